This design comes from an exercise in tuning for small area, a short achievable clock period and few clock cycles per item on the open sky130 flow, not from production work.
The RTL was checked by simulation tests, not by an equivalence proof against the original design.
Order is by start time. A run may have started before the one above it ended, and the first run may already hold edits.
The series may have gaps, and a smaller design here may also do less where the tests do not look.

===== design/flow/design.v =====
module mul_pipe #(
  parameter int WIDTH  = 64,
  parameter int STAGES = 5,
  parameter int TAG_W  = 5
) (
  input  logic             clk,
  input  logic             resetn,
  input  logic             in_valid,
  output logic             in_ready,
  input  logic [WIDTH-1:0] a,
  input  logic [WIDTH-1:0] b,
  input  logic [1:0]       mul_type,
  input  logic [TAG_W-1:0] in_tag,
  input  logic             flush,
  output logic             out_valid,
  input  logic             out_ready,
  output logic [WIDTH-1:0] out_res,
  output logic [TAG_W-1:0] out_tag,
  output logic             busy
);
  localparam int PW = 2 * WIDTH;
  logic              s_a;
  logic              s_b;
  logic              lo;
  logic [PW-1:0]     a_ext;
  logic [PW-1:0]     b_ext;
  logic [PW-1:0]     prod;
  logic [STAGES-1:0] valid;
  logic [STAGES-1:0] move;
  logic [WIDTH-1:0]  res_q;
  logic [TAG_W-1:0]  tag_q;
  assign s_a   = (mul_type != 2'b11);
  assign s_b   = !mul_type[1];
  assign lo    = (mul_type == 2'b00);
  assign a_ext = {{WIDTH{a[WIDTH-1] & s_a}}, a};
  assign b_ext = {{WIDTH{b[WIDTH-1] & s_b}}, b};
  assign prod  = a_ext * b_ext;
  for (genvar g = 0; g < STAGES; g++) begin : g_move
    assign move[g] = out_ready || !(&valid[STAGES-1:g]);
  end
  assign in_ready  = move[0] && !flush;
  assign out_valid = valid[STAGES-1];
  assign busy      = |valid;
  assign out_res   = res_q;
  assign out_tag   = tag_q;
  always_ff @(posedge clk or negedge resetn) begin
    if (!resetn) begin
      valid <= '0;
    end else if (flush) begin
      valid <= '0;
    end else begin
      if (move[0]) valid[0] <= in_valid;
      for (int i = 1; i < STAGES; i++) begin
        if (move[i]) valid[i] <= valid[i-1];
      end
    end
  end
  if (STAGES == 1) begin : g_one
    always_ff @(posedge clk or negedge resetn) begin
      if (!resetn) begin
        res_q <= '0;
        tag_q <= '0;
      end else if (in_valid && in_ready) begin
        res_q <= lo ? prod[WIDTH-1:0] : prod[PW-1:WIDTH];
        tag_q <= in_tag;
      end
    end
  end else begin : g_multi
    logic [PW-1:0]    p_q  [STAGES-1];
    logic [TAG_W-1:0] t_q  [STAGES-1];
    logic [STAGES-2:0] lo_q;
    always_ff @(posedge clk) begin
      if (in_valid && in_ready) begin
        p_q[0]  <= prod;
        t_q[0]  <= in_tag;
        lo_q[0] <= lo;
      end
      for (int i = 1; i < STAGES - 1; i++) begin
        if (move[i] && valid[i-1]) begin
          p_q[i]  <= p_q[i-1];
          t_q[i]  <= t_q[i-1];
          lo_q[i] <= lo_q[i-1];
        end
      end
    end
    always_ff @(posedge clk or negedge resetn) begin
      if (!resetn) begin
        res_q <= '0;
        tag_q <= '0;
      end else if (move[STAGES-1] && valid[STAGES-2]) begin
        res_q <= lo_q[STAGES-2] ? p_q[STAGES-2][WIDTH-1:0]
                                : p_q[STAGES-2][PW-1:WIDTH];
        tag_q <= t_q[STAGES-2];
      end
    end
  end
endmodule

===== design/flow/run.sh =====
#!/bin/bash
# synth_recipe.tcl (not shown) runs the flow's synth.tcl, then flattens the netlist and writes it again
# the make line also repeats each setting of config.mk as NAME=value (left out here)
make -C /OpenROAD-flow-scripts/flow DESIGN_CONFIG=/design/flow/config.mk WORK_HOME=/design/flow/orfs CLKGATE_MAP_FILE= SYNTH_SCRIPT=/design/flow/synth_recipe.tcl finish

===== design/flow/config.mk =====
export PLATFORM = sky130hd
export DESIGN_NAME = mul_pipe
export DESIGN_NICKNAME = mul_pipe
export VERILOG_FILES = /design/flow/design.v
export SDC_FILE = /design/flow/constraint.sdc
export NUM_CORES = 4
export LEC_CHECK = 0
export CAP_MARGIN = 20
export CORE_MARGIN = 2
export CORE_UTILIZATION = 40
export SLEW_MARGIN = 20

===== design/flow/constraint.sdc =====
create_clock -name core_clock -period 16.0 [get_ports {clk}]
set_input_delay 3.2000 -clock core_clock [delete_from_list [all_inputs] [get_ports {clk}]]
set_output_delay 3.2000 -clock core_clock [all_outputs]
set_load 0.01 [all_outputs]

==> impl_metrics.ini, run 1 <==
[cells_and_area]
final_layout_size_suffix_gt1_frac = 0.03381
instances_no_fill = 20930
syn_to_final_growth_pct = 5.462
final_area_mm2 = 0.1675
layout.nets = 20680

[floorplan]
core_mm2 = 0.3957
initial_core_util = 0.4014
die_h_um = 634.1
io_pins = 212
num_rows = 231
die_x_um = 634.1
die_area_mm2 = 0.4021

[clock_network]
cts_tree = built
clock-root-buffer = clkbuf_16
clockBufferDepth = 3
clock_sinks = 610
ctsHoldBuffers = 0
cts_repair_resize_count = 0
numCtsBuffers = 55
insertion_delay_ns = 0.65
clk_pin_slew_ns = 0.06
post_cts_buffers = 0
htree_levels = 2

[sta]
maxClockFrequency_mhz = 69.38
rsz0062_at_grt = false
finClkSkew_ns = 0.05782
setup_tns_ns = 0
setup_viol = 0
slew_violations = 0
slew_headroom = 0.1714
final_hold_viol_count = 0
finalCritPeriodShare = 0.9009
tightest_slew_ns = 1.243
min_period_ns = 14.41

[critical_path]
max_stage_delay_ns = 0.86
startpoint_type = input pin
crit_type = in -> reg
r2r_cells = 7
end_kind = flip-flop
critPathRequiredTime_ns = 16.36
cpMostUsedCell = fa_1
path_max_fanout = 63
cpMaxStageDelayCell = fa_1
rr_startpoint = valid[4]$_DFFE_PN0P_
r2r_end = g_multi.p_q[0][125]$_DFFE_PP_
cp.arrival_ns = 14.77
rrSetupSlack_ns = 12.27

[global_route]
grt_antenna_before_repair = 38
grt_pass1_vias = 118200
grt_start_max_net_pins = 84
grt_pass1_wl_um = 761500
overflow = 0
grt_usage = 0.2547

[min_path]
min_to = g_multi.p_q[3][124]$_DFFE_PP_
holdCritStartpoint = g_multi.p_q[2][124]$_DFFE_PP_
hold_depth = 0
hold_class = reg -> reg

[drt]
num_vias = 107700
wire_per_inst_um = 23.60
drc = 0
drt-total-wl_um = 493900
vias_per_cell = 5.144
postRouteAntennaNets = 0
first_iter_violations = 8452
firstDrtPassIters = 8

[status]
status = complete, no violations

[placement]
port_buffers = 211
placed_area_mm2 = 0.1656
hpwl_um = 409700
gp_congestion = 0.9523
post-place-cells = 20820

[synthesis]
synth_cell_types = 70
synthCells = 16060
ys.flop_type = edfxtp_1
synth-seq-area-share = 0.1130
yosys_warnings = 3
synthArstFlopShare = 0.1213
synth_seq_cells = 610
synth-edff-count = 536
synth.cell_area_mm2 = 0.1588
avgSynthCellArea_um2 = 9.888

[flow_run]
drv_cap = 0
## kinds of logic (layout without fill, tap and decap cells)
logic type,after synthesis,count (layout),share of synthesized area
other cells,0,12,0
simple gates,4650,4650,0.1344
mux,70,70,0.004451
buf+inv,5147,4761,0.1217
flops,610,610,0.1130
compound gates,524,524,0.02005
fa+ha+maj,4913,4913,0.5982
xor+xnor,148,148,0.008162
## cell usage after synthesis, drive strengths merged (12+ instances only)
cell,count,area share
clkbuf,958,0.023
a31oi,13,0.00051
dfrtp,74,0.012
ha,445,0.035
mux2i,65,0.0041
and2,1398,0.055
a21o,54,0.0026
and3,12,0.00047
nor3,21,0.00066
a211oi,12,0.00057
fa,4468,0.56
o21a,22,0.0010
nor2b,12,0.00047
a21oi,229,0.0072
xnor2,99,0.0055
o21bai,26,0.0012
nand2,2883,0.068
xor2,49,0.0027
nand4,46,0.0018
inv,4165,0.098
edfxtp,536,0.10
or2,18,0.00071
buf,24,0.00062
o21ai,96,0.0030
nor2,213,0.0050
## per-layer routing
layer,up-vias,wire [µm],GRT usage
li1,44240,-,-
met1,57670,202100,0.3490
met2,4784,222200,0.3943
met3,969,45780,0.05554
met4,14,23730,0.1022
met5,-,92,0
## worst max-delay path, delay by kind of cell
kind                       cells  cell delay (ns)
adders and majority gates     11             6.04
xor gates and xnor gates       1             0.09
AOI/OAI and AO/OA              9             1.85
and+or+nand+nor                3             0.70
buffers and inverters         10             2.77
## worst max-delay path by stage
| stage | from | end | slack [ns] | depth (start not counted) |
|---|---|---|---|---|
| after floorplan | a[63] | g_multi.p_q[0][125]$_DFFE_PP_ | 1.70 | 31 |
| after global placement | mul_type[0] | g_multi.p_q[0][127]$_DFFE_PP_ | 1.06 | 34 |
| after detailed placement | mul_type[0] | g_multi.p_q[0][127]$_DFFE_PP_ | 0.90 | 34 |
| after CTS | mul_type[0] | g_multi.p_q[0][127]$_DFFE_PP_ | 1.56 | 34 |
| after global routing | mul_type[0] | g_multi.p_q[0][127]$_DFFE_PP_ | 0.84 | 34 |
| final | mul_type[0] | g_multi.p_q[0][127]$_DFFE_PP_ | 1.59 | 34 |
## through the flow
| stage | worst slack [ns] | hold slack, ns | utilization |
|---|---|---|---|
| floorplan | 1.703 | 0.4003 | - |
| finish | 1.586 | 0.3935 | 0.4233 |
| global route | 0.8362 | 0.3777 | 0.4232 |
| global placement | 1.061 | 0.4004 | 0.4186 |
| CTS | 1.557 | 0.3733 | 0.4232 |
| detailed placement | 0.8968 | 0.4045 | 0.4186 |
## layout make-up
type                       instances  area [µm²]
fill                           38320      228200
timing repair buffer             493        3901
clock buffer                      69        1429
antenna                           12       30.03
clock inverter                    34       385.4
multi-input combinational      10310      121600
inverter                        4165       15630
sequential                       610       17950
tap                             5242        6559
## sequential cells by signal, indices dropped and copies added (netlist names)
signal	flops
g_multi.t_q	20
g_multi.p_q	512
g_multi.lo_q	4
valid	5
res_q	64
tag_q	5
## placed cells by master (no fill, tap or decap), types with 7 or more instances in the layout
master / n
and3_1: 12
clkinv_2: 9
nand4_1: 46
o21ai_0: 88
nand2_1: 2883
a21oi_1: 228
nor2b_1: 9
o211ai_1: 9
o21a_1: 22
a21o_1: 54
clkdlybuf4s50_1: 82
edfxtp_1: 536
clkinv_1: 11
a211oi_1: 11
nor2_1: 212
dfrtp_1: 74
xnor2_1: 99
o21bai_1: 26
mux2i_1: 65
buf_12: 23
diode_2: 12
a31oi_1: 13
or2_2: 17
and2_1: 1397
nor3_1: 21
buf_2: 117
clkbuf_1: 14
fa_1: 4466
xor2_1: 49
o21ai_1: 8
buf_4: 271
inv_1: 4165
clkbuf_16: 55
or3_1: 7
ha_1: 445
nand3_1: 11
Testbench counts, summed over its fixed seeds: cycles 14,780, items 4,800.
Power of run 1 is not shown: default switching activity piles up to over one toggle a cycle in this logic, so the estimate is an artifact.
--- run 2: outline of the changes from run 1 ---
design/flow/design.v: 97 -> 4614 lines; modules unchanged: 0
  mul_pipe: edited, 97 -> 4582 lines, shown in part
  mul_bseg: new, 10 lines
  mul_benc: new, 5 lines
  mul_bsel: new, 9 lines
  mul_fa: new, 4 lines
  mul_ha: new, 4 lines
==> module mul_pipe, changes in run 2, first 61 of 4635 lines <==
@@ -20,78 +20,4563 @@
 );
-  localparam int PW = 2 * WIDTH;
-  logic              s_a;
-  logic              s_b;
-  logic              lo;
-  logic [PW-1:0]     a_ext;
-  logic [PW-1:0]     b_ext;
-  logic [PW-1:0]     prod;
-  logic [STAGES-1:0] valid;
-  logic [STAGES-1:0] move;
-  logic [WIDTH-1:0]  res_q;
-  logic [TAG_W-1:0]  tag_q;
-  assign s_a   = (mul_type != 2'b11);
-  assign s_b   = !mul_type[1];
-  assign lo    = (mul_type == 2'b00);
-  assign a_ext = {{WIDTH{a[WIDTH-1] & s_a}}, a};
-  assign b_ext = {{WIDTH{b[WIDTH-1] & s_b}}, b};
-  assign prod  = a_ext * b_ext;
-  for (genvar g = 0; g < STAGES; g++) begin : g_move
-    assign move[g] = out_ready || !(&valid[STAGES-1:g]);
+  logic        s_a, s_b, lo;
+  localparam int SEGS = 3;
+  localparam int SEGW = 66 / SEGS;
+  logic [66:0] am;
+  logic [64:0] bx;
+  logic [31:0] neg;
+  logic [65:0] pp [32];
+  logic [63:0] r32;
+  assign s_a = (mul_type != 2'b11);
+  assign s_b = !mul_type[1];
+  assign lo  = (mul_type == 2'b00);
+  assign am  = {{2{a[63] & s_a}}, a, 1'b0};
+  assign bx  = {b, 1'b0};
+  for (genvar i = 0; i < 32; i++) begin : g_row
+    for (genvar g = 0; g < SEGS; g++) begin : g_seg
+      logic ng;
+      mul_bseg #(.N(SEGW)) u_seg (
+        .y  (bx[2*i+2:2*i]),
+        .am (am[g*SEGW+SEGW:g*SEGW]),
+        .pp (pp[i][g*SEGW+SEGW-1:g*SEGW]),
+        .neg(ng)
+      );
+      if (g == 0) begin : g_neg
+        assign neg[i] = ng;
+      end
+    end
   end
-  assign in_ready  = move[0] && !flush;
-  assign out_valid = valid[STAGES-1];
-  assign busy      = |valid;
-  assign out_res   = res_q;
+  assign r32 = a & {64{b[63] & !s_b}};
+  logic [313:0] cs_d, cs_q;
+  logic ts0, tc0;
+  logic ts1, tc1;
+  logic ts2, tc2;
+  logic ts3, tc3;
+  logic ts4, tc4;
+  logic ts5, tc5;
+  logic ts6, tc6;
==> module mul_bseg as of run 2 <==
module mul_bseg #(parameter int N = 22) (
  input  logic [2:0] y,
  input  logic [N:0] am,
  output logic [N-1:0] pp,
  output logic neg
);
  logic one, two;
  mul_benc u_enc (.y(y), .one(one), .two(two), .neg(neg));
  mul_bsel #(.N(N)) u_sel (.one(one), .two(two), .neg(neg), .am(am), .pp(pp));
endmodule
==> module mul_benc as of run 2 <==
module mul_benc (input logic [2:0] y, output logic one, two, neg);
  assign neg = y[2] & !(y[1] & y[0]);
  assign one = y[1] ^ y[0];
  assign two = (y[2] & !y[1] & !y[0]) | (!y[2] & y[1] & y[0]);
endmodule
==> module mul_bsel as of run 2 <==
module mul_bsel #(parameter int N = 22) (
  input  logic one, two, neg,
  input  logic [N:0] am,
  output logic [N-1:0] pp
);
  for (genvar k = 0; k < N; k++) begin : g_bit
    assign pp[k] = ((one & am[k+1]) | (two & am[k])) ^ neg;
  end
endmodule
==> module mul_fa as of run 2 <==
module mul_fa (input logic x, y, z, output logic s, c);
  assign s = x ^ y ^ z;
  assign c = (x & y) | (x & z) | (y & z);
endmodule
==> module mul_ha as of run 2 <==
module mul_ha (input logic x, y, output logic s, c);
  assign s = x ^ y;
  assign c = x & y;
endmodule
removed: design/flow/run.sh
==> design/flow/flow/run.sh (new file) <==
#!/bin/bash
# Standard layout, with timing repair aiming at a tighter setup margin than the
# 16 ns clock needs, so the repair steps size and buffer the critical paths.
set -euo pipefail
bash standard.sh SETUP_SLACK_MARGIN=8.5 finish > make_finish.log 2>&1
==> design/flow/standard.sh (new file) <==
#!/bin/bash
# synth_recipe.tcl (not shown) runs the flow's synth.tcl, then flattens the netlist and writes it again
# the make line also repeats each setting of config.mk as NAME=value (left out here)
make -C /OpenROAD-flow-scripts/flow DESIGN_CONFIG=/design/flow/config.mk WORK_HOME=/design/flow/orfs CLKGATE_MAP_FILE= SYNTH_SCRIPT=/design/flow/synth_recipe.tcl "${@:-finish}"
--- a/design/flow/config.mk
+++ b/design/flow/config.mk
@@ -11 +11,3 @@
 export SLEW_MARGIN = 20
+export SYNTH_HIERARCHICAL = 1
+export SYNTH_MINIMUM_KEEP_SIZE = 0
==> run 2 against run 1 <==
Against the previous run:
- die area shrank 35%
- still clean on timing, DRC and antenna
- critical path depth down 18
- cell count down 36%
- clock skew hardly changed
- register-to-register slack got worse by 3.9 ns
- critical path type is now reg -> out
- cell area is 28% lower
- sequential share of layout area shrank 4.2 points
- wire length grew 7.3%
- via count down 13%
==> impl_metrics.ini, run 2 <==
[status]
status = complete, no violations

[global_route]
overflow = 0
grt_pass1_wl_um = 728600
grt_antenna_before_repair = 25
grt_start_max_net_pins = 50
grt_usage = 0.3905
grt_pass1_vias = 96230

[synthesis]
yosys_warnings = 8
yosys-top-cells-count = xnor2_1 (2,161), a22oi_1 (2,123), fa_1 (1,952), dfxtp_1 (380), ha_1 (349)
synth_seq_cells = 386
ys.flop_type = dfxtp_1
yosysTopAreaCell = fa_1
synthCells = 9624
synth.cell_area_mm2 = 0.1026
synth_most_common_cell = xnor2_1
synth-seq-area-share = 0.07587
synth-edff-count = 5
avgSynthCellArea_um2 = 10.66
synthArstFlopShare = 0.002591
netlist.area_leader.share = 0.3809
synth_cell_types = 87
yosys-top-cells-area = fa_1 (38%), xnor2_1 (18%), a22oi_1 (16%)

[cells_and_area]
regMostFlops = cs_q
reg_top3 = cs_q: 314 flops, hold_q: 64 flops, tag_q: 5 flops
nFillCells = 23280
syn_to_final_growth_pct = 16.80
instances_no_fill = 13390
final_common_cell = xnor2_1
layout.nets = 12400
largest_reg_flops = 314
final_cell_mix = xnor2_1 (2,134), a22oi_1 (2,115), fa_1 (1,615)
final_layout_size_suffix_gt1_frac = 0.2116

[sta]
fin_ws_ns = 7.377
maxClockFrequency_mhz = 116.0
setup_tns_ns = 0
hold_ws_ns = 0.4560
setup_viol = 0
tightest_slew_ns = 1.181
finClkSkew_ns = 0.05792
slew_violations = 0
rsz0062_at_grt = true
slew_headroom = 0.2124
final_hold_viol_count = 0
min_period_ns = 8.623
finalCritPeriodShare = 0.5389

[critical_path]
cp.arrival_ns = 5.42
cpMostUsedCell = ha_4
crit_type = reg -> out
startpoint_type = flip-flop
max_stage_delay_ns = 0.68
critPathRequiredTime_ns = 12.80
rrSetupSlack_ns = 8.40
path_max_fanout = 5
path_cells = fa_2 -> ha_4 -> ha_4 -> nand4_1 -> nor3_1 -> a221oi_2 -> o31ai_2 -> a221o_1 -> nor2b_4 -> a211o_4 -> a41o_4 -> a21oi_2 -> xnor2_1 -> a221oi_4 -> buf_6 -> clkdlybuf4s50_1
cpMaxStageDelayCell = fa_2
end_kind = output pin

[drt]
wire_per_inst_um = 39.56
met3_length_um = 83140
drt-total-wl_um = 529700
m1WireLength_um = 181100
num_vias = 94030
vias_per_cell = 7.022
postRouteAntennaNets = 0
first_iter_violations = 14940
top_layer = met5
firstDrtPassIters = 10
drc = 0
wl_met2_um = 215000

[clock_network]
ctsHoldBuffers = 0
clk_pin_slew_ns = 0.06
clockBufferDepth = 3
clock-root-buffer = clkbuf_16
clock_sinks = 386
cts_tree = built
htree_levels = 2
numCtsBuffers = 56
insertion_delay_ns = 0.76

[placement]
gp_congestion = 1.018
port_buffers = 211
preCtsSetupSlack_ns = 6.536
hpwl_um = 353100
post-place-cells = 12830

[floorplan]
die_x_um = 510.4
initial_core_util = 0.4029
die_area_mm2 = 0.2605
core_mm2 = 0.2546
die_h_um = 510.4
num_rows = 185
io_pins = 212

[flow_run]
drv_cap = 0

[min_path]
hold_class = reg -> reg
-- run 2: cell types whose count changed in the layout (fill, tap and decap cells not counted), moves of 359 or more --
cell	change
nand2_1	-2601
edfxtp_1	-531
a22oi_1	+2114
fa_1	-2851
dfxtp_1	+359
and2_1	-1388
inv_1	-3996
xnor2_1	+2035
-- run 2: area by class of cell --
cell class / instances / area (µm²) / area share
multi-input cells: 8357 / 94320 / 0.7872
clock buffers: 65 / 1495 / 0.01248
well taps: 3366 / 4212 / 0.03515
diodes: 18 / 45.04 / 0.0003760
inverters: 175 / 656.9 / 0.005483
clock inverters: 40 / 519.2 / 0.004334
flip-flops and latches: 386 / 7814 / 0.06522
repair buffers: 983 / 10750 / 0.08974
-- run 2: critical path: cells and delay by family (launching register included) --
| family | cells | cell delay (ns) |
|---|---|---|
| xor+xnor | 1 | 0.11 |
| compound gates | 7 | 1.86 |
| simple gates | 3 | 0.46 |
| flops | 1 | 0.32 |
| buf+inv | 2 | 0.71 |
| fa+ha+maj | 3 | 1.20 |
-- run 2: Yosys stat by module (local to each module, per instance), excerpt --
module    flip-flops and latches  cell area, µm²  times used  cells
mul_pipe                     386           18970           1   2202
mul_benc                       0           41.29          96      5
mul_fa                         0           20.02        1952      1
mul_ha                         0           12.51          94      1
-- run 2: logic make-up (layout without fill, tap and decap cells) --
| family | Yosys count | after routing | share of synthesized area |
|---|---|---|---|
| other | 1 | 59 | 0.00003656 |
| multiplexers | 19 | 19 | 0.001939 |
| buffers and inverters | 935 | 1263 | 0.05914 |
| XOR/XNOR | 2201 | 2201 | 0.1879 |
| AND/OR/NAND/NOR | 905 | 908 | 0.04374 |
| AO/OA/AOI/OAI | 2876 | 2887 | 0.2079 |
| adder cells (fa/ha/maj) | 2301 | 2301 | 0.4235 |
| flip-flops | 386 | 386 | 0.07587 |
-- run 2: per-stage QoR --
step / area, µm² / util
floorplan: 103400 / -
global placement: 107000 / 0.4201
detailed placement: 107100 / 0.4205
CTS: 116400 / 0.4570
global route: 119800 / 0.4704
finish: 119800 / 0.4706
-- run 2: timing repair --
action                                  4_1_cts  5_1_grt
endpoints found under the setup margin      325      171
pin swaps                                   253      249
resized for setup                          1409      566
setup buffers                               244      135
cloned                                       37       17
-- run 2: final timing paths --
check | start | to | cells past startpoint
worst max-delay path | cs_q[17]$_DFF_P_ | out_res[42] | 16
worst min-delay path | hold_q[12]$_DFF_P_ | hold_q[12]$_DFF_P_ | 2
worst max register to register | cs_q[21]$_DFF_P_ | hold_q[7]$_DFF_P_ | 50
worst min register to register | hold_q[12]$_DFF_P_ | hold_q[12]$_DFF_P_ | 2
max in group asynchronous | resetn | valid_q$_DFFE_PN0P_ | 1
min in group asynchronous | resetn | valid_q$_DFFE_PN0P_ | 1
-- run 2: routing by layer --
metal | up-vias | global-route usage
li1 | 34760 | -
met1 | 47280 | 0.4665
met2 | 9232 | 0.5558
met3 | 2721 | 0.1799
met4 | 38 | 0.2659
met5 | - | 0.01809
Testbench counts for the RTL of run 2, summed over its fixed seeds: cycles 4,808, items 4,800.
Power of run 2 is left out for the same reason.
==> inputs of run 3 (changes only) <==
--- a/design/flow/design.v
+++ b/design/flow/design.v
@@ -48,3 +48,3 @@
   assign r32 = a & {64{b[63] & !s_b}};
-  logic [313:0] cs_d, cs_q;
+  logic [262:0] cs_d, cs_q;
   logic ts0, tc0;
@@ -2545,2 +2545,4 @@
   mul_fa u_fa417 (.x(ts414), .y(ts415), .z(tc396), .s(ts417), .c(tc417));
+  mul_fa u_fa418 (.x(ts416), .y(tc397), .z(ts417), .s(ts418), .c(tc418));
+  mul_ha u_ha419 (.x(tc398), .y(tc399), .s(ts419), .c(tc419));
   mul_fa u_fa420 (.x(neg[21]), .y(pp[0][42]), .z(pp[1][40]), .s(ts420), .c(tc420));
@@ -2564,2 +2566,4 @@
   mul_fa u_fa438 (.x(ts435), .y(ts436), .z(tc416), .s(ts438), .c(tc438));
+  mul_fa u_fa439 (.x(ts437), .y(tc417), .z(ts438), .s(ts439), .c(tc439));
+  mul_ha u_ha440 (.x(tc418), .y(ts439), .s(ts440), .c(tc440));
   mul_fa u_fa441 (.x(pp[0][43]), .y(pp[1][41]), .z(pp[2][39]), .s(ts441), .c(tc441));
@@ -2583,2 +2587,4 @@
   mul_fa u_fa459 (.x(tc436), .y(ts457), .z(tc437), .s(ts459), .c(tc459));
+  mul_fa u_fa460 (.x(ts458), .y(tc438), .z(ts459), .s(ts460), .c(tc460));
+  mul_ha u_ha461 (.x(tc439), .y(ts460), .s(ts461), .c(tc461));
   mul_fa u_fa462 (.x(neg[22]), .y(pp[0][44]), .z(pp[1][42]), .s(ts462), .c(tc462));
@@ -2603,2 +2609,4 @@
   mul_fa u_fa481 (.x(ts478), .y(ts479), .z(tc458), .s(ts481), .c(tc481));
+  mul_fa u_fa482 (.x(ts480), .y(tc459), .z(ts481), .s(ts482), .c(tc482));
+  mul_ha u_ha483 (.x(tc460), .y(ts482), .s(ts483), .c(tc483));
   mul_fa u_fa484 (.x(pp[0][45]), .y(pp[1][43]), .z(pp[2][41]), .s(ts484), .c(tc484));
@@ -2623,2 +2631,4 @@
   mul_fa u_fa503 (.x(ts500), .y(ts501), .z(tc480), .s(ts503), .c(tc503));
+  mul_fa u_fa504 (.x(ts502), .y(tc481), .z(ts503), .s(ts504), .c(tc504));
+  mul_ha u_ha505 (.x(tc482), .y(ts504), .s(ts505), .c(tc505));
   mul_fa u_fa506 (.x(neg[23]), .y(pp[0][46]), .z(pp[1][44]), .s(ts506), .c(tc506));
@@ -2644,2 +2654,4 @@
   mul_fa u_fa526 (.x(ts523), .y(ts524), .z(tc502), .s(ts526), .c(tc526));
+  mul_fa u_fa527 (.x(ts525), .y(tc503), .z(ts526), .s(ts527), .c(tc527));
+  mul_ha u_ha528 (.x(tc504), .y(ts527), .s(ts528), .c(tc528));
   mul_fa u_fa529 (.x(pp[0][47]), .y(pp[1][45]), .z(pp[2][43]), .s(ts529), .c(tc529));
@@ -2665,2 +2677,4 @@
   mul_fa u_fa549 (.x(ts546), .y(ts547), .z(tc525), .s(ts549), .c(tc549));
+  mul_fa u_fa550 (.x(ts548), .y(tc526), .z(ts549), .s(ts550), .c(tc550));
+  mul_ha u_ha551 (.x(tc527), .y(ts550), .s(ts551), .c(tc551));
   mul_fa u_fa552 (.x(neg[24]), .y(pp[0][48]), .z(pp[1][46]), .s(ts552), .c(tc552));
@@ -2687,2 +2701,4 @@
   mul_fa u_fa573 (.x(tc547), .y(ts571), .z(tc548), .s(ts573), .c(tc573));
+  mul_fa u_fa574 (.x(ts572), .y(tc549), .z(ts573), .s(ts574), .c(tc574));
+  mul_ha u_ha575 (.x(tc550), .y(ts574), .s(ts575), .c(tc575));
   mul_fa u_fa576 (.x(pp[0][49]), .y(pp[1][47]), .z(pp[2][45]), .s(ts576), .c(tc576));
@@ -2709,2 +2725,4 @@
   mul_fa u_fa597 (.x(tc571), .y(ts595), .z(tc572), .s(ts597), .c(tc597));
+  mul_fa u_fa598 (.x(ts596), .y(tc573), .z(ts597), .s(ts598), .c(tc598));
+  mul_ha u_ha599 (.x(tc574), .y(ts598), .s(ts599), .c(tc599));
   mul_fa u_fa600 (.x(neg[25]), .y(pp[0][50]), .z(pp[1][48]), .s(ts600), .c(tc600));
@@ -2732,2 +2750,4 @@
   mul_fa u_fa622 (.x(tc595), .y(ts620), .z(tc596), .s(ts622), .c(tc622));
+  mul_fa u_fa623 (.x(ts621), .y(tc597), .z(ts622), .s(ts623), .c(tc623));
+  mul_ha u_ha624 (.x(tc598), .y(ts623), .s(ts624), .c(tc624));
   mul_fa u_fa625 (.x(pp[0][51]), .y(pp[1][49]), .z(pp[2][47]), .s(ts625), .c(tc625));
@@ -2755,2 +2775,4 @@
   mul_fa u_fa647 (.x(tc620), .y(ts645), .z(tc621), .s(ts647), .c(tc647));
+  mul_fa u_fa648 (.x(ts646), .y(tc622), .z(ts647), .s(ts648), .c(tc648));
+  mul_ha u_ha649 (.x(tc623), .y(ts648), .s(ts649), .c(tc649));
   mul_fa u_fa650 (.x(neg[26]), .y(pp[0][52]), .z(pp[1][50]), .s(ts650), .c(tc650));
@@ -2779,2 +2801,4 @@
   mul_fa u_fa673 (.x(tc645), .y(ts671), .z(tc646), .s(ts673), .c(tc673));
+  mul_fa u_fa674 (.x(ts672), .y(tc647), .z(ts673), .s(ts674), .c(tc674));
+  mul_ha u_ha675 (.x(tc648), .y(ts674), .s(ts675), .c(tc675));
   mul_fa u_fa676 (.x(pp[0][53]), .y(pp[1][51]), .z(pp[2][49]), .s(ts676), .c(tc676));
@@ -2803,2 +2827,4 @@
   mul_fa u_fa699 (.x(tc671), .y(ts697), .z(tc672), .s(ts699), .c(tc699));
+  mul_fa u_fa700 (.x(ts698), .y(tc673), .z(ts699), .s(ts700), .c(tc700));
+  mul_ha u_ha701 (.x(tc674), .y(ts700), .s(ts701), .c(tc701));
   mul_fa u_fa702 (.x(neg[27]), .y(pp[0][54]), .z(pp[1][52]), .s(ts702), .c(tc702));
@@ -2828,2 +2854,4 @@
   mul_fa u_fa726 (.x(tc697), .y(ts724), .z(tc698), .s(ts726), .c(tc726));
+  mul_fa u_fa727 (.x(ts725), .y(tc699), .z(ts726), .s(ts727), .c(tc727));
+  mul_ha u_ha728 (.x(tc700), .y(ts727), .s(ts728), .c(tc728));
   mul_fa u_fa729 (.x(pp[0][55]), .y(pp[1][53]), .z(pp[2][51]), .s(ts729), .c(tc729));
@@ -2853,2 +2881,4 @@
   mul_fa u_fa753 (.x(tc724), .y(ts751), .z(tc725), .s(ts753), .c(tc753));
+  mul_fa u_fa754 (.x(ts752), .y(tc726), .z(ts753), .s(ts754), .c(tc754));
+  mul_ha u_ha755 (.x(tc727), .y(ts754), .s(ts755), .c(tc755));
   mul_fa u_fa756 (.x(neg[28]), .y(pp[0][56]), .z(pp[1][54]), .s(ts756), .c(tc756));
@@ -2879,2 +2909,4 @@
   mul_fa u_fa781 (.x(tc751), .y(ts779), .z(tc752), .s(ts781), .c(tc781));
+  mul_fa u_fa782 (.x(ts780), .y(tc753), .z(ts781), .s(ts782), .c(tc782));
+  mul_ha u_ha783 (.x(tc754), .y(ts782), .s(ts783), .c(tc783));
   mul_fa u_fa784 (.x(pp[0][57]), .y(pp[1][55]), .z(pp[2][53]), .s(ts784), .c(tc784));
@@ -2905,2 +2937,4 @@
   mul_fa u_fa809 (.x(tc779), .y(ts807), .z(tc780), .s(ts809), .c(tc809));
+  mul_fa u_fa810 (.x(ts808), .y(tc781), .z(ts809), .s(ts810), .c(tc810));
+  mul_ha u_ha811 (.x(tc782), .y(ts810), .s(ts811), .c(tc811));
   mul_fa u_fa812 (.x(neg[29]), .y(pp[0][58]), .z(pp[1][56]), .s(ts812), .c(tc812));
@@ -2932,2 +2966,4 @@
   mul_fa u_fa838 (.x(tc807), .y(ts836), .z(tc808), .s(ts838), .c(tc838));
+  mul_fa u_fa839 (.x(ts837), .y(tc809), .z(ts838), .s(ts839), .c(tc839));
+  mul_ha u_ha840 (.x(tc810), .y(ts839), .s(ts840), .c(tc840));
   mul_fa u_fa841 (.x(pp[0][59]), .y(pp[1][57]), .z(pp[2][55]), .s(ts841), .c(tc841));
@@ -2959,2 +2995,4 @@
   mul_fa u_fa867 (.x(ts864), .y(ts865), .z(tc837), .s(ts867), .c(tc867));
+  mul_fa u_fa868 (.x(ts866), .y(tc838), .z(ts867), .s(ts868), .c(tc868));
+  mul_ha u_ha869 (.x(tc839), .y(ts868), .s(ts869), .c(tc869));
   mul_fa u_fa870 (.x(neg[30]), .y(pp[0][60]), .z(pp[1][58]), .s(ts870), .c(tc870));
@@ -2987,2 +3025,3 @@
   mul_fa u_fa897 (.x(ts894), .y(ts895), .z(tc866), .s(ts897), .c(tc897));
+  mul_fa u_fa898 (.x(ts896), .y(tc867), .z(ts897), .s(ts898), .c(tc898));
   mul_fa u_fa900 (.x(pp[0][61]), .y(pp[1][59]), .z(pp[2][57]), .s(ts900), .c(tc900));
@@ -3015,2 +3054,3 @@
   mul_fa u_fa927 (.x(ts924), .y(ts925), .z(tc896), .s(ts927), .c(tc927));
+  mul_fa u_fa928 (.x(ts926), .y(tc897), .z(ts927), .s(ts928), .c(tc928));
   mul_fa u_fa930 (.x(neg[31]), .y(pp[0][62]), .z(pp[1][60]), .s(ts930), .c(tc930));
@@ -3044,2 +3084,3 @@
   mul_fa u_fa958 (.x(ts955), .y(ts956), .z(tc926), .s(ts958), .c(tc958));
+  mul_fa u_fa959 (.x(ts957), .y(tc927), .z(ts958), .s(ts959), .c(tc959));
   mul_fa u_fa961 (.x(pp[0][63]), .y(pp[1][61]), .z(pp[2][59]), .s(ts961), .c(tc961));
@@ -3073,2 +3114,3 @@
   mul_fa u_fa989 (.x(ts986), .y(ts987), .z(tc957), .s(ts989), .c(tc989));
+  mul_fa u_fa990 (.x(ts988), .y(tc958), .z(ts989), .s(ts990), .c(tc990));
   mul_fa u_fa992 (.x(r32[0]), .y(pp[0][64]), .z(pp[1][62]), .s(ts992), .c(tc992));
@@ -3102,2 +3144,3 @@
   mul_fa u_fa1020 (.x(ts1017), .y(tc987), .z(ts1018), .s(ts1020), .c(tc1020));
+  mul_fa u_fa1021 (.x(tc988), .y(ts1019), .z(ts1020), .s(ts1021), .c(tc1021));
   assign ts1023 = ~(r32[1] ^ ~pp[0][65]);
@@ -3133,2 +3176,3 @@
   mul_fa u_fa1052 (.x(ts1049), .y(ts1050), .z(tc1019), .s(ts1052), .c(tc1052));
+  mul_fa u_fa1053 (.x(ts1051), .y(tc1020), .z(ts1052), .s(ts1053), .c(tc1053));
   assign ts1055 = ~(r32[2] ^ pp[1][64]);
@@ -3164,2 +3208,3 @@
   mul_fa u_fa1084 (.x(ts1081), .y(ts1082), .z(tc1051), .s(ts1084), .c(tc1084));
+  mul_fa u_fa1085 (.x(ts1083), .y(tc1052), .z(ts1084), .s(ts1085), .c(tc1085));
   mul_fa u_fa1087 (.x(r32[3]), .y(~pp[1][65]), .z(pp[2][63]), .s(ts1087), .c(tc1087));
@@ -3193,2 +3238,3 @@
   mul_fa u_fa1115 (.x(ts1112), .y(tc1082), .z(ts1113), .s(ts1115), .c(tc1115));
+  mul_fa u_fa1116 (.x(tc1083), .y(ts1114), .z(ts1115), .s(ts1116), .c(tc1116));
   assign ts1118 = ~(r32[4] ^ pp[2][64]);
@@ -3223,2 +3269,3 @@
   mul_fa u_fa1146 (.x(ts1143), .y(ts1144), .z(tc1114), .s(ts1146), .c(tc1146));
+  mul_fa u_fa1147 (.x(ts1145), .y(tc1115), .z(ts1146), .s(ts1147), .c(tc1147));
   mul_fa u_fa1149 (.x(r32[5]), .y(~pp[2][65]), .z(pp[3][63]), .s(ts1149), .c(tc1149));
@@ -3251,2 +3298,3 @@
   mul_fa u_fa1176 (.x(ts1173), .y(tc1144), .z(ts1174), .s(ts1176), .c(tc1176));
+  mul_fa u_fa1177 (.x(tc1145), .y(ts1175), .z(ts1176), .s(ts1177), .c(tc1177));
   assign ts1179 = ~(r32[6] ^ pp[3][64]);
@@ -3280,2 +3328,3 @@
   mul_fa u_fa1206 (.x(ts1203), .y(ts1204), .z(tc1175), .s(ts1206), .c(tc1206));
+  mul_fa u_fa1207 (.x(ts1205), .y(tc1176), .z(ts1206), .s(ts1207), .c(tc1207));
   mul_fa u_fa1209 (.x(r32[7]), .y(~pp[3][65]), .z(pp[4][63]), .s(ts1209), .c(tc1209));
@@ -3307,2 +3356,3 @@
   mul_fa u_fa1235 (.x(tc1203), .y(tc1204), .z(ts1233), .s(ts1235), .c(tc1235));
+  mul_fa u_fa1236 (.x(ts1234), .y(tc1205), .z(ts1235), .s(ts1236), .c(tc1236));
   assign ts1238 = ~(r32[8] ^ pp[4][64]);
@@ -3335,2 +3385,4 @@
   mul_fa u_fa1264 (.x(ts1261), .y(ts1262), .z(tc1234), .s(ts1264), .c(tc1264));
+  mul_fa u_fa1265 (.x(ts1263), .y(tc1235), .z(ts1264), .s(ts1265), .c(tc1265));
+  mul_ha u_ha1266 (.x(tc1236), .y(ts1265), .s(ts1266), .c(tc1266));
   mul_fa u_fa1267 (.x(r32[9]), .y(~pp[4][65]), .z(pp[5][63]), .s(ts1267), .c(tc1267));
@@ -3361,2 +3413,3 @@
   mul_fa u_fa1292 (.x(tc1261), .y(tc1262), .z(ts1290), .s(ts1292), .c(tc1292));
+  mul_fa u_fa1293 (.x(ts1291), .y(tc1263), .z(tc1264), .s(ts1293), .c(tc1293));
   assign ts1295 = ~(r32[10] ^ pp[5][64]);
@@ -3388,2 +3441,4 @@
   mul_fa u_fa1320 (.x(tc1290), .y(ts1318), .z(tc1291), .s(ts1320), .c(tc1320));
+  mul_fa u_fa1321 (.x(ts1319), .y(tc1292), .z(ts1320), .s(ts1321), .c(tc1321));
+  mul_ha u_ha1322 (.x(tc1293), .y(ts1321), .s(ts1322), .c(tc1322));
   mul_fa u_fa1323 (.x(r32[11]), .y(~pp[5][65]), .z(pp[6][63]), .s(ts1323), .c(tc1323));
@@ -3413,2 +3468,3 @@
   mul_fa u_fa1347 (.x(ts1344), .y(tc1318), .z(ts1345), .s(ts1347), .c(tc1347));
+  mul_fa u_fa1348 (.x(tc1319), .y(ts1346), .z(ts1347), .s(ts1348), .c(tc1348));
   assign ts1350 = ~(r32[12] ^ pp[6][64]);
@@ -3439,2 +3495,4 @@
   mul_fa u_fa1374 (.x(tc1345), .y(ts1372), .z(tc1346), .s(ts1374), .c(tc1374));
+  mul_fa u_fa1375 (.x(ts1373), .y(tc1347), .z(ts1374), .s(ts1375), .c(tc1375));
+  mul_ha u_ha1376 (.x(tc1348), .y(ts1375), .s(ts1376), .c(tc1376));
   mul_fa u_fa1377 (.x(r32[13]), .y(~pp[6][65]), .z(pp[7][63]), .s(ts1377), .c(tc1377));
@@ -3463,2 +3521,3 @@
   mul_fa u_fa1400 (.x(ts1397), .y(tc1372), .z(ts1398), .s(ts1400), .c(tc1400));
+  mul_fa u_fa1401 (.x(tc1373), .y(ts1399), .z(ts1400), .s(ts1401), .c(tc1401));
   assign ts1403 = ~(r32[14] ^ pp[7][64]);
@@ -3488,2 +3547,4 @@
   mul_fa u_fa1426 (.x(tc1398), .y(ts1424), .z(tc1399), .s(ts1426), .c(tc1426));
+  mul_fa u_fa1427 (.x(ts1425), .y(tc1400), .z(ts1426), .s(ts1427), .c(tc1427));
+  mul_ha u_ha1428 (.x(tc1401), .y(ts1427), .s(ts1428), .c(tc1428));
   mul_fa u_fa1429 (.x(r32[15]), .y(~pp[7][65]), .z(pp[8][63]), .s(ts1429), .c(tc1429));
@@ -3536,2 +3597,4 @@
   mul_fa u_fa1476 (.x(ts1473), .y(ts1474), .z(tc1450), .s(ts1476), .c(tc1476));
+  mul_fa u_fa1477 (.x(ts1475), .y(tc1451), .z(ts1476), .s(ts1477), .c(tc1477));
+  mul_ha u_ha1478 (.x(tc1452), .y(ts1477), .s(ts1478), .c(tc1478));
   mul_fa u_fa1479 (.x(r32[17]), .y(~pp[8][65]), .z(pp[9][63]), .s(ts1479), .c(tc1479));
@@ -3559,2 +3622,3 @@
   mul_fa u_fa1501 (.x(tc1475), .y(ts1499), .z(ts1500), .s(ts1501), .c(tc1501));
+  mul_fa u_fa1502 (.x(tc1476), .y(ts1501), .z(tc1477), .s(ts1502), .c(tc1502));
   assign ts1503 = ~(r32[18] ^ pp[9][64]);
@@ -3582,2 +3646,4 @@
   mul_fa u_fa1524 (.x(ts1521), .y(ts1522), .z(tc1499), .s(ts1524), .c(tc1524));
+  mul_fa u_fa1525 (.x(ts1523), .y(tc1500), .z(ts1524), .s(ts1525), .c(tc1525));
+  mul_ha u_ha1526 (.x(tc1501), .y(ts1525), .s(ts1526), .c(tc1526));
   mul_fa u_fa1527 (.x(r32[19]), .y(~pp[9][65]), .z(pp[10][63]), .s(ts1527), .c(tc1527));
@@ -3604,2 +3670,3 @@
   mul_fa u_fa1548 (.x(tc1523), .y(ts1546), .z(ts1547), .s(ts1548), .c(tc1548));
+  mul_fa u_fa1549 (.x(tc1524), .y(ts1548), .z(tc1525), .s(ts1549), .c(tc1549));
   assign ts1550 = ~(r32[20] ^ pp[10][64]);
@@ -3626,2 +3693,4 @@
   mul_fa u_fa1570 (.x(tc1545), .y(ts1568), .z(tc1546), .s(ts1570), .c(tc1570));
+  mul_fa u_fa1571 (.x(ts1569), .y(tc1547), .z(ts1570), .s(ts1571), .c(tc1571));
+  mul_ha u_ha1572 (.x(tc1548), .y(ts1571), .s(ts1572), .c(tc1572));
   mul_fa u_fa1573 (.x(r32[21]), .y(~pp[10][65]), .z(pp[11][63]), .s(ts1573), .c(tc1573));
@@ -3647,2 +3716,3 @@
   mul_fa u_fa1593 (.x(tc1569), .y(ts1591), .z(ts1592), .s(ts1593), .c(tc1593));
+  mul_fa u_fa1594 (.x(tc1570), .y(ts1593), .z(tc1571), .s(ts1594), .c(tc1594));
   assign ts1595 = ~(r32[22] ^ pp[11][64]);
@@ -3668,2 +3738,4 @@
   mul_fa u_fa1614 (.x(ts1611), .y(ts1612), .z(tc1591), .s(ts1614), .c(tc1614));
+  mul_fa u_fa1615 (.x(ts1613), .y(tc1592), .z(ts1614), .s(ts1615), .c(tc1615));
+  mul_ha u_ha1616 (.x(tc1593), .y(ts1615), .s(ts1616), .c(tc1616));
   mul_fa u_fa1617 (.x(r32[23]), .y(~pp[11][65]), .z(pp[12][63]), .s(ts1617), .c(tc1617));
@@ -3688,2 +3760,3 @@
   mul_fa u_fa1636 (.x(tc1613), .y(ts1634), .z(ts1635), .s(ts1636), .c(tc1636));
+  mul_fa u_fa1637 (.x(tc1614), .y(ts1636), .z(tc1615), .s(ts1637), .c(tc1637));
   assign ts1638 = ~(r32[24] ^ pp[12][64]);
@@ -3709,2 +3782,3 @@
   mul_fa u_fa1657 (.x(tc1635), .y(ts1655), .z(ts1656), .s(ts1657), .c(tc1657));
+  mul_ha u_ha1658 (.x(tc1636), .y(ts1657), .s(ts1658), .c(tc1658));
   mul_fa u_fa1659 (.x(r32[25]), .y(~pp[12][65]), .z(pp[13][63]), .s(ts1659), .c(tc1659));
@@ -3728,2 +3802,3 @@
   mul_fa u_fa1677 (.x(tc1655), .y(ts1675), .z(ts1676), .s(ts1677), .c(tc1677));
+  mul_fa u_fa1678 (.x(tc1656), .y(ts1677), .z(tc1657), .s(ts1678), .c(tc1678));
   assign ts1679 = ~(r32[26] ^ pp[13][64]);
@@ -3748,2 +3823,3 @@
   mul_fa u_fa1697 (.x(tc1676), .y(ts1695), .z(ts1696), .s(ts1697), .c(tc1697));
+  mul_ha u_ha1698 (.x(tc1677), .y(ts1697), .s(ts1698), .c(tc1698));
   mul_fa u_fa1699 (.x(r32[27]), .y(~pp[13][65]), .z(pp[14][63]), .s(ts1699), .c(tc1699));
@@ -3766,2 +3842,3 @@
   mul_fa u_fa1716 (.x(ts1714), .y(tc1695), .z(ts1715), .s(ts1716), .c(tc1716));
+  mul_fa u_fa1717 (.x(tc1696), .y(ts1716), .z(tc1697), .s(ts1717), .c(tc1717));
   assign ts1718 = ~(r32[28] ^ pp[14][64]);
@@ -3803,2 +3880,3 @@
   mul_fa u_fa1753 (.x(ts1751), .y(tc1733), .z(tc1734), .s(ts1753), .c(tc1753));
+  mul_fa u_fa1754 (.x(ts1752), .y(tc1735), .z(ts1753), .s(ts1754), .c(tc1754));
   assign ts1755 = ~(r32[30] ^ pp[15][64]);
@@ -3838,2 +3916,3 @@
   mul_fa u_fa1788 (.x(tc1769), .y(ts1786), .z(ts1787), .s(ts1788), .c(tc1788));
+  mul_fa u_fa1789 (.x(tc1770), .y(ts1788), .z(tc1771), .s(ts1789), .c(tc1789));
   assign ts1790 = ~(r32[32] ^ pp[16][64]);
@@ -3871,2 +3950,3 @@
   mul_fa u_fa1821 (.x(tc1803), .y(ts1819), .z(ts1820), .s(ts1821), .c(tc1821));
+  mul_fa u_fa1822 (.x(tc1804), .y(ts1821), .z(tc1805), .s(ts1822), .c(tc1822));
   assign ts1823 = ~(r32[34] ^ pp[17][64]);
@@ -4141,415 +4221,284 @@
   mul_fa u_fa2077 (.x(r32[63]), .y(~pp[31][65]), .z(tc2075), .s(ts2077), .c());
-  assign cs_d[0] = ts416;
-  assign cs_d[1] = tc397;
-  assign cs_d[2] = ts417;
-  assign cs_d[3] = tc398;
-  assign cs_d[4] = tc399;
-  assign cs_d[5] = ts437;
-  assign cs_d[6] = tc417;
-  assign cs_d[7] = ts438;
-  assign cs_d[8] = ts458;
-  assign cs_d[9] = tc438;
-  assign cs_d[10] = ts459;
-  assign cs_d[11] = ts480;
-  assign cs_d[12] = tc459;
-  assign cs_d[13] = ts481;
-  assign cs_d[14] = ts502;
-  assign cs_d[15] = tc481;
-  assign cs_d[16] = ts503;
-  assign cs_d[17] = ts525;
-  assign cs_d[18] = tc503;
-  assign cs_d[19] = ts526;
-  assign cs_d[20] = ts548;
-  assign cs_d[21] = tc526;
-  assign cs_d[22] = ts549;
-  assign cs_d[23] = ts572;
-  assign cs_d[24] = tc549;
-  assign cs_d[25] = ts573;
-  assign cs_d[26] = ts596;
-  assign cs_d[27] = tc573;
-  assign cs_d[28] = ts597;
-  assign cs_d[29] = ts621;
-  assign cs_d[30] = tc597;
-  assign cs_d[31] = ts622;
-  assign cs_d[32] = ts646;
-  assign cs_d[33] = tc622;
-  assign cs_d[34] = ts647;
-  assign cs_d[35] = ts672;
-  assign cs_d[36] = tc647;
-  assign cs_d[37] = ts673;
-  assign cs_d[38] = ts698;
-  assign cs_d[39] = tc673;
-  assign cs_d[40] = ts699;
-  assign cs_d[41] = ts725;
-  assign cs_d[42] = tc699;
-  assign cs_d[43] = ts726;
-  assign cs_d[44] = ts752;
-  assign cs_d[45] = tc726;
-  assign cs_d[46] = ts753;
-  assign cs_d[47] = ts780;
-  assign cs_d[48] = tc753;
-  assign cs_d[49] = ts781;
-  assign cs_d[50] = ts808;
-  assign cs_d[51] = tc781;
-  assign cs_d[52] = ts809;
-  assign cs_d[53] = ts837;
-  assign cs_d[54] = tc809;
-  assign cs_d[55] = ts838;
-  assign cs_d[56] = ts866;
-  assign cs_d[57] = tc838;
-  assign cs_d[58] = ts867;
-  assign cs_d[59] = ts896;
-  assign cs_d[60] = tc867;
-  assign cs_d[61] = ts897;
-  assign cs_d[62] = ts926;
-  assign cs_d[63] = tc897;
-  assign cs_d[64] = ts927;
-  assign cs_d[65] = ts957;
-  assign cs_d[66] = tc927;
-  assign cs_d[67] = ts958;
-  assign cs_d[68] = ts988;
-  assign cs_d[69] = tc958;
-  assign cs_d[70] = ts989;
-  assign cs_d[71] = tc988;
-  assign cs_d[72] = ts1019;
-  assign cs_d[73] = ts1020;
-  assign cs_d[74] = tc989;
-  assign cs_d[75] = ts1051;
-  assign cs_d[76] = tc1020;
-  assign cs_d[77] = ts1052;
-  assign cs_d[78] = ts1083;
-  assign cs_d[79] = tc1052;
-  assign cs_d[80] = ts1084;
-  assign cs_d[81] = tc1083;
-  assign cs_d[82] = ts1114;
-  assign cs_d[83] = ts1115;
-  assign cs_d[84] = tc1084;
-  assign cs_d[85] = ts1145;
-  assign cs_d[86] = tc1115;
-  assign cs_d[87] = ts1146;
-  assign cs_d[88] = tc1145;
-  assign cs_d[89] = ts1175;
-  assign cs_d[90] = ts1176;
-  assign cs_d[91] = tc1146;
-  assign cs_d[92] = ts1205;
-  assign cs_d[93] = tc1176;
-  assign cs_d[94] = ts1206;
-  assign cs_d[95] = ts1234;
-  assign cs_d[96] = tc1205;
-  assign cs_d[97] = ts1235;
-  assign cs_d[98] = tc1206;
-  assign cs_d[99] = ts1263;
-  assign cs_d[100] = tc1235;
-  assign cs_d[101] = ts1264;
-  assign cs_d[102] = ts1291;
-  assign cs_d[103] = tc1263;
-  assign cs_d[104] = tc1264;
-  assign cs_d[105] = ts1292;
-  assign cs_d[106] = ts1319;
-  assign cs_d[107] = tc1292;
-  assign cs_d[108] = ts1320;
-  assign cs_d[109] = tc1319;
-  assign cs_d[110] = ts1346;
-  assign cs_d[111] = ts1347;
-  assign cs_d[112] = tc1320;
-  assign cs_d[113] = ts1373;
-  assign cs_d[114] = tc1347;
-  assign cs_d[115] = ts1374;
-  assign cs_d[116] = tc1373;
-  assign cs_d[117] = ts1399;
-  assign cs_d[118] = ts1400;
-  assign cs_d[119] = tc1374;
-  assign cs_d[120] = ts1425;
-  assign cs_d[121] = tc1400;
-  assign cs_d[122] = ts1426;
-  assign cs_d[123] = tc1426;
-  assign cs_d[124] = ts1452;
-  assign cs_d[125] = ts1475;
-  assign cs_d[126] = tc1451;
-  assign cs_d[127] = ts1476;
-  assign cs_d[128] = tc1452;
-  assign cs_d[129] = tc1476;
-  assign cs_d[130] = ts1501;
-  assign cs_d[131] = ts1523;
-  assign cs_d[132] = tc1500;
-  assign cs_d[133] = ts1524;
-  assign cs_d[134] = tc1501;
-  assign cs_d[135] = tc1524;
-  assign cs_d[136] = ts1548;
-  assign cs_d[137] = ts1569;
-  assign cs_d[138] = tc1547;
-  assign cs_d[139] = ts1570;
-  assign cs_d[140] = tc1548;
-  assign cs_d[141] = tc1570;
-  assign cs_d[142] = ts1593;
-  assign cs_d[143] = ts1613;
-  assign cs_d[144] = tc1592;
-  assign cs_d[145] = ts1614;
-  assign cs_d[146] = tc1593;
-  assign cs_d[147] = tc1614;
-  assign cs_d[148] = ts1636;
-  assign cs_d[149] = tc1636;
-  assign cs_d[150] = ts1657;
-  assign cs_d[151] = tc1656;
-  assign cs_d[152] = ts1677;
-  assign cs_d[153] = tc1657;
-  assign cs_d[154] = tc1677;
-  assign cs_d[155] = ts1697;
-  assign cs_d[156] = tc1696;
-  assign cs_d[157] = ts1716;
-  assign cs_d[158] = tc1697;
-  assign cs_d[159] = ts1752;
-  assign cs_d[160] = tc1735;
-  assign cs_d[161] = ts1753;
-  assign cs_d[162] = tc1770;
-  assign cs_d[163] = ts1788;
-  assign cs_d[164] = tc1771;
-  assign cs_d[165] = tc1804;
-  assign cs_d[166] = ts1821;
-  assign cs_d[167] = tc1805;
-  assign cs_d[168] = neg[0];
-  assign cs_d[169] = pp[0][0];
-  assign cs_d[170] = pp[0][1];
-  assign cs_d[171] = pp[1][0];
-  assign cs_d[172] = ts0;
-  assign cs_d[173] = tc0;
-  assign cs_d[174] = ts1;
-  assign cs_d[175] = ts2;
-  assign cs_d[176] = ts3;
-  assign cs_d[177] = tc3;
-  assign cs_d[178] = ts5;
-  assign cs_d[179] = ts7;
-  assign cs_d[180] = ts8;
-  assign cs_d[181] = tc8;
-  assign cs_d[182] = ts11;
-  assign cs_d[183] = tc11;
-  assign cs_d[184] = ts15;
-  assign cs_d[185] = ts18;
-  assign cs_d[186] = ts19;
-  assign cs_d[187] = tc19;
-  assign cs_d[188] = ts24;
-  assign cs_d[189] = tc24;
-  assign cs_d[190] = ts29;
-  assign cs_d[191] = tc29;
-  assign cs_d[192] = ts35;
-  assign cs_d[193] = ts40;
-  assign cs_d[194] = ts41;
-  assign cs_d[195] = tc41;
-  assign cs_d[196] = ts48;
-  assign cs_d[197] = tc48;
-  assign cs_d[198] = ts55;
-  assign cs_d[199] = tc55;
-  assign cs_d[200] = ts63;
-  assign cs_d[201] = tc63;
-  assign cs_d[202] = ts71;
-  assign cs_d[203] = tc71;
-  assign cs_d[204] = ts80;
-  assign cs_d[205] = ts88;
-  assign cs_d[206] = ts89;
-  assign cs_d[207] = tc89;
-  assign cs_d[208] = ts99;
-  assign cs_d[209] = tc99;
-  assign cs_d[210] = ts109;
-  assign cs_d[211] = tc109;
-  assign cs_d[212] = ts120;
-  assign cs_d[213] = tc120;
-  assign cs_d[214] = ts131;
-  assign cs_d[215] = tc131;
-  assign cs_d[216] = ts143;
-  assign cs_d[217] = tc143;
-  assign cs_d[218] = ts155;
-  assign cs_d[219] = tc155;
-  assign cs_d[220] = ts168;
-  assign cs_d[221] = tc168;
-  assign cs_d[222] = ts181;
-  assign cs_d[223] = ts194;
-  assign cs_d[224] = ts195;
-  assign cs_d[225] = tc195;
-  assign cs_d[226] = ts209;
-  assign cs_d[227] = tc209;
-  assign cs_d[228] = ts224;
-  assign cs_d[229] = tc224;
-  assign cs_d[230] = ts239;
-  assign cs_d[231] = tc239;
-  assign cs_d[232] = ts255;
-  assign cs_d[233] = tc255;
-  assign cs_d[234] = ts271;
-  assign cs_d[235] = tc271;
-  assign cs_d[236] = ts288;
-  assign cs_d[237] = tc288;
-  assign cs_d[238] = ts305;
-  assign cs_d[239] = tc305;
-  assign cs_d[240] = ts323;
-  assign cs_d[241] = tc323;
-  assign cs_d[242] = ts341;
-  assign cs_d[243] = tc341;
-  assign cs_d[244] = ts360;
-  assign cs_d[245] = tc360;
-  assign cs_d[246] = ts379;
-  assign cs_d[247] = tc379;
-  assign cs_d[248] = ts399;
-  assign cs_d[249] = ts1736;
-  assign cs_d[250] = tc1736;
-  assign cs_d[251] = ts1772;
-  assign cs_d[252] = tc1772;
-  assign cs_d[253] = ts1806;
-  assign cs_d[254] = tc1806;
-  assign cs_d[255] = ts1838;
-  assign cs_d[256] = tc1838;
-  assign cs_d[257] = ts1853;
-  assign cs_d[258] = ts1868;
-  assign cs_d[259] = tc1853;
-  assign cs_d[260] = tc1868;
-  assign cs_d[261] = ts1882;
-  assign cs_d[262] = ts1896;
-  assign cs_d[263] = tc1882;
-  assign cs_d[264] = tc1896;
-  assign cs_d[265] = ts1909;
-  assign cs_d[266] = ts1922;
-  assign cs_d[267] = tc1909;
-  assign cs_d[268] = tc1922;
-  assign cs_d[269] = ts1934;
-  assign cs_d[270] = ts1946;
-  assign cs_d[271] = tc1934;
-  assign cs_d[272] = tc1946;
-  assign cs_d[273] = ts1957;
-  assign cs_d[274] = ts1968;
-  assign cs_d[275] = tc1957;
-  assign cs_d[276] = tc1968;
-  assign cs_d[277] = ts1978;
-  assign cs_d[278] = ts1988;
-  assign cs_d[279] = tc1978;
-  assign cs_d[280] = tc1988;
-  assign cs_d[281] = ts1997;
-  assign cs_d[282] = ts2006;
-  assign cs_d[283] = tc1997;
-  assign cs_d[284] = tc2006;
-  assign cs_d[285] = ts2014;
-  assign cs_d[286] = ts2022;
-  assign cs_d[287] = tc2014;
-  assign cs_d[288] = tc2022;
-  assign cs_d[289] = ts2029;
-  assign cs_d[290] = ts2036;
-  assign cs_d[291] = tc2029;
-  assign cs_d[292] = tc2036;
-  assign cs_d[293] = ts2042;
-  assign cs_d[294] = ts2048;
-  assign cs_d[295] = tc2042;
-  assign cs_d[296] = tc2048;
-  assign cs_d[297] = ts2053;
-  assign cs_d[298] = ts2058;
-  assign cs_d[299] = tc2053;
-  assign cs_d[300] = tc2058;
-  assign cs_d[301] = ts2062;
-  assign cs_d[302] = ts2066;
-  assign cs_d[303] = tc2062;
-  assign cs_d[304] = tc2066;
-  assign cs_d[305] = ts2069;
-  assign cs_d[306] = ts2072;
-  assign cs_d[307] = tc2069;
-  assign cs_d[308] = tc2072;
-  assign cs_d[309] = ts2074;
-  assign cs_d[310] = ts2076;
-  assign cs_d[311] = tc2074;
-  assign cs_d[312] = tc2076;
-  assign cs_d[313] = ts2077;
-  mul_fa u_fa418 (.x(cs_q[0]), .y(cs_q[1]), .z(cs_q[2]), .s(ts418), .c(tc418));
-  mul_ha u_ha419 (.x(cs_q[3]), .y(cs_q[4]), .s(ts419), .c(tc419));
-  mul_fa u_fa439 (.x(cs_q[5]), .y(cs_q[6]), .z(cs_q[7]), .s(ts439), .c(tc439));
-  mul_ha u_ha440 (.x(tc418), .y(ts439), .s(ts440), .c(tc440));
-  mul_fa u_fa460 (.x(cs_q[8]), .y(cs_q[9]), .z(cs_q[10]), .s(ts460), .c(tc460));
-  mul_ha u_ha461 (.x(tc439), .y(ts460), .s(ts461), .c(tc461));
-  mul_fa u_fa482 (.x(cs_q[11]), .y(cs_q[12]), .z(cs_q[13]), .s(ts482), .c(tc482));
-  mul_ha u_ha483 (.x(tc460), .y(ts482), .s(ts483), .c(tc483));
-  mul_fa u_fa504 (.x(cs_q[14]), .y(cs_q[15]), .z(cs_q[16]), .s(ts504), .c(tc504));
-  mul_ha u_ha505 (.x(tc482), .y(ts504), .s(ts505), .c(tc505));
-  mul_fa u_fa527 (.x(cs_q[17]), .y(cs_q[18]), .z(cs_q[19]), .s(ts527), .c(tc527));
-  mul_ha u_ha528 (.x(tc504), .y(ts527), .s(ts528), .c(tc528));
-  mul_fa u_fa550 (.x(cs_q[20]), .y(cs_q[21]), .z(cs_q[22]), .s(ts550), .c(tc550));
-  mul_ha u_ha551 (.x(tc527), .y(ts550), .s(ts551), .c(tc551));
-  mul_fa u_fa574 (.x(cs_q[23]), .y(cs_q[24]), .z(cs_q[25]), .s(ts574), .c(tc574));
-  mul_ha u_ha575 (.x(tc550), .y(ts574), .s(ts575), .c(tc575));
-  mul_fa u_fa598 (.x(cs_q[26]), .y(cs_q[27]), .z(cs_q[28]), .s(ts598), .c(tc598));
-  mul_ha u_ha599 (.x(tc574), .y(ts598), .s(ts599), .c(tc599));
-  mul_fa u_fa623 (.x(cs_q[29]), .y(cs_q[30]), .z(cs_q[31]), .s(ts623), .c(tc623));
-  mul_ha u_ha624 (.x(tc598), .y(ts623), .s(ts624), .c(tc624));
-  mul_fa u_fa648 (.x(cs_q[32]), .y(cs_q[33]), .z(cs_q[34]), .s(ts648), .c(tc648));
-  mul_ha u_ha649 (.x(tc623), .y(ts648), .s(ts649), .c(tc649));
-  mul_fa u_fa674 (.x(cs_q[35]), .y(cs_q[36]), .z(cs_q[37]), .s(ts674), .c(tc674));
-  mul_ha u_ha675 (.x(tc648), .y(ts674), .s(ts675), .c(tc675));
-  mul_fa u_fa700 (.x(cs_q[38]), .y(cs_q[39]), .z(cs_q[40]), .s(ts700), .c(tc700));
-  mul_ha u_ha701 (.x(tc674), .y(ts700), .s(ts701), .c(tc701));
-  mul_fa u_fa727 (.x(cs_q[41]), .y(cs_q[42]), .z(cs_q[43]), .s(ts727), .c(tc727));
-  mul_ha u_ha728 (.x(tc700), .y(ts727), .s(ts728), .c(tc728));
-  mul_fa u_fa754 (.x(cs_q[44]), .y(cs_q[45]), .z(cs_q[46]), .s(ts754), .c(tc754));
-  mul_ha u_ha755 (.x(tc727), .y(ts754), .s(ts755), .c(tc755));
-  mul_fa u_fa782 (.x(cs_q[47]), .y(cs_q[48]), .z(cs_q[49]), .s(ts782), .c(tc782));
-  mul_ha u_ha783 (.x(tc754), .y(ts782), .s(ts783), .c(tc783));
-  mul_fa u_fa810 (.x(cs_q[50]), .y(cs_q[51]), .z(cs_q[52]), .s(ts810), .c(tc810));
-  mul_ha u_ha811 (.x(tc782), .y(ts810), .s(ts811), .c(tc811));
-  mul_fa u_fa839 (.x(cs_q[53]), .y(cs_q[54]), .z(cs_q[55]), .s(ts839), .c(tc839));
-  mul_ha u_ha840 (.x(tc810), .y(ts839), .s(ts840), .c(tc840));
-  mul_fa u_fa868 (.x(cs_q[56]), .y(cs_q[57]), .z(cs_q[58]), .s(ts868), .c(tc868));
-  mul_ha u_ha869 (.x(tc839), .y(ts868), .s(ts869), .c(tc869));
-  mul_fa u_fa898 (.x(cs_q[59]), .y(cs_q[60]), .z(cs_q[61]), .s(ts898), .c(tc898));
-  mul_ha u_ha899 (.x(tc868), .y(tc869), .s(ts899), .c(tc899));
-  mul_fa u_fa928 (.x(cs_q[62]), .y(cs_q[63]), .z(cs_q[64]), .s(ts928), .c(tc928));
-  mul_ha u_ha929 (.x(tc898), .y(ts928), .s(ts929), .c(tc929));
-  mul_fa u_fa959 (.x(cs_q[65]), .y(cs_q[66]), .z(cs_q[67]), .s(ts959), .c(tc959));
-  mul_ha u_ha960 (.x(tc928), .y(ts959), .s(ts960), .c(tc960));
-  mul_fa u_fa990 (.x(cs_q[68]), .y(cs_q[69]), .z(cs_q[70]), .s(ts990), .c(tc990));
-  mul_ha u_ha991 (.x(tc959), .y(ts990), .s(ts991), .c(tc991));
-  mul_fa u_fa1021 (.x(cs_q[71]), .y(cs_q[72]), .z(cs_q[73]), .s(ts1021), .c(tc1021));
-  mul_fa u_fa1022 (.x(cs_q[74]), .y(ts1021), .z(tc990), .s(ts1022), .c(tc1022));
-  mul_fa u_fa1053 (.x(cs_q[75]), .y(cs_q[76]), .z(cs_q[77]), .s(ts1053), .c(tc1053));
-  mul_ha u_ha1054 (.x(tc1021), .y(ts1053), .s(ts1054), .c(tc1054));
-  mul_fa u_fa1085 (.x(cs_q[78]), .y(cs_q[79]), .z(cs_q[80]), .s(ts1085), .c(tc1085));
-  mul_ha u_ha1086 (.x(tc1053), .y(ts1085), .s(ts1086), .c(tc1086));
-  mul_fa u_fa1116 (.x(cs_q[81]), .y(cs_q[82]), .z(cs_q[83]), .s(ts1116), .c(tc1116));
-  mul_fa u_fa1117 (.x(cs_q[84]), .y(ts1116), .z(tc1085), .s(ts1117), .c(tc1117));
-  mul_fa u_fa1147 (.x(cs_q[85]), .y(cs_q[86]), .z(cs_q[87]), .s(ts1147), .c(tc1147));
-  mul_ha u_ha1148 (.x(tc1116), .y(ts1147), .s(ts1148), .c(tc1148));
-  mul_fa u_fa1177 (.x(cs_q[88]), .y(cs_q[89]), .z(cs_q[90]), .s(ts1177), .c(tc1177));
-  mul_fa u_fa1178 (.x(cs_q[91]), .y(ts1177), .z(tc1147), .s(ts1178), .c(tc1178));
-  mul_fa u_fa1207 (.x(cs_q[92]), .y(cs_q[93]), .z(cs_q[94]), .s(ts1207), .c(tc1207));
-  mul_ha u_ha1208 (.x(tc1177), .y(ts1207), .s(ts1208), .c(tc1208));
-  mul_fa u_fa1236 (.x(cs_q[95]), .y(cs_q[96]), .z(cs_q[97]), .s(ts1236), .c(tc1236));
-  mul_fa u_fa1237 (.x(cs_q[98]), .y(ts1236), .z(tc1207), .s(ts1237), .c(tc1237));
-  mul_fa u_fa1265 (.x(cs_q[99]), .y(cs_q[100]), .z(cs_q[101]), .s(ts1265), .c(tc1265));
-  mul_ha u_ha1266 (.x(tc1236), .y(ts1265), .s(ts1266), .c(tc1266));
-  mul_fa u_fa1293 (.x(cs_q[102]), .y(cs_q[103]), .z(cs_q[104]), .s(ts1293), .c(tc1293));
-  mul_fa u_fa1294 (.x(cs_q[105]), .y(ts1293), .z(tc1265), .s(ts1294), .c(tc1294));
-  mul_fa u_fa1321 (.x(cs_q[106]), .y(cs_q[107]), .z(cs_q[108]), .s(ts1321), .c(tc1321));
-  mul_ha u_ha1322 (.x(tc1293), .y(ts1321), .s(ts1322), .c(tc1322));
-  mul_fa u_fa1348 (.x(cs_q[109]), .y(cs_q[110]), .z(cs_q[111]), .s(ts1348), .c(tc1348));
-  mul_fa u_fa1349 (.x(cs_q[112]), .y(ts1348), .z(tc1321), .s(ts1349), .c(tc1349));
-  mul_fa u_fa1375 (.x(cs_q[113]), .y(cs_q[114]), .z(cs_q[115]), .s(ts1375), .c(tc1375));
-  mul_ha u_ha1376 (.x(tc1348), .y(ts1375), .s(ts1376), .c(tc1376));
-  mul_fa u_fa1401 (.x(cs_q[116]), .y(cs_q[117]), .z(cs_q[118]), .s(ts1401), .c(tc1401));
-  mul_fa u_fa1402 (.x(cs_q[119]), .y(ts1401), .z(tc1375), .s(ts1402), .c(tc1402));
-  mul_fa u_fa1427 (.x(cs_q[120]), .y(cs_q[121]), .z(cs_q[122]), .s(ts1427), .c(tc1427));
-  mul_ha u_ha1428 (.x(tc1401), .y(ts1427), .s(ts1428), .c(tc1428));
-  mul_fa u_fa1453 (.x(cs_q[123]), .y(cs_q[124]), .z(tc1427), .s(ts1453), .c(tc1453));
-  mul_fa u_fa1477 (.x(cs_q[125]), .y(cs_q[126]), .z(cs_q[127]), .s(ts1477), .c(tc1477));
-  mul_ha u_ha1478 (.x(cs_q[128]), .y(ts1477), .s(ts1478), .c(tc1478));
-  mul_fa u_fa1502 (.x(cs_q[129]), .y(cs_q[130]), .z(tc1477), .s(ts1502), .c(tc1502));
-  mul_fa u_fa1525 (.x(cs_q[131]), .y(cs_q[132]), .z(cs_q[133]), .s(ts1525), .c(tc1525));
-  mul_ha u_ha1526 (.x(cs_q[134]), .y(ts1525), .s(ts1526), .c(tc1526));
-  mul_fa u_fa1549 (.x(cs_q[135]), .y(cs_q[136]), .z(tc1525), .s(ts1549), .c(tc1549));
-  mul_fa u_fa1571 (.x(cs_q[137]), .y(cs_q[138]), .z(cs_q[139]), .s(ts1571), .c(tc1571));
-  mul_ha u_ha1572 (.x(cs_q[140]), .y(ts1571), .s(ts1572), .c(tc1572));
-  mul_fa u_fa1594 (.x(cs_q[141]), .y(cs_q[142]), .z(tc1571), .s(ts1594), .c(tc1594));
-  mul_fa u_fa1615 (.x(cs_q[143]), .y(cs_q[144]), .z(cs_q[145]), .s(ts1615), .c(tc1615));
-  mul_ha u_ha1616 (.x(cs_q[146]), .y(ts1615), .s(ts1616), .c(tc1616));
-  mul_fa u_fa1637 (.x(cs_q[147]), .y(cs_q[148]), .z(tc1615), .s(ts1637), .c(tc1637));
-  mul_ha u_ha1658 (.x(cs_q[149]), .y(cs_q[150]), .s(ts1658), .c(tc1658));
-  mul_fa u_fa1678 (.x(cs_q[151]), .y(cs_q[152]), .z(cs_q[153]), .s(ts1678), .c(tc1678));
-  mul_ha u_ha1698 (.x(cs_q[154]), .y(cs_q[155]), .s(ts1698), .c(tc1698));
-  mul_fa u_fa1717 (.x(cs_q[156]), .y(cs_q[157]), .z(cs_q[158]), .s(ts1717), .c(tc1717));
-  mul_fa u_fa1754 (.x(cs_q[159]), .y(cs_q[160]), .z(cs_q[161]), .s(ts1754), .c(tc1754));
-  mul_fa u_fa1789 (.x(cs_q[162]), .y(cs_q[163]), .z(cs_q[164]), .s(ts1789), .c(tc1789));
-  mul_fa u_fa1822 (.x(cs_q[165]), .y(cs_q[166]), .z(cs_q[167]), .s(ts1822), .c(tc1822));
+  assign cs_d[0] = tc868;
+  assign cs_d[1] = tc869;
+  assign cs_d[2] = tc898;
+  assign cs_d[3] = ts928;
+  assign cs_d[4] = tc928;
+  assign cs_d[5] = ts959;
+  assign cs_d[6] = tc959;
+  assign cs_d[7] = ts990;
+  assign cs_d[8] = tc989;
+  assign cs_d[9] = ts1021;
+  assign cs_d[10] = tc990;
+  assign cs_d[11] = tc1021;
+  assign cs_d[12] = ts1053;
+  assign cs_d[13] = tc1053;
+  assign cs_d[14] = ts1085;
+  assign cs_d[15] = tc1084;
+  assign cs_d[16] = ts1116;
+  assign cs_d[17] = tc1085;
+  assign cs_d[18] = tc1116;
+  assign cs_d[19] = ts1147;
+  assign cs_d[20] = tc1146;
+  assign cs_d[21] = ts1177;
+  assign cs_d[22] = tc1147;
+  assign cs_d[23] = tc1177;
+  assign cs_d[24] = ts1207;
+  assign cs_d[25] = tc1206;
+  assign cs_d[26] = ts1236;
+  assign cs_d[27] = tc1207;
+  assign cs_d[28] = ts1292;
+  assign cs_d[29] = ts1293;
+  assign cs_d[30] = tc1265;
+  assign cs_d[31] = tc1320;
+  assign cs_d[32] = ts1348;
+  assign cs_d[33] = tc1321;
+  assign cs_d[34] = tc1374;
+  assign cs_d[35] = ts1401;
+  assign cs_d[36] = tc1375;
+  assign cs_d[37] = tc1426;
+  assign cs_d[38] = ts1452;
+  assign cs_d[39] = tc1427;
+  assign cs_d[40] = neg[0];
+  assign cs_d[41] = pp[0][0];
+  assign cs_d[42] = pp[0][1];
+  assign cs_d[43] = pp[1][0];
+  assign cs_d[44] = ts0;
+  assign cs_d[45] = tc0;
+  assign cs_d[46] = ts1;
+  assign cs_d[47] = ts2;
+  assign cs_d[48] = ts3;
+  assign cs_d[49] = tc3;
+  assign cs_d[50] = ts5;
+  assign cs_d[51] = ts7;
+  assign cs_d[52] = ts8;
+  assign cs_d[53] = tc8;
+  assign cs_d[54] = ts11;
+  assign cs_d[55] = tc11;
+  assign cs_d[56] = ts15;
+  assign cs_d[57] = ts18;
+  assign cs_d[58] = ts19;
+  assign cs_d[59] = tc19;
+  assign cs_d[60] = ts24;
+  assign cs_d[61] = tc24;
+  assign cs_d[62] = ts29;
+  assign cs_d[63] = tc29;
+  assign cs_d[64] = ts35;
+  assign cs_d[65] = ts40;
+  assign cs_d[66] = ts41;
+  assign cs_d[67] = tc41;
+  assign cs_d[68] = ts48;
+  assign cs_d[69] = tc48;
+  assign cs_d[70] = ts55;
+  assign cs_d[71] = tc55;
+  assign cs_d[72] = ts63;
+  assign cs_d[73] = tc63;
+  assign cs_d[74] = ts71;
+  assign cs_d[75] = tc71;
+  assign cs_d[76] = ts80;
+  assign cs_d[77] = ts88;
+  assign cs_d[78] = ts89;
+  assign cs_d[79] = tc89;
+  assign cs_d[80] = ts99;
+  assign cs_d[81] = tc99;
+  assign cs_d[82] = ts109;
+  assign cs_d[83] = tc109;
+  assign cs_d[84] = ts120;
+  assign cs_d[85] = tc120;
+  assign cs_d[86] = ts131;
+  assign cs_d[87] = tc131;
+  assign cs_d[88] = ts143;
+  assign cs_d[89] = tc143;
+  assign cs_d[90] = ts155;
+  assign cs_d[91] = tc155;
+  assign cs_d[92] = ts168;
+  assign cs_d[93] = tc168;
+  assign cs_d[94] = ts181;
+  assign cs_d[95] = ts194;
+  assign cs_d[96] = ts195;
+  assign cs_d[97] = tc195;
+  assign cs_d[98] = ts209;
+  assign cs_d[99] = tc209;
+  assign cs_d[100] = ts224;
+  assign cs_d[101] = tc224;
+  assign cs_d[102] = ts239;
+  assign cs_d[103] = tc239;
+  assign cs_d[104] = ts255;
+  assign cs_d[105] = tc255;
+  assign cs_d[106] = ts271;
+  assign cs_d[107] = tc271;
+  assign cs_d[108] = ts288;
+  assign cs_d[109] = tc288;
+  assign cs_d[110] = ts305;
+  assign cs_d[111] = tc305;
+  assign cs_d[112] = ts323;
+  assign cs_d[113] = tc323;
+  assign cs_d[114] = ts341;
+  assign cs_d[115] = tc341;
+  assign cs_d[116] = ts360;
+  assign cs_d[117] = tc360;
+  assign cs_d[118] = ts379;
+  assign cs_d[119] = tc379;
+  assign cs_d[120] = ts399;
+  assign cs_d[121] = ts418;
+  assign cs_d[122] = ts419;
+  assign cs_d[123] = tc419;
+  assign cs_d[124] = ts440;
+  assign cs_d[125] = tc440;
+  assign cs_d[126] = ts461;
+  assign cs_d[127] = tc461;
+  assign cs_d[128] = ts483;
+  assign cs_d[129] = tc483;
+  assign cs_d[130] = ts505;
+  assign cs_d[131] = tc505;
+  assign cs_d[132] = ts528;
+  assign cs_d[133] = tc528;
+  assign cs_d[134] = ts551;
+  assign cs_d[135] = tc551;
+  assign cs_d[136] = ts575;
+  assign cs_d[137] = tc575;
+  assign cs_d[138] = ts599;
+  assign cs_d[139] = tc599;
+  assign cs_d[140] = ts624;
+  assign cs_d[141] = tc624;
+  assign cs_d[142] = ts649;
+  assign cs_d[143] = tc649;
+  assign cs_d[144] = ts675;
+  assign cs_d[145] = tc675;
+  assign cs_d[146] = ts701;
+  assign cs_d[147] = tc701;
+  assign cs_d[148] = ts728;
+  assign cs_d[149] = tc728;
+  assign cs_d[150] = ts755;
+  assign cs_d[151] = tc755;
+  assign cs_d[152] = ts783;
+  assign cs_d[153] = tc783;
+  assign cs_d[154] = ts811;
+  assign cs_d[155] = tc811;
+  assign cs_d[156] = ts840;
+  assign cs_d[157] = tc840;
+  assign cs_d[158] = ts869;
+  assign cs_d[159] = ts898;
+  assign cs_d[160] = ts1266;
+  assign cs_d[161] = tc1266;
+  assign cs_d[162] = ts1322;
+  assign cs_d[163] = tc1322;
+  assign cs_d[164] = ts1376;
+  assign cs_d[165] = tc1376;
+  assign cs_d[166] = ts1428;
+  assign cs_d[167] = tc1428;
+  assign cs_d[168] = ts1478;
+  assign cs_d[169] = tc1478;
+  assign cs_d[170] = ts1502;
+  assign cs_d[171] = ts1526;
+  assign cs_d[172] = tc1502;
+  assign cs_d[173] = tc1526;
+  assign cs_d[174] = ts1549;
+  assign cs_d[175] = ts1572;
+  assign cs_d[176] = tc1549;
+  assign cs_d[177] = tc1572;
+  assign cs_d[178] = ts1594;
+  assign cs_d[179] = ts1616;
+  assign cs_d[180] = tc1594;
+  assign cs_d[181] = tc1616;
+  assign cs_d[182] = ts1637;
+  assign cs_d[183] = ts1658;
+  assign cs_d[184] = tc1637;
+  assign cs_d[185] = tc1658;
+  assign cs_d[186] = ts1678;
+  assign cs_d[187] = ts1698;
+  assign cs_d[188] = tc1678;
+  assign cs_d[189] = tc1698;
+  assign cs_d[190] = ts1717;
+  assign cs_d[191] = ts1736;
+  assign cs_d[192] = tc1717;
+  assign cs_d[193] = tc1736;
+  assign cs_d[194] = ts1754;
+  assign cs_d[195] = ts1772;
+  assign cs_d[196] = tc1754;
+  assign cs_d[197] = tc1772;
+  assign cs_d[198] = ts1789;
+  assign cs_d[199] = ts1806;
+  assign cs_d[200] = tc1789;
+  assign cs_d[201] = tc1806;
+  assign cs_d[202] = ts1822;
+  assign cs_d[203] = ts1838;
+  assign cs_d[204] = tc1822;
+  assign cs_d[205] = tc1838;
+  assign cs_d[206] = ts1853;
+  assign cs_d[207] = ts1868;
+  assign cs_d[208] = tc1853;
+  assign cs_d[209] = tc1868;
+  assign cs_d[210] = ts1882;
+  assign cs_d[211] = ts1896;
+  assign cs_d[212] = tc1882;
+  assign cs_d[213] = tc1896;
+  assign cs_d[214] = ts1909;
+  assign cs_d[215] = ts1922;
+  assign cs_d[216] = tc1909;
+  assign cs_d[217] = tc1922;
+  assign cs_d[218] = ts1934;
+  assign cs_d[219] = ts1946;
+  assign cs_d[220] = tc1934;
+  assign cs_d[221] = tc1946;
+  assign cs_d[222] = ts1957;
+  assign cs_d[223] = ts1968;
+  assign cs_d[224] = tc1957;
+  assign cs_d[225] = tc1968;
+  assign cs_d[226] = ts1978;
+  assign cs_d[227] = ts1988;
+  assign cs_d[228] = tc1978;
+  assign cs_d[229] = tc1988;
+  assign cs_d[230] = ts1997;
+  assign cs_d[231] = ts2006;
+  assign cs_d[232] = tc1997;
+  assign cs_d[233] = tc2006;
+  assign cs_d[234] = ts2014;
+  assign cs_d[235] = ts2022;
+  assign cs_d[236] = tc2014;
+  assign cs_d[237] = tc2022;
+  assign cs_d[238] = ts2029;
+  assign cs_d[239] = ts2036;
+  assign cs_d[240] = tc2029;
+  assign cs_d[241] = tc2036;
+  assign cs_d[242] = ts2042;
+  assign cs_d[243] = ts2048;
+  assign cs_d[244] = tc2042;
+  assign cs_d[245] = tc2048;
+  assign cs_d[246] = ts2053;
+  assign cs_d[247] = ts2058;
+  assign cs_d[248] = tc2053;
+  assign cs_d[249] = tc2058;
+  assign cs_d[250] = ts2062;
+  assign cs_d[251] = ts2066;
+  assign cs_d[252] = tc2062;
+  assign cs_d[253] = tc2066;
+  assign cs_d[254] = ts2069;
+  assign cs_d[255] = ts2072;
+  assign cs_d[256] = tc2069;
+  assign cs_d[257] = tc2072;
+  assign cs_d[258] = ts2074;
+  assign cs_d[259] = ts2076;
+  assign cs_d[260] = tc2074;
+  assign cs_d[261] = tc2076;
+  assign cs_d[262] = ts2077;
+  mul_ha u_ha899 (.x(cs_q[0]), .y(cs_q[1]), .s(ts899), .c(tc899));
+  mul_ha u_ha929 (.x(cs_q[2]), .y(cs_q[3]), .s(ts929), .c(tc929));
+  mul_ha u_ha960 (.x(cs_q[4]), .y(cs_q[5]), .s(ts960), .c(tc960));
+  mul_ha u_ha991 (.x(cs_q[6]), .y(cs_q[7]), .s(ts991), .c(tc991));
+  mul_fa u_fa1022 (.x(cs_q[8]), .y(cs_q[9]), .z(cs_q[10]), .s(ts1022), .c(tc1022));
+  mul_ha u_ha1054 (.x(cs_q[11]), .y(cs_q[12]), .s(ts1054), .c(tc1054));
+  mul_ha u_ha1086 (.x(cs_q[13]), .y(cs_q[14]), .s(ts1086), .c(tc1086));
+  mul_fa u_fa1117 (.x(cs_q[15]), .y(cs_q[16]), .z(cs_q[17]), .s(ts1117), .c(tc1117));
+  mul_ha u_ha1148 (.x(cs_q[18]), .y(cs_q[19]), .s(ts1148), .c(tc1148));
+  mul_fa u_fa1178 (.x(cs_q[20]), .y(cs_q[21]), .z(cs_q[22]), .s(ts1178), .c(tc1178));
+  mul_ha u_ha1208 (.x(cs_q[23]), .y(cs_q[24]), .s(ts1208), .c(tc1208));
+  mul_fa u_fa1237 (.x(cs_q[25]), .y(cs_q[26]), .z(cs_q[27]), .s(ts1237), .c(tc1237));
+  mul_fa u_fa1294 (.x(cs_q[28]), .y(cs_q[29]), .z(cs_q[30]), .s(ts1294), .c(tc1294));
+  mul_fa u_fa1349 (.x(cs_q[31]), .y(cs_q[32]), .z(cs_q[33]), .s(ts1349), .c(tc1349));
+  mul_fa u_fa1402 (.x(cs_q[34]), .y(cs_q[35]), .z(cs_q[36]), .s(ts1402), .c(tc1402));
+  mul_fa u_fa1453 (.x(cs_q[37]), .y(cs_q[38]), .z(cs_q[39]), .s(ts1453), .c(tc1453));
   logic [127:0] row0, row1, sum;
-  assign row0 = {cs_q[312], cs_q[310], cs_q[308], cs_q[306], cs_q[304], cs_q[302], cs_q[300], cs_q[298], cs_q[296], cs_q[294], cs_q[292], cs_q[290], cs_q[288], cs_q[286], cs_q[284], cs_q[282], cs_q[280], cs_q[278], cs_q[276], cs_q[274], cs_q[272], cs_q[270], cs_q[268], cs_q[266], cs_q[264], cs_q[262], cs_q[260], cs_q[258], cs_q[256], cs_q[255], cs_q[254], cs_q[253], cs_q[252], cs_q[251], cs_q[250], cs_q[249], tc1698, ts1698, tc1658, ts1658, tc1616, ts1616, tc1572, ts1572, tc1526, ts1526, tc1478, ts1478, tc1428, ts1428, tc1376, ts1376, tc1322, ts1322, tc1266, ts1266, tc1208, ts1208, tc1148, ts1148, tc1086, tc1054, ts1054, tc991, tc960, tc929, tc899, ts898, tc840, tc811, tc783, tc755, tc728, tc701, tc675, tc649, tc624, tc599, tc575, tc551, tc528, tc505, tc483, tc461, tc440, tc419, ts418, cs_q[247], cs_q[245], cs_q[243], cs_q[241], cs_q[239], cs_q[237], cs_q[235], cs_q[233], cs_q[231], cs_q[229], cs_q[227], cs_q[225], cs_q[223], cs_q[221], cs_q[219], cs_q[217], cs_q[215], cs_q[213], cs_q[211], cs_q[209], cs_q[207], cs_q[205], cs_q[203], cs_q[201], cs_q[199], cs_q[197], cs_q[195], cs_q[193], cs_q[191], cs_q[189], cs_q[187], cs_q[185], cs_q[183], cs_q[181], cs_q[179], cs_q[177], cs_q[175], cs_q[173], cs_q[171], cs_q[170], cs_q[168]};
-  assign row1 = {cs_q[313], cs_q[311], cs_q[309], cs_q[307], cs_q[305], cs_q[303], cs_q[301], cs_q[299], cs_q[297], cs_q[295], cs_q[293], cs_q[291], cs_q[289], cs_q[287], cs_q[285], cs_q[283], cs_q[281], cs_q[279], cs_q[277], cs_q[275], cs_q[273], cs_q[271], cs_q[269], cs_q[267], cs_q[265], cs_q[263], cs_q[261], cs_q[259], cs_q[257], tc1822, ts1822, tc1789, ts1789, tc1754, ts1754, tc1717, ts1717, tc1678, ts1678, tc1637, ts1637, tc1594, ts1594, tc1549, ts1549, tc1502, ts1502, tc1453, ts1453, tc1402, ts1402, tc1349, ts1349, tc1294, ts1294, tc1237, ts1237, tc1178, ts1178, tc1117, ts1117, ts1086, tc1022, ts1022, ts991, ts960, ts929, ts899, ts869, ts840, ts811, ts783, ts755, ts728, ts701, ts675, ts649, ts624, ts599, ts575, ts551, ts528, ts505, ts483, ts461, ts440, ts419, cs_q[248], cs_q[246], cs_q[244], cs_q[242], cs_q[240], cs_q[238], cs_q[236], cs_q[234], cs_q[232], cs_q[230], cs_q[228], cs_q[226], cs_q[224], cs_q[222], cs_q[220], cs_q[218], cs_q[216], cs_q[214], cs_q[212], cs_q[210], cs_q[208], cs_q[206], cs_q[204], cs_q[202], cs_q[200], cs_q[198], cs_q[196], cs_q[194], cs_q[192], cs_q[190], cs_q[188], cs_q[186], cs_q[184], cs_q[182], cs_q[180], cs_q[178], cs_q[176], cs_q[174], cs_q[172], 1'b0, cs_q[169]};
+  assign row0 = {cs_q[261], cs_q[259], cs_q[257], cs_q[255], cs_q[253], cs_q[251], cs_q[249], cs_q[247], cs_q[245], cs_q[243], cs_q[241], cs_q[239], cs_q[237], cs_q[235], cs_q[233], cs_q[231], cs_q[229], cs_q[227], cs_q[225], cs_q[223], cs_q[221], cs_q[219], cs_q[217], cs_q[215], cs_q[213], cs_q[211], cs_q[209], cs_q[207], cs_q[205], cs_q[203], cs_q[201], cs_q[199], cs_q[197], cs_q[195], cs_q[193], cs_q[191], cs_q[189], cs_q[187], cs_q[185], cs_q[183], cs_q[181], cs_q[179], cs_q[177], cs_q[175], cs_q[173], cs_q[171], cs_q[169], cs_q[168], cs_q[167], cs_q[166], cs_q[165], cs_q[164], cs_q[163], cs_q[162], cs_q[161], cs_q[160], tc1208, ts1208, tc1148, ts1148, tc1086, tc1054, ts1054, tc991, tc960, tc929, tc899, cs_q[159], cs_q[157], cs_q[155], cs_q[153], cs_q[151], cs_q[149], cs_q[147], cs_q[145], cs_q[143], cs_q[141], cs_q[139], cs_q[137], cs_q[135], cs_q[133], cs_q[131], cs_q[129], cs_q[127], cs_q[125], cs_q[123], cs_q[121], cs_q[119], cs_q[117], cs_q[115], cs_q[113], cs_q[111], cs_q[109], cs_q[107], cs_q[105], cs_q[103], cs_q[101], cs_q[99], cs_q[97], cs_q[95], cs_q[93], cs_q[91], cs_q[89], cs_q[87], cs_q[85], cs_q[83], cs_q[81], cs_q[79], cs_q[77], cs_q[75], cs_q[73], cs_q[71], cs_q[69], cs_q[67], cs_q[65], cs_q[63], cs_q[61], cs_q[59], cs_q[57], cs_q[55], cs_q[53], cs_q[51], cs_q[49], cs_q[47], cs_q[45], cs_q[43], cs_q[42], cs_q[40]};
+  assign row1 = {cs_q[262], cs_q[260], cs_q[258], cs_q[256], cs_q[254], cs_q[252], cs_q[250], cs_q[248], cs_q[246], cs_q[244], cs_q[242], cs_q[240], cs_q[238], cs_q[236], cs_q[234], cs_q[232], cs_q[230], cs_q[228], cs_q[226], cs_q[224], cs_q[222], cs_q[220], cs_q[218], cs_q[216], cs_q[214], cs_q[212], cs_q[210], cs_q[208], cs_q[206], cs_q[204], cs_q[202], cs_q[200], cs_q[198], cs_q[196], cs_q[194], cs_q[192], cs_q[190], cs_q[188], cs_q[186], cs_q[184], cs_q[182], cs_q[180], cs_q[178], cs_q[176], cs_q[174], cs_q[172], cs_q[170], tc1453, ts1453, tc1402, ts1402, tc1349, ts1349, tc1294, ts1294, tc1237, ts1237, tc1178, ts1178, tc1117, ts1117, ts1086, tc1022, ts1022, ts991, ts960, ts929, ts899, cs_q[158], cs_q[156], cs_q[154], cs_q[152], cs_q[150], cs_q[148], cs_q[146], cs_q[144], cs_q[142], cs_q[140], cs_q[138], cs_q[136], cs_q[134], cs_q[132], cs_q[130], cs_q[128], cs_q[126], cs_q[124], cs_q[122], cs_q[120], cs_q[118], cs_q[116], cs_q[114], cs_q[112], cs_q[110], cs_q[108], cs_q[106], cs_q[104], cs_q[102], cs_q[100], cs_q[98], cs_q[96], cs_q[94], cs_q[92], cs_q[90], cs_q[88], cs_q[86], cs_q[84], cs_q[82], cs_q[80], cs_q[78], cs_q[76], cs_q[74], cs_q[72], cs_q[70], cs_q[68], cs_q[66], cs_q[64], cs_q[62], cs_q[60], cs_q[58], cs_q[56], cs_q[54], cs_q[52], cs_q[50], cs_q[48], cs_q[46], cs_q[44], 1'b0, cs_q[41]};
   assign sum = row0 + row1;
==> design/flow/flow/run.sh (replaced) <==
#!/bin/bash
# Standard layout with two changes: the port buffers are buf_4 cells (which the
# repair steps may resize), and timing repair aims at a tighter setup margin
# than the 16 ns clock needs, so it sizes and buffers the critical paths.
set -euo pipefail
bash standard.sh "BUFFER_PORTS_ARGS=-buffer_cell sky130_fd_sc_hd__buf_4" SETUP_SLACK_MARGIN=8.5 finish > make_finish.log 2>&1
--- a/design/flow/config.mk
+++ b/design/flow/config.mk
@@ -13 +13,2 @@
 export SYNTH_MINIMUM_KEEP_SIZE = 0
+export TNS_END_PERCENT = 20
==> run 3 against run 2 <==
Against the previous run:
- core utilization hardly changed
- highest routed layer unchanged
- critical endpoint is now out_res[38]
- critical path type unchanged
- still clean on timing, DRC and antenna
- flip-flop and latch count is 51 lower
- global-route usage is 0.22 points higher
- clock-buffer cell count is 9 lower
- via count is 0.14% higher
- worst hold slack hardly changed
- die area is 0.99% lower
- cell area is 0.99% lower
- first-iteration DRC count is 6.6% higher
- worst setup slack better by 0.69 ns
==> impl_metrics.ini, run 3 <==
[min_path]
hold_depth = 1
min_to = hold_q[20]$_DFF_P_
holdCritStartpoint = hold_q[20]$_DFF_P_
hold_class = reg -> reg

[synthesis]
synthCells = 9573
synth_cell_types = 87
synth-edff-count = 5
synthArstFlopShare = 0.002985
yosys-top-cells-count = xnor2_1 (2,161), a22oi_1 (2,123), fa_1 (1,952), ha_1 (349), dfxtp_1 (329)
synth_most_common_cell = xnor2_1
netlist.area_leader.share = 0.3848
synth-seq-area-share = 0.06658
avgSynthCellArea_um2 = 10.61
yosys-top-cells-area = fa_1 (38%), xnor2_1 (19%), a22oi_1 (16%)
yosys_warnings = 8
yosysTopAreaCell = fa_1
synth.cell_area_mm2 = 0.1016
ys.flop_type = dfxtp_1
synth_seq_cells = 335

[global_route]
grt_start_max_net_pins = 55
grt_pass1_vias = 95460
grt_pass1_wl_um = 729300
overflow = 0
grt_antenna_before_repair = 23
grt_usage = 0.3927

[sta]
slew_headroom = 0.1885
min_period_ns = 7.930
tightest_slew_ns = 1.217
maxClockFrequency_mhz = 126.1
finClkSkew_ns = 0.04702
rsz0062_at_grt = true
setup_tns_ns = 0
setup_viol = 0
finalCritPeriodShare = 0.4956
slew_violations = 0
final_hold_viol_count = 0
hold_ws_ns = 0.4560

[critical_path]
max_stage_delay_ns = 0.61
crit_buf_inv = 2
path_max_fanout = 4
cpMaxStageDelayCell = o211ai_1
end_kind = output pin
rr_startpoint = cs_q[154]$_DFF_P_
crit_type = reg -> out
r2r_end = hold_q[48]$_DFF_P_
rrSetupSlack_ns = 11.96
startpoint_type = flip-flop
cpLargestDelayFamily = compound AO/OA/AOI/OAI gates
r2r_cells = 13
critPathRequiredTime_ns = 12.80
path_cells = fa_2 -> ha_4 -> buf_4 -> nand4_1 -> nor4_4 -> nand3b_1 -> nor2b_1 -> a211o_4 -> a41o_4 -> xnor2_4 -> o211ai_1 -> o21a_2 -> buf_6
cp.arrival_ns = 4.73

[placement]
hpwl_um = 355800
post-place-cells = 12730
port_buffers = 211
gp_congestion = 1.029

[clock_network]
ctsHoldBuffers = 0
clock-root-buffer = clkbuf_16
numCtsBuffers = 45
clockBufferDepth = 3
cts_tree = built
clk_pin_slew_ns = 0.06
clock_sinks = 335
insertion_delay_ns = 0.68
htree_levels = 2

[floorplan]
core_mm2 = 0.2519
io_pins = 212
die_area_mm2 = 0.2579
die_x_um = 507.9
die_h_um = 507.9
num_rows = 184
initial_core_util = 0.4032

[cells_and_area]
final_layout_size_suffix_gt1_frac = 0.2067
final_common_cell = xnor2_1
final_cell_mix = xnor2_1 (2,117), a22oi_1 (2,092), fa_1 (1,496)
syn_to_final_growth_pct = 16.81
layout.nets = 12200
regMostFlops = cs_q
instances_no_fill = 13160
reg_top3 = cs_q: 263 flops, hold_q: 64 flops, tag_q: 5 flops
largest_reg_flops = 263
final_util = 0.4710
nFillCells = 22990

[status]
status = complete, no violations

[drt]
first_iter_violations = 15930
postRouteAntennaNets = 0
firstDrtPassIters = 13
drc = 0
drt-total-wl_um = 540500
wire_per_inst_um = 41.07
vias_per_cell = 7.156
num_vias = 94160

[flow_run]
drv_cap = 0
==> run 3: cell types whose count changed in the layout (fill, tap and decap cells not counted), sizes merged, moves of 4 or more <==
cell / delta
dlygate4sd2: -7
clkinvlp: -6
buf: -67
clkdlybuf4s50: -19
clkbuf: -17
dlymetal6s2s: -4
bufbuf: -13
dfxtp: -51
o22ai: -5
inv: -8
clkdlybuf4s15: -9
==> run 3: through the flow <==
step	cell area, µm²	setup slack, ns
6_report	118600	8.070
3_3_place_gp	105300	6.561
4_1_cts	112800	8.212
5_1_grt	118600	8.087
3_5_place_dp	105400	6.478
2_1_floorplan	102000	7.374
==> run 3: layer usage <==
metal	up-vias	routed length (µm)	GRT usage	part of all wire
li1	34320	-	-	-
met1	47650	186100	0.4809	0.34
met2	9572	218300	0.5586	0.40
met3	2580	90770	0.1851	0.17
met4	35	44470	0.2331	0.082
met5	-	877	0.004444	0.0016
==> run 3: repair_timing <==
item                       in CTS  in global routing
cloned                         20                 42
pin swaps                     184                378
setup buffers                  98                172
gates resized for setup      1006                764
setup endpoints to repair     224                192
==> run 3: modules after synthesis (local to each module, per instance), excerpt <==
module	times used	area, µm²	flops+latches	cells inside
mul_fa	1952	20.02	0	1
mul_pipe	1	17950	335	2151
mul_ha	94	12.51	0	1
mul_benc	96	41.29	0	5
==> run 3: how the worst max path moves through the flow <==
stage	startpoint	end	slack, ns	depth (start not counted)
2_1_floorplan	mul_type[1]	cs_q[160]$_DFF_P_	7.37	13
3_3_place_gp	a[63]	cs_q[162]$_DFF_P_	6.56	15
3_5_place_dp	a[63]	cs_q[174]$_DFF_P_	6.48	16
4_1_cts	cs_q[10]$_DFF_P_	out_res[47]	8.21	15
5_1_grt	cs_q[157]$_DFF_P_	out_res[60]	8.09	14
6_report	cs_q[39]$_DFF_P_	out_res[38]	8.07	13
==> run 3: final cells by class <==
cell class | instances | area (µm²) | area share
Antenna cell | 15 | 37.54 | 0.0003164
Clock buffer | 56 | 1247 | 0.01052
Clock inverter | 25 | 312.8 | 0.002637
Inverter | 175 | 656.9 | 0.005537
Multi-Input combinational cell | 8349 | 94000 | 0.7924
Sequential cell | 335 | 6798 | 0.05730
Tap cell | 3348 | 4189 | 0.03531
Timing Repair Buffer | 856 | 11390 | 0.09599
==> run 3: cells by family (layout without fill, tap and decap cells) <==
kind of cell / count (synthesis) / count (layout) / synth area share
compound gates: 2876 / 2882 / 0.2099
fa+ha+maj: 2301 / 2301 / 0.4278
xor+xnor: 2201 / 2201 / 0.1898
buf+inv: 935 / 1112 / 0.05974
simple gates: 905 / 905 / 0.04418
flops: 335 / 335 / 0.06658
mux: 19 / 19 / 0.001959
other cells: 1 / 56 / 0.00003692
==> run 3: worst reg2reg max path, cell delays in order, from the launching register on <==
cell and delay [ns]:
dfxtp_1 0.45, ha_4 0.39, nand2_1 0.07, nor2_1 0.24
nand3_2 0.12, or3_4 0.41, a211oi_4 0.28, o2111a_2 0.32
o211ai_4 0.14, a2111oi_4 0.53, nor3_1 0.10, or3b_4 0.46
a31oi_4 0.32, buf_4 0.16
Testbench counts for the RTL of run 3, summed over its fixed seeds: cycles 4,808, items 4,800.
Power of run 3 is left out for the same reason.
==> inputs of run 4 (changes only) <==
--- a/design/flow/flow/run.sh
+++ b/design/flow/flow/run.sh
@@ -5,2 +5,2 @@
 set -euo pipefail
-bash standard.sh "BUFFER_PORTS_ARGS=-buffer_cell sky130_fd_sc_hd__buf_4" SETUP_SLACK_MARGIN=8.5 finish > make_finish.log 2>&1
+bash standard.sh "BUFFER_PORTS_ARGS=-buffer_cell sky130_fd_sc_hd__buf_4" SETUP_SLACK_MARGIN=8.2 finish > make_finish.log 2>&1
--- a/design/flow/config.mk
+++ b/design/flow/config.mk
@@ -13,2 +13,2 @@
 export SYNTH_MINIMUM_KEEP_SIZE = 0
-export TNS_END_PERCENT = 20
+export TNS_END_PERCENT = 10
==> run 4 against run 3 <==
Against the previous run:
- clock skew grew 0.011 ns
- critical path depth down 1
- die area is the same
- cell count shrank 1.6%
- wire length is 4.4% lower
- clock-buffer cell count decreased by 2
- synthesized cell count unchanged
- flip-flop and latch count is the same
==> impl_metrics.ini, run 4 <==
[cells_and_area]
final_util = 0.4452
final_cell_mix = xnor2_1 (2,143), a22oi_1 (2,120), fa_1 (1,848)
layout.nets = 11990
seq_area_mm2 = 0.006774
largest_reg_flops = 263
multi_input_area_mm2 = 0.09179
reg_top3 = cs_q: 263 flops, hold_q: 64 flops, tag_q: 5 flops
regMostFlops = cs_q
final_area_mm2 = 0.1121
final_layout_size_suffix_gt1_frac = 0.1348
syn_to_final_growth_pct = 10.41
final_common_cell = xnor2_1
nFillCells = 23620

[drt]
wire_per_inst_um = 39.91
drt-total-wl_um = 516600
drc = 0
first_iter_violations = 14230
vias_per_cell = 7.129
num_vias = 92290
postRouteAntennaNets = 0
firstDrtPassIters = 12

[floorplan]
die_h_um = 507.9
die_x_um = 507.9
io_pins = 212
initial_core_util = 0.4032
die_area_mm2 = 0.2579
core_mm2 = 0.2519
num_rows = 184

[synthesis]
avgSynthCellArea_um2 = 10.61
ys.flop_type = dfxtp_1
synth_seq_cells = 335
synth_most_common_cell = xnor2_1
synth-seq-area-share = 0.06658
synthArstFlopShare = 0.002985
synth.cell_area_mm2 = 0.1016
yosysTopAreaCell = fa_1
yosys_warnings = 8
netlist.area_leader.share = 0.3848
yosys-top-cells-area = fa_1 (38%), xnor2_1 (19%), a22oi_1 (16%)
synth-edff-count = 5
synth_cell_types = 87
yosys-top-cells-count = xnor2_1 (2,161), a22oi_1 (2,123), fa_1 (1,952), ha_1 (349), dfxtp_1 (329)
synthCells = 9573

[critical_path]
startpoint_type = input pin
path_max_fanout = 43
end_kind = flip-flop
cp.arrival_ns = 8.53
crit_type = in -> reg
r2r_cells = 12
critPathRequiredTime_ns = 16.53

[clock_network]
ctsHoldBuffers = 0
cts_tree = built
clock-root-buffer = clkbuf_16
htree_levels = 2
clock_sinks = 335
numCtsBuffers = 48
clockBufferDepth = 3
clk_pin_slew_ns = 0.06
insertion_delay_ns = 0.69

[sta]
finalCritPeriodShare = 0.5005
slew_violations = 0
finClkSkew_ns = 0.05755
maxClockFrequency_mhz = 124.9
final_hold_viol_count = 0
rsz0062_at_grt = true
tightest_slew_ns = 1.270
slew_headroom = 0.1533
min_period_ns = 8.007
setup_viol = 0
setup_tns_ns = 0

[status]
status = complete, no violations

[global_route]
grt_start_max_net_pins = 76
overflow = 0
grt_antenna_before_repair = 16
grt_pass1_vias = 95900
grt_usage = 0.3875
grt_pass1_wl_um = 721500

[placement]
placed_area_mm2 = 0.1052
port_buffers = 211
hpwl_um = 350000
gp_congestion = 1.051

[min_path]
hold_class = reg -> reg
hold_depth = 1

[flow_run]
drv_cap = 0
## run 4: logic make-up after synthesis
kind of cell,Yosys count,synth area share
AOI/OAI and AO/OA,2876,0.2099
adders and majority gates,2301,0.4278
xor gates and xnor gates,2201,0.1898
buffers and inverters,935,0.05974
and+or+nand+nor,905,0.04418
DFF,335,0.06658
muxes,19,0.001959
other,1,0.00003692
## run 4: cell type report
class	count	share of cell area
well taps	3348	0.03736
repair buffers	626	0.06246
multi-input cells	8359	0.8185
inverters	175	0.005858
diodes	12	0.0002678
clock buffers	54	0.01137
clock inverters	36	0.003749
flip-flops and latches	335	0.06041
## run 4: metal layers
metal,vias up,track usage,routed length [µm]
met5,-,0.008148,472
met4,29,0.2590,43150
met3,2498,0.1702,81420
met2,9245,0.5579,213300
met1,46630,0.4656,178300
li1,33890,-,-
## run 4: per-module statistics from Yosys (local to each module, per instance), excerpt
module,cell area [µm²],cells inside,flip-flops and latches
mul_benc,41.29,5,0
mul_fa,20.02,1,0
mul_ha,12.51,1,0
mul_pipe,17950,2151,335
## run 4: timing repair
action                                  4_1_cts  5_1_grt
pin swaps                                    61       52
gates cloned                                 16        8
setup buffers                                78       26
endpoints found under the setup margin      191      160
resized for setup                           509      329
## run 4: worst paths after layout
check | from | end | slack (ns)
min in group asynchronous | resetn | valid_q$_DFFE_PN0P_ | 2.30
max reg2reg | cs_q[48]$_DFF_P_ | hold_q[27]$_DFF_P_ | 11.98
min | hold_q[27]$_DFF_P_ | hold_q[27]$_DFF_P_ | 0.47
max | a[39] | cs_q[152]$_DFF_P_ | 7.99
max in group asynchronous | resetn | valid_q$_DFFE_PN0P_ | 13.62
min reg2reg | hold_q[27]$_DFF_P_ | hold_q[27]$_DFF_P_ | 0.47
## run 4: critical path: stages
cell and delay [ns]:
buf_4 0.40, buf_12 0.29, a22oi_1 0.19, xnor2_1 0.28, fa_1 0.55, fa_1 0.56, fa_1 0.52, fa_1 0.53
fa_1 0.44, fa_1 0.59, fa_1 0.49, ha_1 0.33
## run 4: through the flow
| step | hold WS [ns] | worst slack (ns) | cells |
|---|---|---|---|
| CTS | 0.4722 | 8.116 | 12900 |
| global route | 0.4814 | 8.008 | 12940 |
| finish | 0.4680 | 7.993 | 12950 |
| global placement | 0.4405 | 6.681 | 12710 |
| floorplan | 0.4832 | 7.373 | 9613 |
| detailed placement | 0.4456 | 6.698 | 12720 |
Power of run 4 is left out for the same reason.
==> inputs of run 5 (changes only) <==
--- a/design/flow/config.mk
+++ b/design/flow/config.mk
@@ -9,3 +9,3 @@
 export CORE_MARGIN = 2
-export CORE_UTILIZATION = 40
+export CORE_UTILIZATION = 45
 export SLEW_MARGIN = 20
@@ -13,2 +13,2 @@
 export SYNTH_MINIMUM_KEEP_SIZE = 0
-export TNS_END_PERCENT = 10
+export TNS_END_PERCENT = 5
==> run 5 against run 4 <==
Against the previous run:
- die area is 11% lower
- flip-flop and latch count did not move
- sequential share of layout area is 0.11 points higher
- still clean
- wire length is 5.2% lower
- worst hold slack got worse by 0.017 ns
- register-to-register slack worse by 0.16 ns
- critical path type unchanged
- maximum frequency rose by 0.77%
- critical path depth unchanged
- non-clock buffer count fell by 47
- core utilization grew 4.6 points
==> impl_metrics.ini, run 5 <==
[status]
status = complete, no violations

[cells_and_area]
final_common_cell = xnor2_1
instances_no_fill = 12520
final_cell_mix = xnor2_1 (2,147), a22oi_1 (2,121), fa_1 (1,879)
nFillCells = 20510
seq_area_mm2 = 0.006787
multi_input_area_mm2 = 0.09154
reg_top3 = cs_q: 263 flops, hold_q: 64 flops, tag_q: 5 flops
regMostFlops = cs_q
layout.nets = 11930
final_area_mm2 = 0.1103
final_layout_size_suffix_gt1_frac = 0.1272
largest_reg_flops = 263
syn_to_final_growth_pct = 8.611

[global_route]
grt_start_max_net_pins = 67
grt_pass1_wl_um = 690600
grt_usage = 0.4144
grt_antenna_before_repair = 15
grt_pass1_vias = 93000
overflow = 0

[placement]
gp_congestion = 1.037
placed_area_mm2 = 0.1046
port_buffers = 211
preCtsSetupSlack_ns = 6.857
hpwl_um = 343500
post-place-cells = 12360

[synthesis]
synthArstFlopShare = 0.002985
synth_cell_types = 87
ys.flop_type = dfxtp_1
yosys-top-cells-count = xnor2_1 (2,161), a22oi_1 (2,123), fa_1 (1,952), ha_1 (349), dfxtp_1 (329)
yosys-top-cells-area = fa_1 (38%), xnor2_1 (19%), a22oi_1 (16%)
synth-seq-area-share = 0.06658
avgSynthCellArea_um2 = 10.61
synth.cell_area_mm2 = 0.1016
synthCells = 9573
yosys_warnings = 8
synth-edff-count = 5
synth_most_common_cell = xnor2_1
netlist.area_leader.share = 0.3848
yosysTopAreaCell = fa_1
synth_seq_cells = 335

[clock_network]
clk_pin_slew_ns = 0.06
clock_sinks = 335
clockBufferDepth = 3
cts_tree = built
numCtsBuffers = 45
ctsHoldBuffers = 0
clock-root-buffer = clkbuf_16
htree_levels = 2
insertion_delay_ns = 0.68

[sta]
setup_tns_ns = 0
maxClockFrequency_mhz = 125.8
slew_violations = 0
finClkSkew_ns = 0.03248
rsz0062_at_grt = true
slew_headroom = 0.2109
tightest_slew_ns = 1.184
fin_ws_ns = 8.054
final_hold_viol_count = 0
finalCritPeriodShare = 0.4966
setup_viol = 0
min_period_ns = 7.946

[critical_path]
cpLargestDelayFamily = adder cells
max_stage_delay_ns = 0.59
crit_type = in -> reg
cpMostUsedCell = fa_1
r2r_cells = 17
cp.arrival_ns = 8.43
r2r_end = hold_q[48]$_DFF_P_
cpMaxStageDelayCell = fa_1
path_cells = buf_4 -> buf_8 -> a22oi_1 -> xnor2_1 -> fa_1 -> fa_1 -> fa_1 -> fa_1 -> fa_1 -> fa_1 -> fa_1 -> ha_1
rr_startpoint = cs_q[4]$_DFF_P_
startpoint_type = input pin
end_kind = flip-flop
critPathRequiredTime_ns = 16.48
crit_buf_inv = 2
path_max_fanout = 48
rrSetupSlack_ns = 11.82

[flow_run]
drv_cap = 0

[floorplan]
num_rows = 174
die_x_um = 479.1
io_pins = 212
die_area_mm2 = 0.2295
core_mm2 = 0.2247
die_h_um = 479.1
initial_core_util = 0.4520

[drt]
firstDrtPassIters = 10
vias_per_cell = 7.234
drt-total-wl_um = 489900
first_iter_violations = 14340
wire_per_inst_um = 39.13
num_vias = 90560
drc = 0
postRouteAntennaNets = 0

[min_path]
holdCritStartpoint = hold_q[20]$_DFF_P_
hold_depth = 1
min_to = hold_q[20]$_DFF_P_
hold_class = reg -> reg
## run 5: metrics by stage
stage               hold WS (ns)    util
floorplan                 0.4832       -
global placement          0.4440  0.4654
detailed placement        0.4422  0.4655
CTS                       0.4574  0.4829
global route              0.4756  0.4909
finish                    0.4512  0.4910
## run 5: modules after synthesis (local to each module, per instance), a selection
module    flops+latches  cells inside  times used  cell area, µm²
mul_benc              0             5          96           41.29
mul_fa                0             1        1952           20.02
mul_ha                0             1          94           12.51
mul_pipe            335          2151           1           17950
## run 5: area by class of cell
cell class	count	area share
tap	2992	0.03394
timing repair buffer	579	0.05428
clock buffer	55	0.01127
clock inverter	23	0.002995
sequential	335	0.06152
inverter	175	0.005955
multi-input combinational	8353	0.8299
antenna	8	0.0001815
## run 5: worst max-delay path by stage
stage | start | endpoint | slack (ns) | cells after the start
after global routing | b[11] | cs_q[162]$_DFF_P_ | 8.07 | 14
after detailed placement | b[7] | cs_q[14]$_DFF_P_ | 6.86 | 13
after CTS | cs_q[111]$_DFF_P_ | out_res[57] | 8.02 | 14
after global placement | b[9] | cs_q[7]$_DFF_P_ | 6.89 | 13
after floorplan | mul_type[1] | cs_q[160]$_DFF_P_ | 7.37 | 13
final | a[34] | cs_q[124]$_DFF_P_ | 8.05 | 12
## run 5: logic make-up (layout without fill, tap and decap cells)
family,after synthesis,count (layout),share of synthesized area
buffers and inverters,935,832,0.05974
AO/OA/AOI/OAI,2876,2884,0.2099
multiplexers,19,19,0.001959
adder cells (fa/ha/maj),2301,2301,0.4278
other,1,49,0.00003692
AND/OR/NAND/NOR,905,907,0.04418
XOR/XNOR,2201,2201,0.1898
flip-flops,335,335,0.06658
## run 5: repair_timing
action / in CTS / in global routing
setup buffers: 37 / 24
gates cloned: 10 / 3
endpoints found under the setup margin: 165 / 165
resized for setup: 384 / 380
pin swaps: 35 / 55
## run 5: metal layers
metal,vias to the layer above,global-route usage,wire [µm]
li1,33720,-,-
met1,45940,0.5277,176800
met2,8692,0.5849,196900
met3,2180,0.1893,79950
met4,32,0.2152,35430
met5,-,0.01346,925
Power of run 5 is left out for the same reason.
==> inputs of run 6 (changes only) <==
--- a/design/flow/config.mk
+++ b/design/flow/config.mk
@@ -9,3 +9,3 @@
 export CORE_MARGIN = 2
-export CORE_UTILIZATION = 45
+export CORE_UTILIZATION = 52
 export SLEW_MARGIN = 20
@@ -13,2 +13,2 @@
 export SYNTH_MINIMUM_KEEP_SIZE = 0
-export TNS_END_PERCENT = 5
+export TNS_END_PERCENT = 0
==> run 6 against run 5 <==
Against the previous run:
- register-to-register slack better by 0.13 ns
- synthesized cell count did not move
- cell count fell by 3.1%
- non-clock buffer count rose by 47
- synthesized area stayed put
- first-iteration DRC count grew 3.4%
- critical path depth stayed put
- via count rose by 1.4%
- flip-flop and latch count did not move
- die area down 13%
- maximum frequency is 1.3% lower
==> impl_metrics.ini, run 6 <==
[status]
status = complete, no violations

[sta]
tightest_slew_ns = 1.232
min_period_ns = 8.054
maxClockFrequency_mhz = 124.2
slew_headroom = 0.1786
finClkSkew_ns = 0.1234
finalCritPeriodShare = 0.5034
setup_viol = 0
final_hold_viol_count = 0
slew_violations = 0
setup_tns_ns = 0
rsz0062_at_grt = true

[critical_path]
rr_startpoint = cs_q[35]$_DFF_P_
r2r_end = hold_q[51]$_DFF_P_
end_kind = flip-flop
startpoint_type = input pin
crit_type = in -> reg
rrSetupSlack_ns = 11.95
r2r_cells = 13
cp.arrival_ns = 8.59
critPathRequiredTime_ns = 16.54
path_max_fanout = 34

[clock_network]
numCtsBuffers = 49
insertion_delay_ns = 0.74
clock-root-buffer = clkbuf_16
clock_sinks = 335
ctsHoldBuffers = 0
clockBufferDepth = 3
clk_pin_slew_ns = 0.06
htree_levels = 2
cts_tree = built

[synthesis]
avgSynthCellArea_um2 = 10.61
synthArstFlopShare = 0.002985
synth_cell_types = 87
synth-edff-count = 5
synth-seq-area-share = 0.06658
netlist.area_leader.share = 0.3848
synth.cell_area_mm2 = 0.1016
yosys_warnings = 8
synthCells = 9573
yosys-top-cells-area = fa_1 (38%), xnor2_1 (19%), a22oi_1 (16%)
ys.flop_type = dfxtp_1
synth_seq_cells = 335
synth_most_common_cell = xnor2_1
yosys-top-cells-count = xnor2_1 (2,161), a22oi_1 (2,123), fa_1 (1,952), ha_1 (349), dfxtp_1 (329)
yosysTopAreaCell = fa_1

[cells_and_area]
reg_top3 = cs_q: 263 flops, hold_q: 64 flops, tag_q: 5 flops
final_common_cell = xnor2_1
layout.nets = 11990
final_layout_size_suffix_gt1_frac = 0.1303
nFillCells = 16810
syn_to_final_growth_pct = 8.661
largest_reg_flops = 263
regMostFlops = cs_q
final_cell_mix = xnor2_1 (2,142), a22oi_1 (2,120), fa_1 (1,877)

[min_path]
hold_class = reg -> reg
hold_depth = 2
holdCritStartpoint = hold_q[22]$_DFF_P_
min_to = hold_q[22]$_DFF_P_

[placement]
port_buffers = 211
hpwl_um = 354400
gp_congestion = 1.030

[floorplan]
core_mm2 = 0.1946
die_h_um = 445.9
die_x_um = 445.9
initial_core_util = 0.5219
num_rows = 162
die_area_mm2 = 0.1989
io_pins = 212

[drt]
postRouteAntennaNets = 0
vias_per_cell = 7.565
drc = 0
drt-total-wl_um = 523200
wire_per_inst_um = 43.11
num_vias = 91820
first_iter_violations = 14830
firstDrtPassIters = 9

[global_route]
grt_pass1_vias = 93660
overflow = 0
grt_pass1_wl_um = 725700
grt_usage = 0.5156
grt_start_max_net_pins = 97
grt_antenna_before_repair = 26

[flow_run]
drv_cap = 0
-- run 6: critical path, cell delays in order --
cell and delay (ns):
buf_6 0.34, buf_6 0.42, a22oi_1 0.18, xnor2_1 0.52, fa_1 0.57, fa_1 0.52, fa_1 0.48, fa_1 0.52
fa_1 0.43, fa_1 0.58, fa_1 0.48, ha_1 0.29
-- run 6: layout make-up --
cell class / instances / area, µm² / area share
tap: 2542 / 3181 / 0.02882
timing repair buffer: 626 / 6396 / 0.05796
inverter: 175 / 656.9 / 0.005952
clock buffer: 57 / 1338 / 0.01212
sequential: 335 / 6785 / 0.06148
antenna: 11 / 27.53 / 0.0002494
multi-input combinational: 8359 / 91520 / 0.8293
clock inverter: 32 / 455.4 / 0.004127
-- run 6: repair_timing --
action                                  4_1_cts  5_1_grt
pin swaps                                    47       36
setup buffers                                62       39
endpoints found under the setup margin      185      166
gates cloned                                 16        4
gates resized for setup                     443      255
-- run 6: worst max-delay path by stage --
| stage | start | to | slack [ns] | cells past startpoint |
|---|---|---|---|---|
| after detailed placement | b[63] | cs_q[174]$_DFF_P_ | 6.79 | 14 |
| after global routing | a[23] | cs_q[150]$_DFF_P_ | 8.03 | 12 |
| after floorplan | mul_type[1] | cs_q[160]$_DFF_P_ | 7.37 | 13 |
| after CTS | cs_q[89]$_DFF_P_ | out_res[14] | 8.10 | 13 |
| after global placement | b[63] | cs_q[174]$_DFF_P_ | 6.75 | 14 |
| final | a[23] | cs_q[151]$_DFF_P_ | 7.95 | 12 |
-- run 6: cell families (layout without fill, tap and decap cells) --
group                    after synthesis  in the layout  synth area share
AO/OA/AOI/OAI                       2876           2890            0.2099
multiplexers                          19             19          0.001959
buffers and inverters                935            890           0.05974
AND/OR/NAND/NOR                      905            907           0.04418
other                                  1             52        0.00003692
XOR/XNOR                            2201           2201            0.1898
flip-flops                           335            335           0.06658
adder cells (fa/ha/maj)             2301           2301            0.4278
-- run 6: metal layers --
| metal | GRT usage | up-vias | part of all wire |
|---|---|---|---|
| met5 | 0.001954 | - | 0.0011 |
| met2 | 0.7366 | 8942 | 0.41 |
| met4 | 0.4068 | 36 | 0.11 |
| met3 | 0.2251 | 2770 | 0.15 |
| met1 | 0.6034 | 46160 | 0.34 |
| li1 | - | 33910 | - |
-- run 6: Yosys stat by module (local to each module, per instance), excerpt --
| module | area, µm² | copies in the design |
|---|---|---|
| mul_benc | 41.29 | 96 |
| mul_fa | 20.02 | 1952 |
| mul_pipe | 17950 | 1 |
| mul_ha | 12.51 | 94 |
-- run 6: stage by stage --
stage	instance area, µm²	hold WS, ns	cells	worst slack [ns]	utilization
2_1_floorplan	101900	0.4832	9613	7.373	-
3_3_place_gp	104200	0.4428	11920	6.754	0.5353
3_5_place_dp	104200	0.4462	11920	6.793	0.5354
4_1_cts	108900	0.4627	12080	8.104	0.5596
5_1_grt	110300	0.4771	12130	8.029	0.5670
6_report	110400	0.4615	12140	7.946	0.5671
Power of run 6 is left out for the same reason.

==> separate check: timing with driven ports <==
In the flow no input, the clock included, has a driving cell. The finished layouts below were timed again as built, in two steps.
Step 1 sets driving cells, clkbuf_16 on the clock port and buf_2 on the other inputs (assumed; they add their load-dependent delay and slew).
Step 2 times the ports against the registers' clock, not the clock port: input delays grow and output delays shrink by t, the midpoint of the rising clock arrivals with the driver on.
Three values: ideal, step 1, step 2; two values: the first two.
| run | t (ns) | slack for setup (ns) | clock arrival spread, ns | slew at the worst register clock pin (ns) | worst slew at a driven data input, ns |
|---|---|---|---|---|---|
| run 1 | 0.678 | 1.586 / 1.617 / 0.938 | 0.063 / 0.063 | 0.07 / 0.07 | 0.18 |
| run 2 | 0.808 | 7.377 / 7.296 / 7.575 | 0.058 / 0.058 | 0.07 / 0.07 | 0.34 |
| run 3 | 0.728 | 8.070 / 8.003 / 7.354 | 0.051 / 0.051 | 0.07 / 0.07 | 0.34 |
| run 4 | 0.721 | 7.993 / 7.987 / 7.279 | 0.060 / 0.060 | 0.07 / 0.07 | 0.18 |
| run 5 | 0.744 | 8.054 / 8.011 / 7.266 | 0.038 / 0.039 | 0.07 / 0.07 | 0.44 |
| run 6 | 0.744 | 7.946 / 7.909 / 7.165 | 0.133 / 0.133 | 0.08 / 0.08 | 0.28 |
After both steps setup and hold are still met in every run listed. For run 5, which loses most, drivers alone change the setup slack by -0.043 ns; drivers and shift together by -0.788 ns.
